This design comes from an exercise in tuning for small area on the open sky130 flow, not from production work.
The RTL was checked by simulation tests, not by an equivalence proof against the original design.
Runs are listed by start time; runs that overlapped did not see each other's results, and the first one shown may already differ from the original design.
Some runs may be left out. An edit can pass the tests and still lose a function that they never use.
Power figures rest on the tool's default switching activity, not on a simulated workload.

## config.mk

```make
export PLATFORM = sky130hd
export DESIGN_NAME = mrw_2ror1w
export DESIGN_NICKNAME = mrw_2ror1w
export VERILOG_FILES = /design/flow/design.v
export SDC_FILE = /design/flow/constraint.sdc
export NUM_CORES = 4
export LEC_CHECK = 0
export CAP_MARGIN = 20
export CORE_MARGIN = 2
export CORE_UTILIZATION = 40
export SLEW_MARGIN = 20
```

## design.v

```verilog
`timescale 1ns/1ps
`default_nettype none
package mrw_pkg;
  typedef struct packed {
    logic                     en;
    logic [6-1:0]  addr;
  } rd_req_t;
  typedef struct packed {
    logic                     en;
    logic [6-1:0]  addr;
    logic [8-1:0]    data;
  } wr_req_t;
  typedef struct packed {
    logic                     en;
    logic [3-1:0]  bank;
    logic [4-1:0]  row;
  } err_inj_t;
  typedef struct packed {
    logic                     serr;
    logic                     derr;
    logic [7-1:0]  padr;
  } rd_err_t;
  typedef struct packed {
    logic                     vld;
    logic [8-1:0]    data;
    logic                     serr;
    logic                     derr;
    logic [7-1:0]  padr;
  } rd_rsp_t;
  typedef enum logic {
    INIT_SWEEP,
    INIT_DONE
  } init_state_t;
endpackage
`default_nettype wire
`timescale 1ns/1ps
`default_nettype none
module addr_split (
  input  wire  [6-1:0] addr,
  output logic [3-1:0] bank,
  output logic [4-1:0] row
);
  logic [31:0] addr_ext;
  logic [31:0] quot;
  logic [31:0] rem;
  always_comb begin
    addr_ext = 32'(addr);
    quot     = addr_ext / 4;
    rem      = addr_ext - quot * 4;
  end
  assign bank = 3'(rem);
  assign row  = 4'(quot);
endmodule
`default_nettype wire
`timescale 1ns/1ps
`default_nettype none
module mem_bank (
  input  wire                     clk,
  input  wire                     rd_en,
  input  wire  [4-1:0] rd_row,
  output logic [8-1:0]   rd_data,
  input  wire                     wr_en,
  input  wire  [4-1:0] wr_row,
  input  wire  [8-1:0]   wr_data
);
  logic [8-1:0] mem [12];
  always_ff @(posedge clk) begin
    if (wr_en) begin
      mem[wr_row] <= wr_data;
    end
  end
  always_ff @(posedge clk) begin
    if (rd_en) begin
      rd_data <= mem[rd_row];
    end
  end
endmodule
`default_nettype wire
`timescale 1ns/1ps
`default_nettype none
module err_track (
  input  wire                     clk,
  input  wire                     rst,
  input  wire mrw_pkg::err_inj_t  inj,
  input  wire                     clr_en,
  input  wire  [3-1:0] clr_bank,
  input  wire  [4-1:0] clr_row,
  input  wire                     rd0_en,
  input  wire  [3-1:0] rd0_bank,
  input  wire  [4-1:0] rd0_row,
  input  wire                     rd1_en,
  input  wire  [3-1:0] rd1_bank,
  input  wire  [4-1:0] rd1_row,
  input  wire                     rd1_conflict,
  output mrw_pkg::rd_err_t        err0,
  output mrw_pkg::rd_err_t        err1
);
  logic [12-1:0][4:0] flag;
  logic [3-1:0]                 serve1;
  function automatic logic [7+1:0] row_err(input logic [4:0]   hits,
                                      input logic [3-1:0] serve,
                                      input logic [4-1:0] row);
    int                      cnt;
    logic [3-1:0] low;
    cnt = 0;
    low = serve;
    for (int b = 4; b >= 0; b--) begin
      if (hits[b]) begin
        cnt = cnt + 1;
        low = 3'(b);
      end
    end
    row_err = {(cnt != 0), (cnt > 1), low, row};
  endfunction
  assign serve1 = rd1_conflict ? 3'(4) : rd1_bank;
  always_ff @(posedge clk) begin
    if (rst) begin
      flag <= '0;
    end else begin
      if (clr_en) begin
        flag[clr_row][clr_bank]     <= 1'b0;
        flag[clr_row][4] <= 1'b0;
      end
      if (inj.en) begin
        flag[inj.row][inj.bank] <= 1'b1;
      end
    end
  end
  always_ff @(posedge clk) begin
    if (rst) begin
      err0 <= '0;
      err1 <= '0;
    end else begin
      if (rd0_en) begin
        err0 <= row_err(flag[rd0_row], rd0_bank, rd0_row);
      end
      if (rd1_en) begin
        err1 <= row_err(flag[rd1_row], serve1, rd1_row);
      end
    end
  end
endmodule
`default_nettype wire
`timescale 1ns/1ps
`default_nettype none
module mrw_core (
  input  wire                                     clk,
  input  wire                                     rst,
  input  wire mrw_pkg::rd_req_t                   rd0,
  input  wire mrw_pkg::rd_req_t                   rd1,
  input  wire mrw_pkg::wr_req_t                   wr,
  input  wire  [4:0][8-1:0]   bank_rd_data,
  output logic [4:0]                   bank_rd_en,
  output logic [4:0][4-1:0] bank_rd_row,
  output logic [4:0]                   bank_wr_en,
  output logic [4:0][4-1:0] bank_wr_row,
  output logic [4:0][8-1:0]   bank_wr_data,
  output logic                                    err_clr_en,
  output logic [3-1:0]                 err_clr_bank,
  output logic [4-1:0]                 err_clr_row,
  output logic                                    err_rd0_en,
  output logic [3-1:0]                 err_rd0_bank,
  output logic [4-1:0]                 err_rd0_row,
  output logic                                    err_rd1_en,
  output logic [3-1:0]                 err_rd1_bank,
  output logic [4-1:0]                 err_rd1_row,
  output logic                                    err_rd1_conflict,
  input  wire mrw_pkg::rd_err_t                   err0,
  input  wire mrw_pkg::rd_err_t                   err1,
  output mrw_pkg::rd_rsp_t                        rsp0,
  output mrw_pkg::rd_rsp_t                        rsp1,
  output logic                                    ready
);
  mrw_pkg::init_state_t    state;
  logic [4-1:0] sweep_row;
  logic [3-1:0] bank0, bank1, wr_bank;
  logic [4-1:0] row0, row1, wr_row;
  logic                    rd0_go, rd1_go, wr_go, conflict;
  logic                    pend_en;
  logic [3-1:0] pend_bank;
  logic [4-1:0] pend_row;
  logic [8-1:0]   pend_data, par_wr_data;
  logic                    rd0_vld_q, rd1_vld_q, conflict_q, fwd_q;
  logic [3-1:0] bank0_q, bank1_q;
  logic [8-1:0]   fwd_data_q, rebuild;
  addr_split u_split_rd0 (.addr(rd0.addr), .bank(bank0),   .row(row0));
  addr_split u_split_rd1 (.addr(rd1.addr), .bank(bank1),   .row(row1));
  addr_split u_split_wr  (.addr(wr.addr),  .bank(wr_bank), .row(wr_row));
  always_ff @(posedge clk) begin
    if (rst) begin
      state     <= mrw_pkg::INIT_SWEEP;
      sweep_row <= '0;
    end else if (state == mrw_pkg::INIT_SWEEP) begin
      sweep_row <= sweep_row + 1'b1;
      if (sweep_row == 4'(12 - 1)) begin
        state <= mrw_pkg::INIT_DONE;
      end
    end
  end
  assign ready    = (state == mrw_pkg::INIT_DONE);
  assign rd0_go   = rd0.en && ready;
  assign rd1_go   = rd1.en && ready;
  assign wr_go    = wr.en && ready;
  assign conflict = rd0_go && rd1_go && (bank0 == bank1);
  always_comb begin
    par_wr_data = pend_data;
    for (int b = 0; b < 4; b++) begin
      if (3'(b) != pend_bank) begin
        par_wr_data = par_wr_data ^ bank_rd_data[b];
      end
    end
  end
  always_comb begin
    bank_rd_en   = '0;
    bank_rd_row  = '0;
    bank_wr_en   = '0;
    bank_wr_row  = '0;
    bank_wr_data = '0;
    for (int b = 0; b < 4; b++) begin
      if (rd0_go && bank0 == 3'(b)) begin
        bank_rd_en[b]  = 1'b1;
        bank_rd_row[b] = row0;
      end else if (rd1_go) begin
        if (conflict || bank1 == 3'(b)) begin
          bank_rd_en[b]  = 1'b1;
          bank_rd_row[b] = row1;
        end
      end else if (wr_go && wr_bank != 3'(b)) begin
        bank_rd_en[b]  = 1'b1;
        bank_rd_row[b] = wr_row;
      end
      if (wr_go && wr_bank == 3'(b)) begin
        bank_wr_en[b]   = 1'b1;
        bank_wr_row[b]  = wr_row;
        bank_wr_data[b] = wr.data;
      end
    end
    bank_rd_en[4]   = conflict;
    bank_rd_row[4]  = row1;
    bank_wr_en[4]   = pend_en;
    bank_wr_row[4]  = pend_row;
    bank_wr_data[4] = par_wr_data;
    if (state == mrw_pkg::INIT_SWEEP) begin
      bank_wr_en   = '1;
      bank_wr_data = '0;
      for (int b = 0; b <= 4; b++) begin
        bank_wr_row[b] = sweep_row;
      end
    end
  end
  always_ff @(posedge clk) begin
    if (rst) begin
      pend_en    <= 1'b0;
      rd0_vld_q  <= 1'b0;
      rd1_vld_q  <= 1'b0;
      conflict_q <= 1'b0;
      fwd_q      <= 1'b0;
    end else begin
      pend_en    <= wr_go;
      rd0_vld_q  <= rd0_go;
      rd1_vld_q  <= rd1_go;
      conflict_q <= conflict;
      fwd_q      <= conflict && pend_en && (row1 == pend_row);
    end
  end
  always_ff @(posedge clk) begin
    pend_bank  <= wr_bank;
    pend_row   <= wr_row;
    pend_data  <= wr.data;
    bank0_q    <= bank0;
    bank1_q    <= bank1;
    fwd_data_q <= par_wr_data;
  end
  always_comb begin
    rebuild = fwd_q ? fwd_data_q : bank_rd_data[4];
    for (int b = 0; b < 4; b++) begin
      if (3'(b) != bank1_q) begin
        rebuild = rebuild ^ bank_rd_data[b];
      end
    end
  end
  always_comb begin
    rsp0.vld  = rd0_vld_q;
    rsp0.data = bank_rd_data[bank0_q];
    rsp0.serr = err0.serr;
    rsp0.derr = err0.derr;
    rsp0.padr = err0.padr;
    rsp1.vld  = rd1_vld_q;
    rsp1.data = conflict_q ? rebuild : bank_rd_data[bank1_q];
    rsp1.serr = err1.serr;
    rsp1.derr = err1.derr;
    rsp1.padr = err1.padr;
  end
  assign err_clr_en       = wr_go;
  assign err_clr_bank     = wr_bank;
  assign err_clr_row      = wr_row;
  assign err_rd0_en       = rd0_go;
  assign err_rd0_bank     = bank0;
  assign err_rd0_row      = row0;
  assign err_rd1_en       = rd1_go;
  assign err_rd1_bank     = bank1;
  assign err_rd1_row      = row1;
  assign err_rd1_conflict = conflict;
endmodule
`default_nettype wire
`timescale 1ns/1ps
`default_nettype none
module mrw_2ror1w (
  input  wire                     clk,
  input  wire                     rst,
  input  wire                     rd0_en,
  input  wire  [6-1:0] rd0_addr,
  input  wire                     rd1_en,
  input  wire  [6-1:0] rd1_addr,
  input  wire                     wr_en,
  input  wire  [6-1:0] wr_addr,
  input  wire  [8-1:0]   wr_data,
  input  wire                     inj_en,
  input  wire  [3-1:0] inj_bank,
  input  wire  [4-1:0] inj_row,
  output logic                    rsp0_vld,
  output logic [8-1:0]   rsp0_data,
  output logic                    rsp0_serr,
  output logic                    rsp0_derr,
  output logic [7-1:0] rsp0_padr,
  output logic                    rsp1_vld,
  output logic [8-1:0]   rsp1_data,
  output logic                    rsp1_serr,
  output logic                    rsp1_derr,
  output logic [7-1:0] rsp1_padr,
  output logic                    ready
);
  mrw_pkg::rd_req_t  rd0, rd1;
  mrw_pkg::wr_req_t  wr;
  mrw_pkg::err_inj_t inj;
  mrw_pkg::rd_rsp_t  rsp0, rsp1;
  assign rd0 = {rd0_en, rd0_addr};
  assign rd1 = {rd1_en, rd1_addr};
  assign wr  = {wr_en, wr_addr, wr_data};
  assign inj = {inj_en, inj_bank, inj_row};
  assign {rsp0_vld, rsp0_data, rsp0_serr, rsp0_derr, rsp0_padr} = rsp0;
  assign {rsp1_vld, rsp1_data, rsp1_serr, rsp1_derr, rsp1_padr} = rsp1;
  logic [4:0]                   bank_rd_en;
  logic [4:0][4-1:0] bank_rd_row;
  logic [4:0][8-1:0]   bank_rd_data;
  logic [4:0]                   bank_wr_en;
  logic [4:0][4-1:0] bank_wr_row;
  logic [4:0][8-1:0]   bank_wr_data;
  logic                    clr_en;
  logic [3-1:0] clr_bank;
  logic [4-1:0] clr_row;
  logic                    chk0_en, chk1_en, chk1_conflict;
  logic [3-1:0] chk0_bank, chk1_bank;
  logic [4-1:0] chk0_row, chk1_row;
  mrw_pkg::rd_err_t        err0, err1;
  mrw_core u_core (
    .clk              (clk),
    .rst              (rst),
    .rd0              (rd0),
    .rd1              (rd1),
    .wr               (wr),
    .bank_rd_data     (bank_rd_data),
    .bank_rd_en       (bank_rd_en),
    .bank_rd_row      (bank_rd_row),
    .bank_wr_en       (bank_wr_en),
    .bank_wr_row      (bank_wr_row),
    .bank_wr_data     (bank_wr_data),
    .err_clr_en       (clr_en),
    .err_clr_bank     (clr_bank),
    .err_clr_row      (clr_row),
    .err_rd0_en       (chk0_en),
    .err_rd0_bank     (chk0_bank),
    .err_rd0_row      (chk0_row),
    .err_rd1_en       (chk1_en),
    .err_rd1_bank     (chk1_bank),
    .err_rd1_row      (chk1_row),
    .err_rd1_conflict (chk1_conflict),
    .err0             (err0),
    .err1             (err1),
    .rsp0             (rsp0),
    .rsp1             (rsp1),
    .ready            (ready)
  );
  err_track u_err (
    .clk          (clk),
    .rst          (rst),
    .inj          (inj),
    .clr_en       (clr_en),
    .clr_bank     (clr_bank),
    .clr_row      (clr_row),
    .rd0_en       (chk0_en),
    .rd0_bank     (chk0_bank),
    .rd0_row      (chk0_row),
    .rd1_en       (chk1_en),
    .rd1_bank     (chk1_bank),
    .rd1_row      (chk1_row),
    .rd1_conflict (chk1_conflict),
    .err0         (err0),
    .err1         (err1)
  );
  for (genvar b = 0; b <= 4; b++) begin : g_bank
    mem_bank u_bank (
      .clk     (clk),
      .rd_en   (bank_rd_en[b]),
      .rd_row  (bank_rd_row[b]),
      .rd_data (bank_rd_data[b]),
      .wr_en   (bank_wr_en[b]),
      .wr_row  (bank_wr_row[b]),
      .wr_data (bank_wr_data[b])
    );
  end
endmodule
`default_nettype wire
```

## constraint.sdc

```tcl
create_clock -name core_clock -period 6.0 [get_ports {clk}]
set_input_delay 1.2000 -clock core_clock [delete_from_list [all_inputs] [get_ports {clk}]]
set_output_delay 1.2000 -clock core_clock [all_outputs]
set_load 0.01 [all_outputs]
```

## run.sh

```bash
#!/bin/bash
# synth_recipe.tcl (not shown) runs the flow's synth.tcl, then flattens the netlist and writes it again
# the make line also repeats each setting of config.mk as NAME=value (left out here)
make -C /OpenROAD-flow-scripts/flow DESIGN_CONFIG=/design/flow/config.mk WORK_HOME=/design/flow/orfs CLKGATE_MAP_FILE= SYNTH_SCRIPT=/design/flow/synth_recipe.tcl finish
```

==> run_results.csv, run 1 <==
group,metric,value,unit
outcome,run_status,"finished clean",
sta,finalSetupViolCount,0,
logic_synthesis,synthCells,2420,
global_route,use_met3,3.41,%
logic_synthesis,synth-warning-count,4,
worst_setup_path,cp-start-kind,"input pin",
pwr,leakage,12.8,nW
sta,fin_crit_sh,81.6,%
die,coreArea,76100,µm²
clocking,cts.sinks,634,
global_route,use_met2,34.3,%
placed_design,hpwl,59400,µm
worst_hold_path,hp-class,"reg -> reg",
sta,rsz0062_at_grt,"false",
drt,wl_per_cell,23.5,µm
pwr,power.total,0.00997,W
placed_design,placed_cell_area,32700,µm²
logic_synthesis,avgSynthCellArea,12.7,µm²
die,rows,101,
sta,finalCriticalPeriod,4.90,ns
worst_setup_path,critical-path-top-delay-family,"compound AO/OA/AOI/OAI gates",
pwr,power_density,286,nW/µm²
die,initial_core_util,40.5,%
worst_setup_path,slowest_stage,"nor4_1",
finish,fin_area,34900,µm²
clocking,postCtsSetupRepairBufs,0,
finish,n_fill_cell,6801,
worst_setup_path,crit_chain,"clkdlybuf4s50_1, ha_1, ha_1, fa_1, xor2_4, a2111oi_0, a31oi_2, a211oi_4, xor2_4, nor4_1, nand3_1, a21oi_1",
sta,drv_slew,0,
drt,drt-vias-per-instance,5.81,
finish,nNetsFinal,2558,
job,cap_violations,0,
logic_synthesis,synth-async-reset-ratio,0,%
die,dieArea,79300,µm²
global_route,grt_use_total,21.0,%
worst_setup_path,critPathArrivalTime,5.43,ns
finish,final_util,45.9,%
die,die_x,282,µm
drt,first_iter_violations,1980,
logic_synthesis,synth_fp_nets,2498,
sta,hold_viol_final,0,
logic_synthesis,yosysSeqAreaShare,58.1,%
finish,area_delta_synth_final,13.2,%
global_route,grt_pass1_wl,126000,µm
drt,firstDrtPassIters,5,
sta,timing.fmax,204,MHz
die,ioPinCount,76,
clocking,clk_latency,0.61,ns
logic_synthesis,ys.flop_type,"edfxtp_1",
global_route,grt_max_degree,49,
finish,drive_gt1_share,13.8,%
global_route,grt_pass1_vias,20100,
worst_setup_path,endpoint_kind,"flop",
clocking,cts_buffers,70,
worst_setup_path,cp_data_required_time,6.53,ns
worst_setup_path,path_buf_inv,1,
placed_design,io_buffer_count,75,
clocking,cts_root_buf,"clkbuf_16",
clocking,cts_hold_buf,0,
sta,finalSetupTns,0,ns
clocking,clk_pin_slew,0.06,ns
global_route,grt_busiest_layer,"met2",
drt,antenna_left,0,
global_route,gr-usage-met1,28.9,%
logic_synthesis,syn-cell-area,30800,µm²
worst_setup_path,worstSetupPathType,"in -> reg",
clocking,cts_max_level,3,
sta,relSlewSlack,24.5,%
drt,drc,0,
sta,clock_skew,0.0277,ns
clocking,cts_tree,"done",
die,fp.dieH,282,µm
finish,antenna_cells,0,
pwr,peakVddDrop,0.169,mV
global_route,grt_antenna_before_repair,5,
clocking,cts_resized,0,
worst_setup_path,max_stage_delay,0.69,ns
global_route,grt_overflow,0,
sta,tightest_slew,1.13,ns
worst_setup_path,critPathMaxFanout,10,
placed_design,place_congestion,0.927,
logic_synthesis,synth_edf_count,520,
logic_synthesis,ys_ff_latch,634,
drt,wirelength,83700,µm
logic_synthesis,synthDistinctLibCells,87,
clocking,clk_path_buf_depth,3,
drt,vias,20700,
==> per-stage QoR <==
step / instances / hold WS (ns) / worst slack, ns
2_1_floorplan: 2420 / 0.458 / 1.52
3_3_place_gp: 3437 / 0.446 / 0.616
3_5_place_dp: 3437 / 0.454 / 0.502
4_1_cts: 3558 / 0.461 / 1.14
5_1_grt: 3559 / 0.475 / 0.718
6_report: 3559 / 0.458 / 1.10
==> registers in the layout, indices dropped and copies added, names as in the netlist, 4 cells and up <==
signal	cells
g_bank.u_bank.mem	480
u_err.flag	60
g_bank.u_bank.rd_data	40
u_err.err0	9
u_err.err1	9
u_core.fwd_data_q	8
u_core.pend_data	8
u_core.pend_row	4
u_core.sweep_row	4
==> worst register-to-register path, cell delays in order (launching register included) <==
cell and delay [ns]:
dfxtp_1 0.68, and2_1 0.51, and3_1 0.49, a21oi_1 0.13, nor2_1 0.54, a31oi_1 0.21
nor2_1 0.85
==> worst paths after layout <==
check,slack [ns],cells past startpoint,from,end
max reg2reg,2.19,6,u_core.state$_SDFF_PP0_,g_bank[1].u_bank.mem[3][6]$_DFFE_PP_
min reg2reg,0.46,2,u_err.err0[3]$_SDFFE_PP0P_,u_err.err0[3]$_SDFFE_PP0P_
max,1.10,12,inj_row[3],u_err.flag[4]$_SDFF_PP0_
min,0.46,2,u_err.err0[3]$_SDFFE_PP0P_,u_err.err0[3]$_SDFFE_PP0P_
==> layer usage <==
metal  vias to the layer above  wire [µm]
li1                       9421          -
met1                     10300      36200
met2                       787      40100
met3                       128       5450
met4                         2       1960
met5                         -         12
==> synthesized netlist by cell type (all sizes together), types with 32 or more instances <==
| master | number | area, µm² |
|---|---|---|
| mux2 | 69 | 777 |
| a21oi | 134 | 671 |
| mux2i | 194 | 1940 |
| nor2 | 132 | 495 |
| mux4 | 76 | 1710 |
| buf | 65 | 353 |
| o21ai | 114 | 589 |
| and2 | 61 | 383 |
| o22ai | 43 | 269 |
| nand3 | 55 | 275 |
| ha | 35 | 438 |
| o221ai | 71 | 622 |
| edfxtp | 520 | 15600 |
| inv | 32 | 120 |
| nor3 | 34 | 196 |
| nand2 | 225 | 845 |
| dfxtp | 114 | 2280 |
| xnor2 | 57 | 507 |
| clkbuf | 81 | 304 |
| nor2b | 34 | 213 |
==> area by class of cell <==
class / count / area (µm²) / share of cell area (%)
clock buffer: 97 / 1970 / 5.64
clock inverter: 24 / 226 / 0.649
inverter: 33 / 124 / 0.355
multi-input combinational: 1605 / 12200 / 34.9
sequential: 634 / 17900 / 51.3
tap: 1030 / 1290 / 3.69
timing repair buffer: 136 / 1210 / 3.46
==> cell usage in the layout (no fill, tap or decap), drive strengths merged, types with 29 or more instances in the layout <==
| cell | synthesis | routed |
|---|---|---|
| nor3 | 34 | 34 |
| a21oi | 134 | 134 |
| o21ai | 114 | 114 |
| clkbuf | 81 | 98 |
| mux2i | 194 | 194 |
| nand2b | 29 | 29 |
| nor2b | 34 | 34 |
| mux2 | 69 | 69 |
| edfxtp | 520 | 520 |
| o22ai | 43 | 43 |
| inv | 32 | 38 |
| nand3 | 55 | 55 |
| dfxtp | 114 | 114 |
| o221ai | 71 | 71 |
| buf | 65 | 63 |
| clkdlybuf4s50 | 0 | 72 |
| and2 | 61 | 61 |
| xnor2 | 57 | 57 |
| mux4 | 76 | 76 |
| nand2 | 225 | 225 |
| nor2 | 132 | 132 |
| ha | 35 | 35 |
==> kinds of logic after synthesis <==
| family | Yosys count | share of synthesized area (%) |
|---|---|---|
| AOI/OAI and AO/OA | 494 | 10.5 |
| xor gates and xnor gates | 77 | 2.36 |
| adders and majority gates | 39 | 1.68 |
| buffers and inverters | 181 | 2.60 |
| DFF | 634 | 58.1 |
| muxes | 339 | 14.4 |
| and+or+nand+nor | 656 | 10.4 |
==> power by group <==
part	internal [W]	switching, W	leakage [nW]	total, W
combinational	0.000315	0.000609	5.44	0.000924
sequential	0.00484	0.0000516	6.27	0.00489
clock	0.00243	0.00172	1.07	0.00415
==> inputs of run 2 (changes only) <==
==> design.v (replaced) <==
`timescale 1ns/1ps
`default_nettype none
package mrw_pkg;
  typedef struct packed {
    logic                     en;
    logic [6-1:0]  addr;
  } rd_req_t;
  typedef struct packed {
    logic                     en;
    logic [6-1:0]  addr;
    logic [8-1:0]    data;
  } wr_req_t;
  typedef struct packed {
    logic                     en;
    logic [3-1:0]  bank;
    logic [4-1:0]  row;
  } err_inj_t;
  typedef struct packed {
    logic                     serr;
    logic                     derr;
    logic [7-1:0]  padr;
  } rd_err_t;
  typedef struct packed {
    logic                     vld;
    logic [8-1:0]    data;
    logic                     serr;
    logic                     derr;
    logic [7-1:0]  padr;
  } rd_rsp_t;
  typedef enum logic {
    INIT_SWEEP,
    INIT_DONE
  } init_state_t;
endpackage
`default_nettype wire
`timescale 1ns/1ps
`default_nettype none
module dec2_hi (
  input  wire [1:0] a,
  input  wire [1:0] a_n,
  output wire [3:0] y
);
  g_nor2 u_0 (.a(a[1]),   .b(a[0]),   .y(y[0]));
  g_nor2 u_1 (.a(a[1]),   .b(a_n[0]), .y(y[1]));
  g_nor2 u_2 (.a(a_n[1]), .b(a[0]),   .y(y[2]));
  g_nor2 u_3 (.a(a_n[1]), .b(a_n[0]), .y(y[3]));
endmodule
module dec3_lo (
  input  wire [1:0] a,
  input  wire [1:0] a_n,
  output wire [2:0] y_n
);
  g_nand2 u_0 (.a(a_n[1]), .b(a_n[0]), .y(y_n[0]));
  g_nand2 u_1 (.a(a_n[1]), .b(a[0]),   .y(y_n[1]));
  g_nand2 u_2 (.a(a[1]),   .b(a_n[0]), .y(y_n[2]));
endmodule
module addr_split (
  input  wire [6-1:0] addr,
  output wire [12-1:0] row_hot,
  output wire [4-1:0] bank_hot
);
  wire [6-1:0] addr_n;
  wire [3:0]              lo;
  wire [2:0]              hi_n;
  wire [3:0]              lo_n;
  for (genvar i = 0; i < 6; i++) begin : g_inv
    g_inv u_inv (.a(addr[i]), .y(addr_n[i]));
  end
  dec2_hi u_bank (.a(addr[1:0]), .a_n(addr_n[1:0]), .y(bank_hot));
  dec2_hi u_lo   (.a(addr[3:2]), .a_n(addr_n[3:2]), .y(lo));
  dec3_lo u_hi   (.a(addr[5:4]), .a_n(addr_n[5:4]), .y_n(hi_n));
  for (genvar l = 0; l < 4; l++) begin : g_lo
    g_inv u_inv (.a(lo[l]), .y(lo_n[l]));
  end
  for (genvar r = 0; r < 12; r++) begin : g_row
    g_nor2 u_row (.a(hi_n[r / 4]), .b(lo_n[r % 4]), .y(row_hot[r]));
  end
endmodule
module wr_select (
  input  wire                     en,
  input  wire  [6-1:0] addr,
  output wire  [12-1:0] row_n,
  output wire  [4-1:0] bank_n
);
  wire [6-1:0] addr_n;
  wire [2:0]              hi_n, hi;
  wire [3:0]              lo;
  for (genvar i = 0; i < 6; i++) begin : g_inv
    g_inv u_inv (.a(addr[i]), .y(addr_n[i]));
  end
  g_nand2 u_b0 (.a(addr_n[1]), .b(addr_n[0]), .y(bank_n[0]));
  g_nand2 u_b1 (.a(addr_n[1]), .b(addr[0]),   .y(bank_n[1]));
  g_nand2 u_b2 (.a(addr[1]),   .b(addr_n[0]), .y(bank_n[2]));
  g_nand2 u_b3 (.a(addr[1]),   .b(addr[0]),   .y(bank_n[3]));
  dec2_hi u_lo (.a(addr[3:2]), .a_n(addr_n[3:2]), .y(lo));
  g_nand3 u_h0 (.a(en), .b(addr_n[5]), .c(addr_n[4]), .y(hi_n[0]));
  g_nand3 u_h1 (.a(en), .b(addr_n[5]), .c(addr[4]),   .y(hi_n[1]));
  g_nand3 u_h2 (.a(en), .b(addr[5]),   .c(addr_n[4]), .y(hi_n[2]));
  for (genvar h = 0; h < 3; h++) begin : g_hi
    g_inv u_inv (.a(hi_n[h]), .y(hi[h]));
  end
  for (genvar r = 0; r < 12; r++) begin : g_row
    g_nand2 u_row (.a(hi[r / 4]), .b(lo[r % 4]), .y(row_n[r]));
  end
endmodule
module inj_select (
  input  wire                     en,
  input  wire  [3-1:0] bank,
  input  wire  [4-1:0] row,
  output wire  [12-1:0] row_n,
  output wire  [4:0]   bank_n
);
  wire [4-1:0] row_n_bit;
  wire [3-1:0] bank_n_bit;
  wire [3:0]              lo, hi, pair;
  wire                    en_n, en_lo, en_hi;
  for (genvar i = 0; i < 4; i++) begin : g_rinv
    g_inv u_inv (.a(row[i]), .y(row_n_bit[i]));
  end
  for (genvar i = 0; i < 3; i++) begin : g_binv
    g_inv u_inv (.a(bank[i]), .y(bank_n_bit[i]));
  end
  dec2_hi u_lo (.a(row[1:0]), .a_n(row_n_bit[1:0]), .y(lo));
  dec2_hi u_hi (.a(row[3:2]), .a_n(row_n_bit[3:2]), .y(hi));
  for (genvar r = 0; r < 12; r++) begin : g_row
    g_nand2 u_row (.a(hi[r / 4]), .b(lo[r % 4]), .y(row_n[r]));
  end
  g_inv   u_en_n  (.a(en), .y(en_n));
  g_nor2  u_en_lo (.a(en_n), .b(bank[2]),       .y(en_lo));
  g_nor2  u_en_hi (.a(en_n), .b(bank_n_bit[2]), .y(en_hi));
  dec2_hi u_pair  (.a(bank[1:0]), .a_n(bank_n_bit[1:0]), .y(pair));
  for (genvar b = 0; b < 4; b++) begin : g_bank
    g_nand2 u_bank (.a(en_lo), .b(pair[b]), .y(bank_n[b]));
  end
  g_nand2 u_bank4 (.a(en_hi), .b(pair[0]), .y(bank_n[4]));
endmodule
`default_nettype wire
`timescale 1ns/1ps
`default_nettype none
module mem_cell (
  input  wire  clk,
  input  wire  we,
  input  wire  we_n,
  input  wire  d,
  output logic q
);
  always_ff @(posedge clk) begin
    q <= (we && d) || (we_n && q);
  end
endmodule
module mem_word (
  input  wire                   clk,
  input  wire                   we,
  input  wire                   we_n,
  input  wire [8-1:0]  d,
  output wire [8-1:0]  q
);
  for (genvar i = 0; i < 8; i++) begin : g_bit
    mem_cell u_cell (.clk(clk), .we(we), .we_n(we_n), .d(d[i]), .q(q[i]));
  end
endmodule
module mem_we (
  input  wire row_n,
  input  wire bank_n,
  input  wire rst,
  output wire we,
  output wire we_n
);
  g_nor2 u_we   (.a(row_n), .b(bank_n), .y(we));
  g_nor2 u_we_n (.a(we),    .b(rst),    .y(we_n));
endmodule
module rd_rows (
  input  wire [12-1:0] sel,
  input  wire [12-1:0] bits,
  output wire                    q
);
  wire [3:0] part_n;
  for (genvar k = 0; k < 4; k++) begin : g_part
    g_a222oi u_aoi (.a1(sel[3*k]),   .a2(bits[3*k]),
                    .b1(sel[3*k+1]), .b2(bits[3*k+1]),
                    .c1(sel[3*k+2]), .c2(bits[3*k+2]), .y(part_n[k]));
  end
  g_nand4 u_or (.a(part_n[0]), .b(part_n[1]), .c(part_n[2]), .d(part_n[3]), .y(q));
endmodule
module rd_banks (
  input  wire [4-1:0] sel,
  input  wire [4-1:0] bits,
  output wire                    q
);
  wire lo_n, hi_n;
  assign lo_n = !((sel[0] && bits[0]) || (sel[1] && bits[1]));
  assign hi_n = !((sel[2] && bits[2]) || (sel[3] && bits[3]));
  assign q    = !(lo_n && hi_n);
endmodule
module rd_bit (
  input  wire [12-1:0]                   row_sel,
  input  wire [4-1:0]                   bank_sel,
  input  wire [4-1:0][12-1:0] bits,
  output wire                                      q
);
  wire [4-1:0] bank_q;
  for (genvar b = 0; b < 4; b++) begin : g_bank
    rd_rows u_rows (.sel(row_sel), .bits(bits[b]), .q(bank_q[b]));
  end
  rd_banks u_banks (.sel(bank_sel), .bits(bank_q), .q(q));
endmodule
`default_nettype wire
`timescale 1ns/1ps
`default_nettype none
module err_flag (
  input  wire  clk,
  input  wire  set_a_n,
  input  wire  set_b_n,
  input  wire  keep,
  output logic clr_q
);
  always_ff @(posedge clk) begin
    clr_q <= !(keep && !((set_a_n || set_b_n) && clr_q));
  end
endmodule
module err_pflag (
  input  wire  clk,
  input  wire  set_a_n,
  input  wire  set_b_n,
  input  wire  row_n,
  input  wire  rst_n,
  output logic clr_q
);
  always_ff @(posedge clk) begin
    clr_q <= !(row_n && rst_n && !((set_a_n || set_b_n) && clr_q));
  end
endmodule
module err_report (
  input  wire  [4:0]   clr,
  input  wire  [3-1:0] serve,
  output logic                    serr,
  output logic                    derr,
  output logic [3-1:0] bank
);
  logic [4:0] hits;
  always_comb begin
    hits = ~clr;
    serr = |hits;
    derr = |(hits & (hits - 1'b1));
    bank = serve;
    for (int b = 4; b >= 0; b--) begin
      if (hits[b]) bank = 3'(b);
    end
  end
endmodule
`default_nettype wire
`timescale 1ns/1ps
`default_nettype none
module g_inv (input wire a, output wire y);
  assign y = !a;
endmodule
module g_nand2 (input wire a, input wire b, output wire y);
  assign y = !(a && b);
endmodule
module g_nor2 (input wire a, input wire b, output wire y);
  assign y = !(a || b);
endmodule
module g_nand3 (input wire a, input wire b, input wire c, output wire y);
  assign y = !(a && b && c);
endmodule
module g_nand4 (input wire a, input wire b, input wire c, input wire d, output wire y);
  assign y = !(a && b && c && d);
endmodule
module g_a222oi (input wire a1, input wire a2, input wire b1, input wire b2,
                 input wire c1, input wire c2, output wire y);
  assign y = !((a1 && a2) || (b1 && b2) || (c1 && c2));
endmodule
`default_nettype wire
`timescale 1ns/1ps
`default_nettype none
module mrw_2ror1w (
  input  wire                     clk,
  input  wire                     rst,
  input  wire                     rd0_en,
  input  wire  [6-1:0] rd0_addr,
  input  wire                     rd1_en,
  input  wire  [6-1:0] rd1_addr,
  input  wire                     wr_en,
  input  wire  [6-1:0] wr_addr,
  input  wire  [8-1:0]   wr_data,
  input  wire                     inj_en,
  input  wire  [3-1:0] inj_bank,
  input  wire  [4-1:0] inj_row,
  output logic                    rsp0_vld,
  output logic [8-1:0]   rsp0_data,
  output logic                    rsp0_serr,
  output logic                    rsp0_derr,
  output logic [7-1:0] rsp0_padr,
  output logic                    rsp1_vld,
  output logic [8-1:0]   rsp1_data,
  output logic                    rsp1_serr,
  output logic                    rsp1_derr,
  output logic [7-1:0] rsp1_padr,
  output logic                    ready
);
  localparam int NB = 4;
  localparam int NR = 12;
  localparam int W  = 8;
  logic                    pend_en;
  logic [3-1:0] pend_bank;
  logic [4-1:0] pend_row;
  logic                    vld0_q, vld1_q;
  logic [6-1:0] addr0_q, addr1_q;
  always_ff @(posedge clk) begin
    pend_en   <= inj_en && rst_n;
    pend_bank <= inj_bank;
    pend_row  <= inj_row;
    vld0_q    <= rd0_en;
    vld1_q    <= rd1_en;
    addr0_q   <= rd0_addr;
    addr1_q   <= rd1_addr;
    ready     <= rst_n;
  end
  logic [NR-1:0] wr_row_n, inj_row_n;
  logic [NB-1:0] wr_bank_n;
  logic [NB:0]   inj_bank_n;
  logic          rst_n;
  wr_select  u_wr_sel  (.en(wr_en), .addr(wr_addr), .row_n(wr_row_n), .bank_n(wr_bank_n));
  inj_select u_inj_sel (.en(pend_en), .bank(pend_bank), .row(pend_row),
                        .row_n(inj_row_n), .bank_n(inj_bank_n));
  g_inv      u_rst_n   (.a(rst), .y(rst_n));
  logic [NB-1:0][NR-1:0][W-1:0] word;
  logic [W-1:0][NB-1:0][NR-1:0] word_t;
  logic [NB:0][NR-1:0]          clr;
  for (genvar r = 0; r < NR; r++) begin : g_row
    for (genvar b = 0; b < NB; b++) begin : g_bank
      wire we, we_n;
      mem_we   u_we   (.row_n(wr_row_n[r]), .bank_n(wr_bank_n[b]), .rst(rst),
                       .we(we), .we_n(we_n));
      mem_word u_word (.clk(clk), .we(we), .we_n(we_n), .d(wr_data), .q(word[b][r]));
      err_flag u_flag (.clk(clk), .set_a_n(inj_row_n[r]), .set_b_n(inj_bank_n[b]),
                       .keep(we_n), .clr_q(clr[b][r]));
      for (genvar i = 0; i < W; i++) begin : g_bit
        assign word_t[i][b][r] = word[b][r][i];
      end
    end
    err_pflag u_pflag (.clk(clk), .set_a_n(inj_row_n[r]), .set_b_n(inj_bank_n[NB]),
                       .row_n(wr_row_n[r]), .rst_n(rst_n), .clr_q(clr[NB][r]));
  end
  logic [NR-1:0] rsel0, rsel1;
  logic [NB-1:0] bsel0, bsel1;
  logic [NB:0]   clr0, clr1;
  addr_split u_rd0_split (.addr(addr0_q), .row_hot(rsel0), .bank_hot(bsel0));
  addr_split u_rd1_split (.addr(addr1_q), .row_hot(rsel1), .bank_hot(bsel1));
  for (genvar i = 0; i < W; i++) begin : g_rd
    rd_bit u_rd0 (.row_sel(rsel0), .bank_sel(bsel0), .bits(word_t[i]), .q(rsp0_data[i]));
    rd_bit u_rd1 (.row_sel(rsel1), .bank_sel(bsel1), .bits(word_t[i]), .q(rsp1_data[i]));
  end
  for (genvar b = 0; b <= NB; b++) begin : g_flag
    rd_rows u_clr0 (.sel(rsel0), .bits(clr[b]), .q(clr0[b]));
    rd_rows u_clr1 (.sel(rsel1), .bits(clr[b]), .q(clr1[b]));
  end
  logic [3-1:0] serve1;
  assign serve1 = (vld0_q && addr0_q[1:0] == addr1_q[1:0]) ? 3'(NB)
                                                           : {1'b0, addr1_q[1:0]};
  err_report u_rep0 (.clr(clr0), .serve({1'b0, addr0_q[1:0]}),
                     .serr(rsp0_serr), .derr(rsp0_derr), .bank(rsp0_padr[6:4]));
  err_report u_rep1 (.clr(clr1), .serve(serve1),
                     .serr(rsp1_serr), .derr(rsp1_derr), .bank(rsp1_padr[6:4]));
  assign rsp0_vld       = vld0_q;
  assign rsp0_padr[3:0] = addr0_q[6-1:2];
  assign rsp1_vld       = vld1_q;
  assign rsp1_padr[3:0] = addr1_q[6-1:2];
endmodule
`default_nettype wire
--- a/config.mk
+++ b/config.mk
@@ -9,3 +9,4 @@
 export CORE_MARGIN = 2
 export CORE_UTILIZATION = 40
 export SLEW_MARGIN = 20
+export SYNTH_HIERARCHICAL = 1
==> run_results.csv, run 2 <==
group,metric,value,unit
placed_design,preCtsSetupSlack,1.66,ns
finish,top_register,"g_row.g_bank.u_word.g_bit.u_cell.q",
clocking,clk_path_buf_depth,3,
logic_synthesis,synth_fp_nets,1704,
worst_setup_path,critPathMaxFanout,28,
sta,finalSetupTns,0,ns
sta,hold_viol_final,0,
pwr,leakage,7.75,nW
pwr,p_clk_share,46.1,%
die,die_x,217,µm
job,cap_violations,0,
drt,drc,0,
worst_setup_path,max_stage_delay,0.70,ns
finish,area_delta_synth_final,19.0,%
clocking,cts_hold_buf,0,
drt,wl_per_cell,33.2,µm
die,coreArea,45100,µm²
sta,relSlewSlack,20.0,%
sta,timing.fmax,197,MHz
pwr,swShare,25.1,%
clocking,cts_root_buf,"clkbuf_16",
global_route,grt_pass1_vias,17400,
worst_setup_path,critPathArrivalTime,3.88,ns
worst_hold_path,hp-class,"reg -> reg",
clocking,cts_max_level,2,
worst_setup_path,cp_data_required_time,4.80,ns
logic_synthesis,synth-warning-count,11,
worst_setup_path,cp-start-kind,"flop",
sta,finalCriticalPeriod,5.08,ns
placed_design,io_buffer_count,75,
sta,finalSetupViolCount,0,
finish,final_cell_mix,"dfxtp_1 (467), a22o_1 (384), a222oi_1 (296), nor2_1 (129), nand2_1 (109)",
logic_synthesis,syn-cell-area,18100,µm²
clocking,cts.sinks,467,
die,initial_core_util,40.2,%
clocking,clk_pin_slew,0.06,ns
placed_design,hpwl,52300,µm
sta,fin_crit_sh,84.7,%
pwr,power.share.sequential,47.2,%
pwr,pwr-share-comb,6.7,%
global_route,grt_overflow,0,
sta,setup_slack,0.916,ns
pwr,p_switching,0.00168,W
finish,largest_reg_flops,384,
die,dieArea,47100,µm²
die,fp.dieH,217,µm
sta,tightest_slew,1.20,ns
logic_synthesis,avgSynthCellArea,10.9,µm²
sta,rsz0062_at_grt,"false",
drt,vias,18500,
sta,drv_slew,0,
worst_setup_path,crit_chain,"inv_1, nand2_1, nor2_2, buf_4, a222oi_1, nand4_1, a22oi_1, nand2_1, clkdlybuf4s50_1",
finish,final_common_cell,"dfxtp_1",
sta,clock_skew,0.0206,ns
drt,drt-vias-per-instance,7.50,
pwr,p_int,0.00501,W
finish,reg_top3,"g_row.g_bank.u_word.g_bit.u_cell.q (384), g_row.g_bank.u_flag.clr_q (48), g_row.u_pflag.clr_q (12)",
pwr,peakVddDrop,0.244,mV
drt,firstDrtPassIters,13,
finish,nNetsFinal,1863,
worst_setup_path,timing.critical_path.mode_cell,"nand2_1",
placed_design,place_congestion,0.981,
clocking,cts_resized,0,
logic_synthesis,synthCells,1665,
clocking,cts_tree,"done",
die,rows,78,
drt,wirelength,81800,µm
clocking,postCtsSetupRepairBufs,0,
global_route,grt_use_total,33.8,%
worst_setup_path,slowest_stage,"a222oi_1",
outcome,run_status,"finished clean",
global_route,grt_pass1_wl,119000,µm
pwr,power_density,310,nW/µm²
worst_setup_path,worstSetupPathType,"reg -> out",
global_route,grt_max_degree,50,
global_route,grt_antenna_before_repair,3,
worst_setup_path,endpoint_kind,"output pin",
drt,first_iter_violations,3828,
die,ioPinCount,76,
drt,antenna_left,0,
clocking,clk_latency,0.61,ns
clocking,cts_buffers,49,
finish,drive_gt1_share,8.48,%
[run 2: final cells by class]
class / instances / area (µm²)
fill: 4206 / 23500
sequential: 467 / 9350
multi-input combinational: 1150 / 8690
clock buffer: 73 / 1460
timing repair buffer: 116 / 1030
tap: 600 / 751
clock inverter: 17 / 150
inverter: 40 / 150
antenna: 2 / 5.00
[run 2: power by group through the flow]
stage	sequential [W]	clock (W)	combinational, W
after floorplan	0.00321	0	0.000185
after global placement	0.00322	0	0.000426
after detailed placement	0.00322	0	0.000430
after CTS	0.00315	0.00310	0.000432
after global routing	0.00316	0.00322	0.000462
final	0.00316	0.00308	0.000450
[run 2: stage by stage]
step           utilization, %  hold slack (ns)  std cells  area (µm²)  total power (W)
2_1_floorplan               -            0.455       1665       18100          0.00340
3_3_place_gp             44.2            0.468       2371       19900          0.00365
3_5_place_dp             44.3            0.476       2373       20000          0.00365
4_1_cts                  47.9            0.488       2463       21600          0.00669
5_1_grt                  47.9            0.509       2463       21600          0.00684
6_report                 47.9            0.487       2465       21600          0.00669
[run 2: final timing paths]
| kind | startpoint | slack, ns | depth (start not counted) | end |
|---|---|---|---|---|
| max | addr0_q[5]$_DFF_P_ | 0.92 | 9 | rsp0_data[3] |
| min | g_row[8].g_bank[3].u_flag.clr_q$_DFF_P_ | 0.49 | 2 | g_row[8].g_bank[3].u_flag.clr_q$_DFF_P_ |
| max reg2reg | pend_en$_DFF_P_ | 4.43 | 5 | g_row[5].g_bank[2].u_flag.clr_q$_DFF_P_ |
| min reg2reg | g_row[8].g_bank[3].u_flag.clr_q$_DFF_P_ | 0.49 | 2 | g_row[8].g_bank[3].u_flag.clr_q$_DFF_P_ |
[run 2: critical path, delay by kind of cell, from the launching register on]
family | cells | cell delay (ns)
buffers and inverters | 3 | 0.89
flip-flops | 1 | 0.35
AO/OA/AOI/OAI | 2 | 1.18
AND/OR/NAND/NOR | 4 | 0.85
[run 2: layer usage]
metal | global-route usage (%) | routed length, µm | vias up
met5 | 0 | 10 | -
li1 | - | - | 7624
met2 | 49.1 | 34100 | 1529
met4 | 20.4 | 5780 | 2
met1 | 45.5 | 31800 | 9004
met3 | 7.81 | 10100 | 336
==> inputs of run 3 (changes only) <==
--- a/config.mk
+++ b/config.mk
@@ -8,5 +8,6 @@
 export CAP_MARGIN = 20
 export CORE_MARGIN = 2
 export CORE_UTILIZATION = 40
+export CTS_BUF_LIST = sky130_fd_sc_hd__clkbuf_4
 export SLEW_MARGIN = 20
 export SYNTH_HIERARCHICAL = 1
==> run_results.csv, run 3 <==
group,metric,value,unit
outcome,run_status,"finished clean",
sta,rsz0062_at_grt,"false",
die,die_x,217,µm
worst_hold_path,hold_start,"g_row[8].g_bank[3].u_flag.clr_q$_DFF_P_",
worst_setup_path,critPathArrivalTime,4.18,ns
sta,relSlewSlack,18.1,%
sta,hold_viol_final,0,
sta,fin_crit_sh,89.7,%
drt,vias,19000,
finish,nNetsFinal,1934,
worst_setup_path,worst-r2r-setup-slack,4.42,ns
die,rows,78,
logic_synthesis,avgSynthCellArea,10.9,µm²
clocking,cts_root_buf,"clkbuf_4",
die,fp.dieH,217,µm
logic_synthesis,synthCells,1665,
sta,clock_skew,0.0366,ns
drt,wirelength,82300,µm
sta,drv_slew,0,
clocking,cts_resized,0,
worst_hold_path,whs_path_depth,2,
finish,reg_top3,"g_row.g_bank.u_word.g_bit.u_cell.q (384), g_row.g_bank.u_flag.clr_q (48), g_row.u_pflag.clr_q (12)",
clocking,cts_buffers,120,
placed_design,hpwl,52300,µm
worst_setup_path,worstSetupPathType,"reg -> out",
clocking,postCtsSetupRepairBufs,0,
pwr,power_density,295,nW/µm²
clocking,clk_latency,0.90,ns
drt,first_iter_violations,3743,
job,cap_violations,0,
worst_setup_path,r2r_cells,5,
drt,antenna_left,0,
sta,finalSetupViolCount,0,
worst_setup_path,reg2reg_to,"g_row[5].g_bank[2].u_flag.clr_q$_DFF_P_",
finish,n_fill_cell,4302,
logic_synthesis,syn-cell-area,18100,µm²
logic_synthesis,synth_fp_nets,1704,
placed_design,place_congestion,0.981,
placed_design,io_buffer_count,75,
drt,drc,0,
global_route,grt_use_total,34.1,%
die,dieArea,47100,µm²
finish,largest_reg_flops,384,
drt,wl_per_cell,31.9,µm
logic_synthesis,synth-warning-count,11,
finish,final_cell_mix,"dfxtp_1 (467), a22o_1 (384), a222oi_1 (296), clkbuf_4 (173), nor2_1 (129)",
finish,layoutNonFillerInstCount,2583,
placed_design,place_inst,2373,
sta,timing.fmax,186,MHz
clocking,cts_max_level,3,
worst_setup_path,critPathMaxFanout,37,
die,coreArea,45100,µm²
drt,firstDrtPassIters,14,
finish,top_register,"g_row.g_bank.u_word.g_bit.u_cell.q",
global_route,grt_overflow,0,
finish,fin_area,21500,µm²
finish,final_common_cell,"dfxtp_1",
worst_setup_path,cp_data_required_time,4.80,ns
clocking,clk_path_buf_depth,3,
die,initial_core_util,40.2,%
finish,area_delta_synth_final,18.3,%
worst_hold_path,worstHoldEndpoint,"g_row[8].g_bank[3].u_flag.clr_q$_DFF_P_",
clocking,clk_pin_slew,0.06,ns
worst_setup_path,endpoint_kind,"output pin",
global_route,grt_max_degree,50,
worst_setup_path,critical_path.reg2reg.startpoint,"pend_en$_DFF_P_",
finish,drive_gt1_share,13.3,%
sta,finalSetupTns,0,ns
worst_hold_path,hp-class,"reg -> reg",
clocking,cts_hold_buf,0,
pwr,peakVddDrop,0.153,mV
clocking,cts.sinks,467,
global_route,grt_pass1_wl,120000,µm
die,ioPinCount,76,
sta,holdWs,0.488,ns
sta,finalCriticalPeriod,5.38,ns
pwr,leakage,7.85,nW
global_route,grt_antenna_before_repair,1,
clocking,cts_tree,"done",
global_route,grt_pass1_vias,18000,
worst_setup_path,cp-start-kind,"flop",
placed_design,placed_cell_area,20000,µm²
sta,tightest_slew,1.23,ns
drt,drt-vias-per-instance,7.36,
run 3: area by class of cell:
| type | instances | area [µm²] | share of cell area (%) |
|---|---|---|---|
| well taps | 600 | 751 | 3.50 |
| repair buffers | 116 | 1030 | 4.81 |
| clock buffers | 173 | 1300 | 6.05 |
| flip-flops and latches | 467 | 9350 | 43.5 |
| inverters | 40 | 150 | 0.699 |
| diodes | 2 | 5.00 | 0.0233 |
| clock inverters | 35 | 194 | 0.903 |
| multi-input cells | 1150 | 8690 | 40.5 |
run 3: per-layer routing:
layer	vias to the layer above	share of wire, %	GRT usage, %
met5	-	0	0
met4	0	6.6	21.7
met3	316	13	8.48
met2	1649	42	49.6
met1	9215	39	45.2
li1	7840	-	-
run 3: how the worst max path moves through the flow:
stage / from / endpoint / slack, ns / depth (start not counted)
6_report: addr0_q[3]$_DFF_P_ / rsp0_data[2] / 0.62 / 10
3_3_place_gp: addr0_q[2]$_DFF_P_ / rsp0_padr[4] / 1.60 / 10
5_1_grt: addr1_q[4]$_DFF_P_ / rsp1_padr[4] / 0.55 / 10
4_1_cts: addr1_q[4]$_DFF_P_ / rsp1_padr[4] / 0.68 / 10
2_1_floorplan: addr0_q[2]$_DFF_P_ / rsp0_padr[4] / 2.07 / 9
3_5_place_dp: addr1_q[4]$_DFF_P_ / rsp1_padr[4] / 1.66 / 10
run 3: stage by stage:
stage,setup slack (ns),util (%),power [W]
global placement,1.60,44.2,0.00365
finish,0.620,47.6,0.00634
CTS,0.677,47.6,0.00637
floorplan,2.07,-,0.00340
detailed placement,1.66,44.3,0.00365
global route,0.554,47.6,0.00656
run 3: critical path, cell delays in order (launching register included):
cell and delay [ns]:
dfxtp_1 0.33, inv_1 0.07, nor2_1 0.04, inv_1 0.16, nor2_2 0.06, buf_4 0.32, a222oi_1 0.75, nand4_1 0.23
a22oi_1 0.53, nand2_1 0.20, clkdlybuf4s50_1 0.53
run 3: power by group:
part | total (W) | internal (W) | switching [W]
clock network | 0.00274 | 0.00140 | 0.00134
logic | 0.000450 | 0.000118 | 0.000332
registers | 0.00316 | 0.00313 | 0.0000275
==> inputs of run 4 (changes only) <==
==> flow/run.sh (new file) <==
#!/bin/bash
# The standard layout (standard.sh, unchanged synthesis, floorplan, power grid and
# tap cells) with two changes:
#  - each input and output port gets a sky130_fd_sc_hd__buf_1 as its port buffer;
#  - clock tree synthesis uses clkbuf_8 with clusters of up to 18 flip-flops and no
#    dummy loads.
# Each tool's full output stays in the ORFS logs under orfs/logs; make's output is in
# flow_make.log.
set -euo pipefail
bash standard.sh \
  BUFFER_PORTS_ARGS="-buffer_cell sky130_fd_sc_hd__buf_1" \
  CTS_ARGS="-sink_clustering_enable -repair_clock_nets -buf_list sky130_fd_sc_hd__clkbuf_8 -sink_clustering_size 18 -sink_clustering_max_diameter 60 -dont_use_dummy_load" \
  finish > flow_make.log 2>&1
==> standard.sh (new file) <==
#!/bin/bash
# synth_recipe.tcl (not shown) runs the flow's synth.tcl, then flattens the netlist and writes it again
# the make line also repeats each setting of config.mk as NAME=value (left out here)
make -C /OpenROAD-flow-scripts/flow DESIGN_CONFIG=/design/flow/config.mk WORK_HOME=/design/flow/orfs CLKGATE_MAP_FILE= SYNTH_SCRIPT=/design/flow/synth_recipe.tcl "${@:-finish}"
--- a/config.mk
+++ b/config.mk
@@ -8,6 +8,5 @@
 export CAP_MARGIN = 20
 export CORE_MARGIN = 2
 export CORE_UTILIZATION = 40
-export CTS_BUF_LIST = sky130_fd_sc_hd__clkbuf_4
 export SLEW_MARGIN = 20
 export SYNTH_HIERARCHICAL = 1
removed: run.sh
==> run_results.csv, run 4 <==
group,metric,value,unit
outcome,run_status,"finished clean",
pwr,pwr-share-comb,8.1,%
worst_setup_path,timing.critical_path.mode_cell,"inv_1",
worst_setup_path,endpoint_kind,"output pin",
worst_setup_path,cp_data_required_time,4.80,ns
sta,drv_slew,0,
worst_setup_path,critPathMaxFanout,22,
clocking,cts_hold_buf,0,
worst_hold_path,whs_path_depth,2,
finish,largest_reg_flops,384,
pwr,swShare,27.1,%
clocking,clk_latency,0.66,ns
sta,finalCriticalPeriod,4.87,ns
pwr,power_density,257,nW/µm²
sta,tightest_slew,1.22,ns
global_route,grt_max_degree,50,
finish,area_delta_synth_final,11.2,%
sta,setup_slack,1.13,ns
finish,drive_gt1_share,6.36,%
job,cap_violations,0,
logic_synthesis,synthCells,1665,
worst_setup_path,reg2reg_to,"g_row[6].g_bank[3].u_flag.clr_q$_DFF_P_",
placed_design,io_buffer_count,75,
global_route,grt_antenna_before_repair,0,
clocking,cts_buffers,37,
sta,finalSetupViolCount,0,
sta,relSlewSlack,18.3,%
clocking,cts_root_buf,"clkbuf_8",
worst_setup_path,r2r_cells,5,
finish,nNetsFinal,1849,
global_route,grt_pass1_wl,114000,µm
worst_setup_path,critical_path.reg2reg.startpoint,"pend_row[2]$_DFF_P_",
finish,reg_top3,"g_row.g_bank.u_word.g_bit.u_cell.q (384), g_row.g_bank.u_flag.clr_q (48), g_row.u_pflag.clr_q (12)",
drt,antenna_left,0,
drt,vias,18100,
pwr,p_int,0.00377,W
worst_setup_path,slowest_stage,"nor2_2",
logic_synthesis,synth_fp_nets,1704,
finish,final_common_cell,"dfxtp_1",
global_route,grt_pass1_vias,16800,
die,ioPinCount,76,
drt,drc,0,
pwr,p_switching,0.00140,W
drt,first_iter_violations,4236,
finish,top_register,"g_row.g_bank.u_word.g_bit.u_cell.q",
clocking,postCtsSetupRepairBufs,0,
worst_setup_path,cp-start-kind,"flop",
worst_setup_path,critPathArrivalTime,3.67,ns
drt,wl_per_cell,32.8,µm
die,dieArea,47100,µm²
clocking,cts_max_level,2,
sta,rsz0062_at_grt,"false",
sta,timing.fmax,205,MHz
die,fp.dieH,217,µm
logic_synthesis,avgSynthCellArea,10.9,µm²
die,initial_core_util,40.2,%
placed_design,place_congestion,0.987,
global_route,grt_use_total,32.5,%
finish,final_cell_mix,"dfxtp_1 (467), a22o_1 (384), a222oi_1 (296), nor2_1 (129), nand2_1 (109)",
sta,finalSetupTns,0,ns
clocking,clk_path_buf_depth,3,
drt,wirelength,79000,µm
pwr,power.share.sequential,61.0,%
pwr,leakage,7.06,nW
die,rows,78,
clocking,cts.sinks,467,
drt,drt-vias-per-instance,7.53,
worst_setup_path,max_stage_delay,0.95,ns
worst_setup_path,worst-r2r-setup-slack,4.43,ns
clocking,cts_resized,0,
sta,fin_crit_sh,81.2,%
pwr,p_clk_share,30.9,%
sta,hold_viol_final,0,
placed_design,hpwl,50300,µm
worst_setup_path,crit_chain,"inv_1, nor2_1, inv_1, nor2_2, buf_4, a222oi_1, nand4_1, a22oi_1, nand2_1, buf_1",
clocking,clk_pin_slew,0.10,ns
drt,firstDrtPassIters,13,
logic_synthesis,synth-warning-count,11,
worst_hold_path,worstHoldEndpoint,"g_row[3].g_bank[2].u_flag.clr_q$_DFF_P_",
die,coreArea,45100,µm²
logic_synthesis,syn-cell-area,18100,µm²
pwr,power.total,0.00517,W
placed_design,preCtsSetupSlack,1.91,ns
pwr,peakVddDrop,0.185,mV
worst_setup_path,worstSetupPathType,"reg -> out",
global_route,grt_overflow,0,
sta,clock_skew,0.0374,ns
clocking,cts_tree,"done",
finish,antenna_cells,0,
finish,n_fill_cell,4303,
worst_hold_path,hp-class,"reg -> reg",
worst_hold_path,hold_start,"g_row[3].g_bank[2].u_flag.clr_q$_DFF_P_",
die,die_x,217,µm
[run 4: area by class of cell]
cell class / count / area, µm² / area share (%)
multi-input cells: 1150 / 8730 / 43.3
inverters: 40 / 150 / 0.745
flip-flops and latches: 467 / 9350 / 46.4
well taps: 600 / 751 / 3.72
repair buffers: 114 / 681 / 3.38
clock buffers: 37 / 509 / 2.53
[run 4: how the worst max path moves through the flow]
stage | from | end | slack [ns]
final | addr0_q[2]$_DFF_P_ | rsp0_data[6] | 1.13
after global routing | addr0_q[2]$_DFF_P_ | rsp0_derr | 0.98
after CTS | addr0_q[2]$_DFF_P_ | rsp0_padr[4] | 1.23
after detailed placement | addr1_q[2]$_DFF_P_ | rsp1_padr[4] | 1.91
after global placement | addr0_q[5]$_DFF_P_ | rsp0_padr[6] | 1.99
after floorplan | addr0_q[2]$_DFF_P_ | rsp0_padr[4] | 2.07
[run 4: power groups by stage]
stage,registers [W],logic (W),clock network [W]
after global routing,0.00316,0.000434,0.00173
after detailed placement,0.00322,0.000399,0
final,0.00315,0.000421,0.00160
after floorplan,0.00321,0.000185,0
after CTS,0.00315,0.000399,0.00162
after global placement,0.00322,0.000392,0
[run 4: metal layers]
layer | wire length (µm) | vias up | GRT usage, %
met2 | 32700 | 1530 | 47.7
li1 | - | 7556 | -
met3 | 10500 | 291 | 8.08
met1 | 30400 | 8767 | 43.6
met4 | 5450 | 0 | 18.4
met5 | 0 | - | 0
[run 4: worst max-delay path, delay by kind of cell, from the launching register on]
family | cells | cell delay (ns)
AOI/OAI and AO/OA | 2 | 0.42
buffers and inverters | 4 | 0.76
DFF | 1 | 0.38
and+or+nand+nor | 4 | 1.45
[run 4: through the flow]
step / hold slack [ns] / utilization, % / cells / instance area [µm²]
5_1_grt: 0.506 / 44.7 / 2408 / 20200
6_report: 0.493 / 44.7 / 2408 / 20200
3_3_place_gp: 0.470 / 43.2 / 2364 / 19500
4_1_cts: 0.492 / 44.5 / 2403 / 20100
3_5_place_dp: 0.474 / 43.3 / 2366 / 19500
2_1_floorplan: 0.455 / - / 1665 / 18100
==> inputs of run 5 (changes only) <==
==> run.sh (new file) <==
#!/bin/bash
# synth_recipe.tcl (not shown) runs the flow's synth.tcl, then flattens the netlist and writes it again
# the make line also repeats each setting of config.mk as NAME=value (left out here)
make -C /OpenROAD-flow-scripts/flow DESIGN_CONFIG=/design/flow/config.mk WORK_HOME=/design/flow/orfs CLKGATE_MAP_FILE= SYNTH_SCRIPT=/design/flow/synth_recipe.tcl finish
--- a/config.mk
+++ b/config.mk
@@ -8,5 +8,8 @@
 export CAP_MARGIN = 20
 export CORE_MARGIN = 2
 export CORE_UTILIZATION = 40
+export CTS_BUF_LIST = sky130_fd_sc_hd__clkbuf_8
+export CTS_CLUSTER_DIAMETER = 60
+export CTS_CLUSTER_SIZE = 18
 export SLEW_MARGIN = 20
 export SYNTH_HIERARCHICAL = 1
removed: flow/run.sh
removed: standard.sh
==> run_results.csv, run 5 <==
group,metric,value,unit
worst_setup_path,critPathMaxFanout,14,
drt,vias,18400,
placed_design,io_buffer_count,75,
pwr,p_clk_share,34.4,%
drt,antenna_left,0,
worst_hold_path,hold_start,"g_row[8].g_bank[2].u_flag.clr_q$_DFF_P_",
sta,finalCriticalPeriod,5.14,ns
drt,first_iter_violations,3920,
global_route,grt_pass1_wl,118000,µm
pwr,power_density,265,nW/µm²
clocking,cts.sinks,467,
clocking,cts_tree,"done",
drt,drt-vias-per-instance,7.54,
pwr,power.total,0.00549,W
worst_setup_path,cp_data_required_time,4.80,ns
worst_setup_path,critical_path.reg2reg.startpoint,"pend_en$_DFF_P_",
global_route,grt_overflow,0,
logic_synthesis,synthCells,1665,
pwr,peakVddDrop,0.171,mV
pwr,p_int,0.00395,W
clocking,cts_max_level,2,
clocking,clk_latency,0.66,ns
sta,relSlewSlack,20.8,%
sta,finalSetupViolCount,0,
die,coreArea,45100,µm²
logic_synthesis,synth_fp_nets,1704,
logic_synthesis,synth-warning-count,11,
sta,fin_crit_sh,85.7,%
worst_setup_path,worstSetupPathType,"reg -> out",
drt,wirelength,81400,µm
sta,setup_slack,0.856,ns
logic_synthesis,avgSynthCellArea,10.9,µm²
finish,final_cell_mix,"dfxtp_1 (467), a22o_1 (384), a222oi_1 (296), nor2_1 (129), nand2_1 (109)",
drt,firstDrtPassIters,11,
sta,clock_skew,0.0411,ns
global_route,grt_max_degree,50,
finish,nNetsFinal,1852,
die,fp.dieH,217,µm
worst_setup_path,cp-start-kind,"flop",
clocking,postCtsSetupRepairBufs,0,
placed_design,place_inst,2373,
global_route,grt_use_total,33.7,%
clocking,cts_hold_buf,0,
sta,hold_viol_final,0,
worst_setup_path,endpoint_kind,"output pin",
outcome,run_status,"finished clean",
sta,finalSetupTns,0,ns
pwr,leakage,7.34,nW
clocking,cts_root_buf,"clkbuf_8",
global_route,grt_antenna_before_repair,0,
placed_design,hpwl,52300,µm
pwr,power.share.sequential,57.4,%
sta,tightest_slew,1.19,ns
die,initial_core_util,40.2,%
drt,wl_per_cell,33.4,µm
clocking,cts_buffers,38,
finish,drive_gt1_share,7.68,%
finish,largest_reg_flops,384,
placed_design,preCtsSetupSlack,1.66,ns
finish,top_register,"g_row.g_bank.u_word.g_bit.u_cell.q",
placed_design,place_congestion,0.981,
logic_synthesis,syn-cell-area,18100,µm²
clocking,clk_path_buf_depth,3,
finish,reg_top3,"g_row.g_bank.u_word.g_bit.u_cell.q (384), g_row.g_bank.u_flag.clr_q (48), g_row.u_pflag.clr_q (12)",
worst_setup_path,startpoint,"addr1_q[4]$_DFF_P_",
clocking,clk_pin_slew,0.10,ns
worst_setup_path,critPathArrivalTime,3.94,ns
global_route,grt_pass1_vias,17100,
job,cap_violations,0,
sta,rsz0062_at_grt,"false",
sta,holdWs,0.495,ns
die,die_x,217,µm
sta,timing.fmax,194,MHz
die,dieArea,47100,µm²
pwr,swShare,28.1,%
finish,area_delta_synth_final,14.3,%
drt,drc,0,
finish,layoutNonFillerInstCount,2436,
die,rows,78,
worst_hold_path,hp-class,"reg -> reg",
finish,final_common_cell,"dfxtp_1",
clocking,cts_resized,0,
pwr,p_switching,0.00154,W
die,ioPinCount,76,
finish,antenna_cells,0,
sta,drv_slew,0,
pwr,pwr-share-comb,8.2,%
-- run 5: path summary, 6_finish.rpt --
path	depth (start not counted)	endpoint	slack, ns
worst max register to register	5	g_row[5].g_bank[2].u_flag.clr_q$_DFF_P_	4.43
worst min register to register	2	g_row[8].g_bank[2].u_flag.clr_q$_DFF_P_	0.49
worst min-delay path	2	g_row[8].g_bank[2].u_flag.clr_q$_DFF_P_	0.49
worst max-delay path	10	rsp1_padr[4]	0.86
-- run 5: layer usage --
layer / up-vias / GRT usage [%] / part of all wire (%)
li1: 7570 / - / -
met1: 8968 / 46.1 / 40
met2: 1535 / 49.3 / 42
met3: 287 / 7.59 / 12
met4: 0 / 18.2 / 6.2
met5: - / 0 / 0
-- run 5: per-stage QoR --
step / utilization (%) / area (µm²)
after floorplan: - / 18100
after global placement: 44.2 / 19900
after detailed placement: 44.3 / 20000
after CTS: 46.0 / 20700
after global routing: 46.0 / 20700
final: 46.0 / 20700
-- run 5: layout make-up --
| type | instances | area (µm²) |
|---|---|---|
| sequential | 467 | 9350 |
| timing repair buffer | 116 | 1030 |
| tap | 600 | 751 |
| clock buffer | 40 | 551 |
| clock inverter | 23 | 216 |
| multi-input combinational | 1150 | 8690 |
| inverter | 40 | 150 |
| fill | 4269 | 24400 |
-- run 5: power groups by stage --
stage | sequential, W | combinational [W] | clock, W
global route | 0.00316 | 0.000462 | 0.00203
finish | 0.00315 | 0.000449 | 0.00189
global placement | 0.00322 | 0.000426 | 0
floorplan | 0.00321 | 0.000185 | 0
detailed placement | 0.00322 | 0.000430 | 0
CTS | 0.00315 | 0.000432 | 0.00191
-- run 5: critical path, stage by stage (launching register included) --
cell and delay (ns):
dfxtp_1 0.34, inv_1 0.07, nand2_1 0.18, nor2_2 0.81, buf_4 0.34, a222oi_1 0.13, nand4_1 0.37, a21bo_2 0.19
nand2_1 0.04, a21boi_0 0.23, clkdlybuf4s50_1 0.58
==> inputs of run 6 (changes only) <==
--- a/design.v
+++ b/design.v
@@ -55,9 +55,9 @@
   g_nand2 u_2 (.a(a[1]),   .b(a_n[0]), .y(y_n[2]));
 endmodule
 module addr_split (
-  input  wire [6-1:0] addr,
-  output wire [12-1:0] row_hot,
-  output wire [4-1:0] bank_hot
+  input  wire [6-1:0]                   addr,
+  output wire [4-1:0][12-1:0] row_hot,
+  output wire [4-1:0]                   bank_hot
 );
   wire [6-1:0] addr_n;
   wire [3:0]              lo;
@@ -72,8 +72,10 @@
   for (genvar l = 0; l < 4; l++) begin : g_lo
     g_inv u_inv (.a(lo[l]), .y(lo_n[l]));
   end
-  for (genvar r = 0; r < 12; r++) begin : g_row
-    g_nor2 u_row (.a(hi_n[r / 4]), .b(lo_n[r % 4]), .y(row_hot[r]));
+  for (genvar c = 0; c < 4; c++) begin : g_copy
+    for (genvar r = 0; r < 12; r++) begin : g_row
+      g_nor2 u_row (.a(hi_n[r / 4]), .b(lo_n[r % 4]), .y(row_hot[c][r]));
+    end
   end
 endmodule
 module wr_select (
@@ -193,14 +195,14 @@
   assign q    = !(lo_n && hi_n);
 endmodule
 module rd_bit (
-  input  wire [12-1:0]                   row_sel,
+  input  wire [4-1:0][12-1:0] row_sel,
   input  wire [4-1:0]                   bank_sel,
   input  wire [4-1:0][12-1:0] bits,
   output wire                                      q
 );
   wire [4-1:0] bank_q;
   for (genvar b = 0; b < 4; b++) begin : g_bank
-    rd_rows u_rows (.sel(row_sel), .bits(bits[b]), .q(bank_q[b]));
+    rd_rows u_rows (.sel(row_sel[b]), .bits(bits[b]), .q(bank_q[b]));
   end
   rd_banks u_banks (.sel(bank_sel), .bits(bank_q), .q(q));
 endmodule
@@ -342,7 +344,7 @@
     err_pflag u_pflag (.clk(clk), .set_a_n(inj_row_n[r]), .set_b_n(inj_bank_n[NB]),
                        .row_n(wr_row_n[r]), .rst_n(rst_n), .clr_q(clr[NB][r]));
   end
-  logic [NR-1:0] rsel0, rsel1;
+  logic [NB-1:0][NR-1:0] rsel0, rsel1;
   logic [NB-1:0] bsel0, bsel1;
   logic [NB:0]   clr0, clr1;
   addr_split u_rd0_split (.addr(addr0_q), .row_hot(rsel0), .bank_hot(bsel0));
@@ -352,8 +354,8 @@
     rd_bit u_rd1 (.row_sel(rsel1), .bank_sel(bsel1), .bits(word_t[i]), .q(rsp1_data[i]));
   end
   for (genvar b = 0; b <= NB; b++) begin : g_flag
-    rd_rows u_clr0 (.sel(rsel0), .bits(clr[b]), .q(clr0[b]));
-    rd_rows u_clr1 (.sel(rsel1), .bits(clr[b]), .q(clr1[b]));
+    rd_rows u_clr0 (.sel(rsel0[b % NB]), .bits(clr[b]), .q(clr0[b]));
+    rd_rows u_clr1 (.sel(rsel1[b % NB]), .bits(clr[b]), .q(clr1[b]));
   end
   logic [3-1:0] serve1;
   assign serve1 = (vld0_q && addr0_q[1:0] == addr1_q[1:0]) ? 3'(NB)
==> flow/run.sh (new file) <==
#!/bin/bash
# The standard layout (standard.sh, unchanged synthesis, floorplan, power grid and
# tap cells) with two changes:
#  - each input and output port gets a sky130_fd_sc_hd__buf_1 as its port buffer;
#  - clock tree synthesis uses clkbuf_8 with clusters of up to 16 flip-flops and no
#    dummy loads.
# Each tool's full output stays in the ORFS logs under orfs/logs; make's output is in
# flow_make.log.
set -euo pipefail
bash standard.sh \
  BUFFER_PORTS_ARGS="-buffer_cell sky130_fd_sc_hd__buf_1" \
  CTS_ARGS="-sink_clustering_enable -repair_clock_nets -buf_list sky130_fd_sc_hd__clkbuf_8 -sink_clustering_size 16 -sink_clustering_max_diameter 60 -dont_use_dummy_load" \
  finish > flow_make.log 2>&1
==> standard.sh (new file) <==
#!/bin/bash
# synth_recipe.tcl (not shown) runs the flow's synth.tcl, then flattens the netlist and writes it again
# the make line also repeats each setting of config.mk as NAME=value (left out here)
make -C /OpenROAD-flow-scripts/flow DESIGN_CONFIG=/design/flow/config.mk WORK_HOME=/design/flow/orfs CLKGATE_MAP_FILE= SYNTH_SCRIPT=/design/flow/synth_recipe.tcl "${@:-finish}"
--- a/config.mk
+++ b/config.mk
@@ -8,8 +8,5 @@
 export CAP_MARGIN = 20
 export CORE_MARGIN = 2
 export CORE_UTILIZATION = 40
-export CTS_BUF_LIST = sky130_fd_sc_hd__clkbuf_8
-export CTS_CLUSTER_DIAMETER = 60
-export CTS_CLUSTER_SIZE = 18
 export SLEW_MARGIN = 20
 export SYNTH_HIERARCHICAL = 1
removed: run.sh
==> run_results.csv, run 6 <==
group,metric,value,unit
pwr,power.share.sequential,61.0,%
worst_setup_path,critical_path.reg2reg.startpoint,"pend_row[3]$_DFF_P_",
clocking,clk_pin_slew,0.10,ns
pwr,power_density,259,nW/µm²
drt,first_iter_violations,4199,
finish,drive_gt1_share,3.40,%
drt,drc,0,
worst_setup_path,cp_data_required_time,4.80,ns
placed_design,place_inst,2414,
pwr,p_switching,0.00140,W
pwr,pwr-share-comb,8.1,%
worst_setup_path,reg2reg_to,"g_row[10].u_pflag.clr_q$_DFF_P_",
worst_setup_path,worst-r2r-setup-slack,4.30,ns
sta,fin_crit_sh,85.3,%
logic_synthesis,avgSynthCellArea,10.6,µm²
worst_setup_path,critPathArrivalTime,3.92,ns
placed_design,hpwl,55800,µm
placed_design,place_congestion,0.997,
global_route,grt_overflow,0,
outcome,run_status,"finished clean",
worst_setup_path,endpoint_kind,"output pin",
worst_setup_path,cp-start-kind,"flop",
clocking,postCtsSetupRepairBufs,0,
finish,area_delta_synth_final,8.60,%
sta,finalCriticalPeriod,5.12,ns
worst_setup_path,r2r_cells,5,
global_route,grt_pass1_vias,16300,
clocking,cts_hold_buf,0,
drt,wirelength,81700,µm
logic_synthesis,synthCells,1737,
worst_setup_path,path_buf_inv,2,
finish,final_cell_mix,"dfxtp_1 (467), a22o_1 (384), a222oi_1 (296), nor2_1 (225), nand2_1 (109)",
global_route,grt_max_degree,50,
clocking,cts_resized,0,
pwr,power.total,0.00518,W
worst_setup_path,slowest_stage,"a222oi_1",
die,die_x,219,µm
sta,timing.fmax,195,MHz
worst_setup_path,crit_chain,"inv_1, nand2_1, nor2_1, a222oi_1, nand4_1, a22oi_1, nand2_1, buf_1",
finish,largest_reg_flops,384,
worst_hold_path,hold_start,"g_row[1].g_bank[0].u_flag.clr_q$_DFF_P_",
sta,finalSetupTns,0,ns
placed_design,preCtsSetupSlack,1.63,ns
logic_synthesis,synth-warning-count,11,
pwr,p_clk_share,30.9,%
worst_setup_path,worstSetupPathType,"reg -> out",
drt,drt-vias-per-instance,7.44,
clocking,cts_buffers,38,
drt,wl_per_cell,33.3,µm
finish,layoutNonFillerInstCount,2453,
finish,final_common_cell,"dfxtp_1",
die,coreArea,45400,µm²
global_route,grt_use_total,33.3,%
worst_hold_path,whs_path_depth,2,
sta,hold_viol_final,0,
finish,nNetsFinal,1893,
sta,tightest_slew,1.03,ns
die,initial_core_util,40.6,%
sta,relSlewSlack,31.2,%
die,rows,78,
clocking,clk_latency,0.65,ns
clocking,cts.sinks,467,
pwr,leakage,7.00,nW
global_route,grt_pass1_wl,117000,µm
placed_design,io_buffer_count,75,
sta,finalSetupViolCount,0,
drt,vias,18200,
finish,reg_top3,"g_row.g_bank.u_word.g_bit.u_cell.q (384), g_row.g_bank.u_flag.clr_q (48), g_row.u_pflag.clr_q (12)",
worst_hold_path,worstHoldEndpoint,"g_row[1].g_bank[0].u_flag.clr_q$_DFF_P_",
logic_synthesis,syn-cell-area,18400,µm²
logic_synthesis,synth_fp_nets,1776,
job,cap_violations,0,
pwr,swShare,27.1,%
drt,firstDrtPassIters,15,
die,ioPinCount,76,
sta,drv_slew,0,
sta,setup_slack,0.881,ns
worst_setup_path,timing.critical_path.mode_cell,"nand2_1",
worst_setup_path,critPathMaxFanout,16,
clocking,cts_tree,"done",
worst_hold_path,hp-class,"reg -> reg",
clocking,cts_root_buf,"clkbuf_8",
sta,clock_skew,0.0426,ns
worst_setup_path,critical-path-top-delay-family,"simple AND/OR/NAND/NOR gates",
global_route,grt_antenna_before_repair,1,
clocking,cts_max_level,2,
die,fp.dieH,219,µm
die,dieArea,47800,µm²
worst_setup_path,max_stage_delay,0.64,ns
drt,antenna_left,0,
sta,rsz0062_at_grt,"false",
finish,top_register,"g_row.g_bank.u_word.g_bit.u_cell.q",
clocking,clk_path_buf_depth,3,
pwr,p_int,0.00378,W
pwr,peakVddDrop,0.163,mV
-- run 6: worst reg2reg max path, cell delays in order, from the launching register on --
cell	delay, ns
dfxtp_1	0.45
inv_1	0.06
nor2_1	0.21
nand2_1	0.45
o21ai_1	0.31
nand3_1	0.09
-- run 6: layer usage --
layer  GRT usage (%)  vias to the layer above  routed length, µm  share of wire [%]
met4            12.6                        0               3770                4.6
met1            44.5                     8877              32400                 40
li1                -                     7738                  -                  -
met2            52.0                     1390              36000                 44
met3            7.72                      244               9600                 12
met5               0                        -                  0                  0
-- run 6: worst max-delay path by stage --
stage                                  start            to  slack, ns  cells past startpoint
after global routing      addr1_q[4]$_DFF_P_     rsp1_derr       0.79                      9
after global placement    addr1_q[4]$_DFF_P_     rsp1_derr       1.73                      9
final                     addr1_q[5]$_DFF_P_  rsp1_data[5]       0.88                      8
after CTS                 addr1_q[5]$_DFF_P_     rsp1_derr       0.93                      9
after floorplan           addr0_q[5]$_DFF_P_     rsp0_derr       2.83                      8
after detailed placement  addr1_q[5]$_DFF_P_     rsp1_derr       1.63                      9
-- run 6: layout make-up --
cell class	instances	area, µm²
diodes	1	2.50
inverters	40	150
flip-flops and latches	467	9350
multi-input cells	1222	8850
clock buffers	38	523
well taps	600	751
repair buffers	85	368
fillers	4364	25400
-- run 6: power groups by stage --
stage                     clock [W]  sequential, W  combinational (W)
after detailed placement          0        0.00323           0.000402
after global routing        0.00174        0.00316           0.000434
after CTS                   0.00162        0.00315           0.000403
after floorplan                   0        0.00321           0.000197
after global placement            0        0.00323           0.000398
final                       0.00160        0.00316           0.000420
-- run 6: stage by stage --
step	hold slack (ns)	util, %	instance area [µm²]
after floorplan	0.455	-	18400
after global placement	0.471	42.9	19500
after detailed placement	0.471	42.9	19500
after CTS	0.485	44.1	20000
after global routing	0.512	44.1	20000
final	0.485	44.1	20000
==> inputs of run 7 (changes only) <==
==> run.sh (new file) <==
#!/bin/bash
# synth_recipe.tcl (not shown) runs the flow's synth.tcl, then flattens the netlist and writes it again
# the make line also repeats each setting of config.mk as NAME=value (left out here)
make -C /OpenROAD-flow-scripts/flow DESIGN_CONFIG=/design/flow/config.mk WORK_HOME=/design/flow/orfs CLKGATE_MAP_FILE= SYNTH_SCRIPT=/design/flow/synth_recipe.tcl finish
--- a/config.mk
+++ b/config.mk
@@ -8,5 +8,8 @@
 export CAP_MARGIN = 20
 export CORE_MARGIN = 2
 export CORE_UTILIZATION = 40
+export CTS_BUF_LIST = sky130_fd_sc_hd__clkbuf_8
+export CTS_CLUSTER_DIAMETER = 60
+export CTS_CLUSTER_SIZE = 16
 export SLEW_MARGIN = 20
 export SYNTH_HIERARCHICAL = 1
removed: flow/run.sh
removed: standard.sh
==> run_results.csv, run 7 <==
group,metric,value,unit
placed_design,hpwl,55500,µm
sta,setup_slack,0.278,ns
clocking,cts.sinks,467,
finish,final_util,45.7,%
sta,clock_skew,0.0484,ns
die,coreArea,45400,µm²
die,die_x,219,µm
pwr,swShare,27.3,%
sta,timing.fmax,175,MHz
global_route,grt_overflow,0,
worst_hold_path,hold_start,"g_row[1].g_bank[0].u_flag.clr_q$_DFF_P_",
global_route,grt_use_total,33.1,%
pwr,p_clk_share,35.6,%
drt,vias,18600,
pwr,leakage,7.32,nW
clocking,postCtsSetupRepairBufs,0,
global_route,use_met3,8.20,%
sta,tightest_slew,0.909,ns
worst_setup_path,cp-start-kind,"flop",
placed_design,place_inst,2415,
drt,wl_per_cell,32.8,µm
worst_setup_path,critical_path.reg2reg.startpoint,"pend_row[1]$_DFF_P_",
sta,hold_viol_final,0,
clocking,cts_max_level,2,
sta,finalSetupTns,0,ns
pwr,peakVddDrop,0.181,mV
finish,area_delta_synth_final,12.5,%
sta,drv_slew,0,
clocking,cts_hold_buf,0,
worst_setup_path,startpoint,"addr1_q[5]$_DFF_P_",
global_route,grt_antenna_before_repair,0,
worst_setup_path,cp_data_required_time,4.80,ns
worst_setup_path,critPathArrivalTime,4.52,ns
global_route,grt_pass1_vias,16800,
worst_setup_path,endpoint_kind,"output pin",
clocking,cts_root_buf,"clkbuf_8",
finish,antenna_cells,0,
drt,drt-vias-per-instance,7.49,
global_route,grt_busiest_layer,"met2",
die,fp.dieH,219,µm
logic_synthesis,synthCells,1737,
pwr,p_switching,0.00153,W
placed_design,io_buffer_count,75,
finish,final_cell_mix,"dfxtp_1 (467), a22o_1 (384), a222oi_1 (296), nor2_1 (225), nand2_1 (109)",
drt,wirelength,81300,µm
die,ioPinCount,76,
logic_synthesis,synth-warning-count,11,
global_route,grt_max_degree,50,
sta,fin_crit_sh,95.4,%
clocking,clk_path_buf_depth,3,
clocking,cts_tree,"done",
pwr,power_density,270,nW/µm²
placed_design,preCtsSetupSlack,1.15,ns
clocking,cts_resized,0,
drt,firstDrtPassIters,15,
job,cap_violations,0,
pwr,pwr-share-comb,8.0,%
outcome,run_status,"finished clean",
logic_synthesis,syn-cell-area,18400,µm²
global_route,use_met2,50.9,%
logic_synthesis,avgSynthCellArea,10.6,µm²
worst_setup_path,critPathMaxFanout,16,
finish,final_common_cell,"dfxtp_1",
finish,nNetsFinal,1897,
pwr,power.total,0.00560,W
die,rows,78,
finish,n_fill_cell,4288,
pwr,power.share.sequential,56.4,%
global_route,gr-usage-met1,43.0,%
sta,finalCriticalPeriod,5.72,ns
finish,drive_gt1_share,4.58,%
finish,reg_top3,"g_row.g_bank.u_word.g_bit.u_cell.q (384), g_row.g_bank.u_flag.clr_q (48), g_row.u_pflag.clr_q (12)",
global_route,grt_pass1_wl,116000,µm
finish,top_register,"g_row.g_bank.u_word.g_bit.u_cell.q",
clocking,cts_buffers,41,
logic_synthesis,synth_fp_nets,1776,
die,initial_core_util,40.6,%
drt,first_iter_violations,4270,
worst_hold_path,hp-class,"reg -> reg",
placed_design,place_congestion,1.00,
finish,largest_reg_flops,384,
worst_setup_path,worstSetupPathType,"reg -> out",
die,dieArea,47800,µm²
clocking,clk_latency,0.67,ns
sta,rsz0062_at_grt,"false",
sta,relSlewSlack,39.4,%
pwr,p_int,0.00407,W
clocking,clk_pin_slew,0.10,ns
finish,layoutNonFillerInstCount,2477,
drt,antenna_left,0,
sta,finalSetupViolCount,0,
drt,drc,0,
-- run 7: routing by layer --
metal | share of wire [%] | vias to the layer above
li1 | - | 7768
met4 | 6.1 | 0
met5 | 0 | -
met3 | 11 | 290
met1 | 39 | 9114
met2 | 43 | 1380
-- run 7: final cells by class --
| class | count | area (µm²) | share of cell area, % |
|---|---|---|---|
| clock buffer | 44 | 606 | 2.92 |
| clock inverter | 18 | 219 | 1.06 |
| inverter | 40 | 150 | 0.725 |
| multi-input combinational | 1222 | 8850 | 42.7 |
| sequential | 467 | 9350 | 45.1 |
| tap | 600 | 751 | 3.62 |
| timing repair buffer | 86 | 793 | 3.83 |
-- run 7: worst paths after layout --
path	to	slack [ns]	cells after the start
worst max register to register	g_row[2].g_bank[0].u_flag.clr_q$_DFF_P_	4.29	5
worst max-delay path	rsp1_derr	0.28	9
worst min-delay path	g_row[1].g_bank[0].u_flag.clr_q$_DFF_P_	0.49	2
worst min register to register	g_row[1].g_bank[0].u_flag.clr_q$_DFF_P_	0.49	2
-- run 7: power by group through the flow --
stage / Sequential (W) / Combinational (W) / Clock [W]
after floorplan: 0.00321 / 0.000197 / 0
after global placement: 0.00323 / 0.000427 / 0
after CTS: 0.00315 / 0.000433 / 0.00202
final: 0.00316 / 0.000450 / 0.00199
after detailed placement: 0.00323 / 0.000432 / 0
after global routing: 0.00316 / 0.000465 / 0.00214
-- run 7: stage by stage --
stage | hold slack [ns] | instance area, µm²
5_1_grt | 0.512 | 20700
3_3_place_gp | 0.471 | 19900
6_report | 0.486 | 20700
2_1_floorplan | 0.455 | 18400
4_1_cts | 0.487 | 20700
3_5_place_dp | 0.471 | 19900
-- run 7: critical path, stage by stage, from the launching register on --
cell             delay [ns]
dfxtp_1                0.37
inv_1                  0.07
nand2_1                0.64
nor2_1                 0.32
a222oi_1               0.60
nand4_1                0.42
and3_2                 0.34
o21a_1                 0.11
a31oi_1                0.35
clkdlybuf4s50_1        0.62

[afterwards: timing with drivers on the ports]
The flow's constraints put no driver on any port. The routed layouts listed below were extracted and timed again, unchanged, in two steps.
Step 1 assumes that a clkbuf_16 drives the clock port and a buf_2 every other input.
Step 2, shift: input delay + t, output delay - t, t = (earliest + latest rising clock arrival at the registers) / 2. This alone moves slack from input paths to output paths.
Slacks: no drivers / after step 1 / after step 2; pairs: no drivers / after step 1.
| run | t (ns) | setup WS [ns] | worst setup path after step 2 | slew at the worst register clock pin (ns) | cell pins on the clock port's net |
|---|---|---|---|---|---|
| run 1 | 0.655 | 1.101 / 1.137 / 0.482 | input to register | 0.06 / 0.06 | 1 |
| run 2 | 0.653 | 0.916 / 0.857 / 1.511 | register to output | 0.07 / 0.07 | 1 |
| run 3 | 0.936 | 0.620 / 0.568 / 1.504 | register to output | 0.07 / 0.07 | 1 |
| run 4 | 0.683 | 1.127 / 1.075 / 1.758 | register to output | 0.12 / 0.12 | 1 |
| run 5 | 0.698 | 0.856 / 0.801 / 1.499 | register to output | 0.12 / 0.12 | 1 |
| run 6 | 0.690 | 0.881 / 0.827 / 1.517 | register to output | 0.11 / 0.11 | 1 |
| run 7 | 0.700 | 0.278 / 0.224 / 0.924 | register to output | 0.11 / 0.11 | 1 |
After both steps setup and hold are still met in every run listed. The setup slack of run 1, which loses most, moves by +0.036 ns with the drivers and by -0.619 ns with both steps.
